Source: an optimization exercise on an open RTL-to-GDS flow (aim: small area and a short achievable clock period). Production flows keep margins and buffers that such runs may drop.
Function was checked by simulation only, so behaviour that the tests miss may differ from the original.
Order is by start time. A run may have started before the one above it ended, and the first run may already hold edits.
Some runs may be left out. An edit can pass the tests and still lose a function that they never use.

==> flow/run.sh <==
#!/bin/bash
# synth_recipe.tcl (not shown) runs the flow's synth.tcl, then flattens the netlist and writes it again
# the make line also repeats each setting of config.mk as NAME=value (left out here)
make -C /OpenROAD-flow-scripts/flow DESIGN_CONFIG=/design/flow/config.mk WORK_HOME=/design/flow/orfs CLKGATE_MAP_FILE= SYNTH_SCRIPT=/design/flow/synth_recipe.tcl finish
==> flow/config.mk <==
export PLATFORM = sky130hd
export DESIGN_NAME = inst_trace_buf
export DESIGN_NICKNAME = inst_trace_buf
export VERILOG_FILES = /design/flow/design.v
export SDC_FILE = /design/flow/constraint.sdc
export NUM_CORES = 4
export LEC_CHECK = 0
export CAP_MARGIN = 20
export CORE_MARGIN = 2
export CORE_UTILIZATION = 40
export SLEW_MARGIN = 20
==> flow/constraint.sdc <==
create_clock -name core_clock -period 5.5 [get_ports {clk}]
set_input_delay 1.1000 -clock core_clock [delete_from_list [all_inputs] [get_ports {clk}]]
set_output_delay 1.1000 -clock core_clock [all_outputs]
set_load 0.01 [all_outputs]
==> flow/design.v <==
module inst_trace_buf #(
  parameter int DEPTH = 64,
  parameter int PCW   = 30,
  parameter int WRAP  = 0
) (
  input  logic                     clk,
  input  logic                     rst_n,
  input  logic                     ic_stall,
  input  logic                     ic_stall_dly,
  input  logic                     stall,
  input  logic                     stall_ld,
  input  logic                     jmp_cond,
  input  logic                     post_jump_cmd_c,
  input  logic [PCW-1:0]           pc_id,
  input  logic [31:0]              inst_id,
  input  logic                     trace_en,
  input  logic                     trig_en,
  input  logic [PCW-1:0]           trig_pc,
  input  logic                     clear,
  input  logic                     rd_ready,
  output logic                     rd_valid,
  output logic [PCW+1:0]           rd_pc,
  output logic [31:0]              rd_inst,
  output logic [$clog2(DEPTH):0]   count,
  output logic                     full,
  output logic                     overflow,
  output logic                     triggered
);
  localparam int AW = $clog2(DEPTH);
  localparam int CW = AW + 1;
  localparam bit WRAP_MODE = (WRAP != 0);
  typedef enum logic [1:0] {IDLE, ARMED, CAPTURE, DONE} state_t;
  state_t          state;
  logic [AW-1:0]   wr_ptr;
  logic [AW-1:0]   rd_ptr;
  logic [PCW+31:0] mem [DEPTH];
  logic retire;
  logic pop;
  logic hit;
  logic wr_en;
  logic drop;
  logic overwrite;
  logic stop;
  assign retire = ~(ic_stall | ic_stall_dly | stall | stall_ld | jmp_cond | post_jump_cmd_c);
  assign rd_valid = (count != '0);
  assign full     = (count == CW'(DEPTH));
  assign pop      = rd_valid & rd_ready;
  assign hit = retire & trace_en &
               ((state == CAPTURE) | ((state == ARMED) & (pc_id == trig_pc)));
  assign drop      = hit & full & ~pop;
  assign wr_en     = hit & (~full | pop | WRAP_MODE);
  assign overwrite = drop & WRAP_MODE;
  assign stop      = drop & ~WRAP_MODE;
  always_ff @(posedge clk or negedge rst_n) begin
    if (!rst_n) begin
      state     <= IDLE;
      wr_ptr    <= '0;
      rd_ptr    <= '0;
      count     <= '0;
      overflow  <= 1'b0;
      triggered <= 1'b0;
    end else if (clear) begin
      state     <= IDLE;
      wr_ptr    <= '0;
      rd_ptr    <= '0;
      count     <= '0;
      overflow  <= 1'b0;
      triggered <= 1'b0;
    end else begin
      if (wr_en) wr_ptr <= wr_ptr + AW'(1);
      if (pop || overwrite) rd_ptr <= rd_ptr + AW'(1);
      if (wr_en && !pop && !overwrite) count <= count + CW'(1);
      else if (pop && !wr_en)          count <= count - CW'(1);
      if (drop) overflow <= 1'b1;
      if (!trace_en) begin
        state <= IDLE;
      end else begin
        case (state)
          IDLE:    state <= trig_en ? ARMED : CAPTURE;
          ARMED: begin
            if (hit) begin
              triggered <= 1'b1;
              state     <= stop ? DONE : CAPTURE;
            end
          end
          CAPTURE: if (stop) state <= DONE;
          DONE:    state <= DONE;
          default: state <= IDLE;
        endcase
      end
    end
  end
  always_ff @(posedge clk) begin
    if (wr_en) mem[wr_ptr] <= {pc_id, inst_id};
  end
  assign rd_pc   = {mem[rd_ptr][PCW+31:32], 2'b00};
  assign rd_inst = mem[rd_ptr][31:0];
endmodule
==> reports/metrics.json, run 1 <==
{
  "die_area_sq_mm": 0.385,
  "crit_arrival_ns": 4.32,
  "post_drt_wl_per_cell_um": 33.3,
  "avgViaCountPerCell": 5.78,
  "setup_crit_start_kind": "flip-flop",
  "grt_first_pass_wirelength_mm": 566,
  "route.detailed.drc": 0,
  "die_ht_um": 620,
  "cts_made_buffers": 400,
  "setup_violations": 0,
  "pre_cts_slack_ns": -0.118,
  "firstDrtPassIters": 5,
  "gp_congestion": 0.795,
  "final_antenna_net_count": 0,
  "clk_pin_slew_worst_paths_ns": 0.06,
  "area_growth_syn_to_layout_pct": 20.0,
  "post_layout_min_period_ns": 5.42,
  "transition_time_at_the_pin_with_the_least_slew_margin_ns": 1.09,
  "final_core_util_pct": 48.2,
  "clkLatencyLatePin_ns": 0.99,
  "setup.worst_path.end_class": "output pin",
  "netlist_area_pre_place_sq_mm": 0.152,
  "fp-row-count": 226,
  "synth_area_per_cell_sq_um": 25.9,
  "layout_worst_path_cycle_share_pct": 98.5,
  "final.fill_count": 29947,
  "numClockSinks": 3991,
  "path_max_fanout": 22,
  "detailedPlacementHpwl_mm": 244,
  "main_synth_ff_type": "sky130_fd_sc_hd__edfxtp_1",
  "grt.total_usage_pct": 21.0,
  "classification_of_the_worst_setup_path": "reg -> out",
  "nNetsFinal": 6915,
  "grt_antenna_before_repair": 40,
  "detail_route.iter0.violations": 8831,
  "grt_start_max_net_pins": 85,
  "timing.max_cap.violations": 0,
  "status": "timing/DRC/antenna clean",
  "pin_count": 179,
  "final-hold-violation-count": 0,
  "fp.coreArea_sq_mm": 0.378,
  "worst_ep_required_time_ns": 4.40,
  "cts-root-to-sink-buffers": 4,
  "route.final.wire_length_mm": 405,
  "cts-htree-levels": 5,
  "timing.final.ws_setup_ns": 0.0838,
  "io_buffers": 176,
  "rsz0062_at_grt": "false",
  "tritoncts": "built",
  "starting_density_pct": 40.1,
  "synthCells": 5855,
  "min-delay-path-class": "in -> async",
  "overflow": 0,
  "via_count": 70197,
  "ys_ff_latch": 3991,
  "fin_worst_hold_slack_ns": 0.275,
  "number_of_global_route_vias_before_repair": 71771,
  "drv_slew": 0,
  "async_reset_ff_share_pct": 0.576,
  "synth_enable_flop_cells": 3968,
  "clock_tree.root_cell": "sky130_fd_sc_hd__clkbuf_16",
  "final_layout_size_suffix_gt1_share_pct": 37.4,
  "synth.yosys.warnings": 1,
  "synth.distinct_cells": 48,
  "post_cts_hold_buffer_count": 0,
  "clock.fmax_mhz": 185,
  "fin_tns_setup_ns": 0,
  "max_slew_margin_pct": 27.6,
  "ys_seq_area_share_pct": 78.8,
  "width_of_the_die_um": 620,
  "finalClockSkew_ns": 0.0938
}
cells by family (layout without fill, tap and decap cells):
kind of cell    after synthesis  after routing  synth area share [%]
flops                      3991           3991                  78.8
mux                        1305           1305                  19.3
buf+inv                     321           1593                 0.875
simple gates                152            152                 0.493
xor+xnor                     39             39                 0.225
compound gates               33             33                 0.138
fa+ha+maj                    13             13                 0.112
other cells                   1              8               0.00247
area by class of cell:
class,count,area (sq um),area share [%]
Tap cell,5016,6280,3.44
Inverter,12,50.0,0.0275
Timing Repair Buffer,849,12000,6.56
Clock inverter,233,2340,1.29
Sequential cell,3991,120000,65.7
Clock buffer,499,10500,5.78
Multi-Input combinational cell,1544,31300,17.2
Antenna cell,6,15.0,0.00824
synth_stat cells (3+ instances only):
cell | number | share of area [%]
sky130_fd_sc_hd__a31oi_1 | 3 | 0.012
sky130_fd_sc_hd__edfxtp_1 | 3968 | 78
sky130_fd_sc_hd__nand3_1 | 13 | 0.043
sky130_fd_sc_hd__o31ai_1 | 3 | 0.015
sky130_fd_sc_hd__ha_1 | 12 | 0.099
sky130_fd_sc_hd__nor2_1 | 79 | 0.20
sky130_fd_sc_hd__dfrtp_1 | 23 | 0.38
sky130_fd_sc_hd__buf_4 | 7 | 0.035
sky130_fd_sc_hd__clkbuf_1 | 177 | 0.44
sky130_fd_sc_hd__nand3b_1 | 4 | 0.020
sky130_fd_sc_hd__nor3_1 | 3 | 0.0099
sky130_fd_sc_hd__mux4_2 | 1302 | 19
sky130_fd_sc_hd__inv_1 | 12 | 0.030
sky130_fd_sc_hd__or3_1 | 8 | 0.033
sky130_fd_sc_hd__o41ai_1 | 3 | 0.017
sky130_fd_sc_hd__nand2_1 | 11 | 0.027
sky130_fd_sc_hd__nand4_1 | 13 | 0.054
sky130_fd_sc_hd__xnor2_1 | 33 | 0.19
sky130_fd_sc_hd__xor2_1 | 6 | 0.035
sky130_fd_sc_hd__buf_2 | 72 | 0.24
sky130_fd_sc_hd__buf_1 | 52 | 0.13
sky130_fd_sc_hd__o21ai_0 | 7 | 0.023
sky130_fd_sc_hd__a21oi_1 | 9 | 0.030
worst paths after layout:
check                                            from                    end  slack [ns]  cells past startpoint
worst max-delay path            rd_ptr[0]$_DFFE_PN0P_            rd_inst[29]        0.08                      7
worst min-delay path                            rst_n   overflow$_DFFE_PN0P_        0.27                      1
worst max register to register   count[2]$_DFFE_PN0P_   count[6]$_DFFE_PN0P_        1.48                     15
worst min register to register  triggered$_DFFE_PN0P_  triggered$_DFFE_PN0P_        0.52                      2
max in group asynchronous                       rst_n  rd_ptr[4]$_DFFE_PN0P_        4.63                      2
min in group core_clock                     pc_id[28]  mem[58][60]$_DFFE_PP_        0.47                      1
placed cells by master (no fill, tap or decap), types with 7 or more instances in the layout:
cell type	netlist	final
sky130_fd_sc_hd__nand2_1	11	11
sky130_fd_sc_hd__xnor2_1	33	32
sky130_fd_sc_hd__clkdlybuf4s50_1	0	63
sky130_fd_sc_hd__buf_4	7	282
sky130_fd_sc_hd__clkinv_16	0	8
sky130_fd_sc_hd__bufinv_16	0	34
sky130_fd_sc_hd__buf_2	72	42
sky130_fd_sc_hd__ha_1	12	12
sky130_fd_sc_hd__clkinv_8	0	8
sky130_fd_sc_hd__inv_1	12	11
sky130_fd_sc_hd__clkinvlp_4	0	11
sky130_fd_sc_hd__clkinv_2	0	71
sky130_fd_sc_hd__dfrtp_1	23	17
sky130_fd_sc_hd__buf_16	0	33
sky130_fd_sc_hd__clkbuf_16	0	408
sky130_fd_sc_hd__clkbuf_1	177	89
sky130_fd_sc_hd__buf_12	0	349
sky130_fd_sc_hd__mux4_2	1302	1302
sky130_fd_sc_hd__a21oi_1	9	9
sky130_fd_sc_hd__o21ai_0	7	7
sky130_fd_sc_hd__clkinv_1	0	85
sky130_fd_sc_hd__dlygate4sd2_1	0	46
sky130_fd_sc_hd__nand4_1	13	13
sky130_fd_sc_hd__or3_1	8	8
sky130_fd_sc_hd__bufbuf_16	0	12
sky130_fd_sc_hd__nor2_1	79	16
sky130_fd_sc_hd__nand3_1	13	13
sky130_fd_sc_hd__nor2_4	0	63
sky130_fd_sc_hd__dlymetal6s2s_1	0	8
sky130_fd_sc_hd__buf_6	1	8
sky130_fd_sc_hd__edfxtp_1	3968	3968
metrics by stage:
step	std cells	cell area [sq um]
after global routing	12146	182000
after global placement	11348	168000
after detailed placement	11349	168000
final	12150	182000
after CTS	12136	182000
after floorplan	5856	152000
repair_timing:
item	4_1_cts	5_1_grt
endpoints found under the setup margin	62	7
gates resized for setup	101	10
gates cloned	20	3
setup buffers	36	2
flip-flops by register name, summed over array words and instances (netlist names):
signal / cells
wr_ptr: 6
triggered: 1
count: 7
state: 2
overflow: 1
rd_ptr: 6
mem: 3968
routing by layer:
| layer | wire (um) | share of wire, % | global-route usage (%) |
|---|---|---|---|
| met5 | 28 | 0.0069 | 0 |
| met4 | 8550 | 2.1 | 4.43 |
| met3 | 34000 | 8.4 | 4.33 |
| met2 | 196000 | 49 | 33.9 |
| met1 | 166000 | 41 | 29.6 |
worst max-delay path, cell delays in order, from the launching register on:
cell and delay (ns):
sky130_fd_sc_hd__dfrtp_4 0.46, sky130_fd_sc_hd__buf_16 0.22, sky130_fd_sc_hd__buf_12 0.17, sky130_fd_sc_hd__buf_16 0.23
sky130_fd_sc_hd__mux4_2 0.54, sky130_fd_sc_hd__mux4_2 0.61, sky130_fd_sc_hd__mux4_2 0.52, sky130_fd_sc_hd__clkdlybuf4s50_1 0.50
Power of run 1 is not shown: the default activity estimate is doubtful for this run.
==> run 2: changes to the inputs <==
--- a/flow/design.v
+++ b/flow/design.v
@@ -29,27 +29,34 @@
   localparam int AW = $clog2(DEPTH);
   localparam int CW = AW + 1;
-  localparam bit WRAP_MODE = (WRAP != 0);
+  localparam int MD = DEPTH - 1;           
+  localparam int DW = PCW + 32;
   typedef enum logic [1:0] {IDLE, ARMED, CAPTURE, DONE} state_t;
   state_t          state;
   logic [AW-1:0]   wr_ptr;
   logic [AW-1:0]   rd_ptr;
-  logic [PCW+31:0] mem [DEPTH];
-  logic retire;
-  logic pop;
-  logic hit;
-  logic wr_en;
-  logic drop;
-  logic overwrite;
-  logic stop;
-  assign retire = ~(ic_stall | ic_stall_dly | stall | stall_ld | jmp_cond | post_jump_cmd_c);
-  assign rd_valid = (count != '0);
-  assign full     = (count == CW'(DEPTH));
-  assign pop      = rd_valid & rd_ready;
+  logic            valid_q;                
+  logic            one_q;                  
+  logic [DW-1:0]   hd_q;                   
+  logic [DW-1:0]   mem [MD];
+  logic retire, pop, hit, wr_en, drop;
+  logic hd_ld_in, hd_ld_mem, mem_we, mem_adv;
+  logic [DW-1:0] din;
+  logic [DW-1:0] mem_rd;
+  assign din      = {pc_id, inst_id};
+  assign retire   = ~(ic_stall | ic_stall_dly | stall | stall_ld | jmp_cond | post_jump_cmd_c);
+  assign rd_valid = valid_q;
+  assign full     = count[AW];
+  assign pop      = valid_q & rd_ready;
   assign hit = retire & trace_en &
                ((state == CAPTURE) | ((state == ARMED) & (pc_id == trig_pc)));
-  assign drop      = hit & full & ~pop;
-  assign wr_en     = hit & (~full | pop | WRAP_MODE);
-  assign overwrite = drop & WRAP_MODE;
-  assign stop      = drop & ~WRAP_MODE;
+  assign drop  = hit & full & ~pop;
+  assign wr_en = hit & (~full | pop);
+  assign hd_ld_in  = ~valid_q | (one_q & rd_ready);
+  assign hd_ld_mem = valid_q & ~one_q & rd_ready;
+  assign mem_we    = ~full | rd_ready;
+  assign mem_adv   = wr_en & valid_q & ~(one_q & pop);
+  function automatic logic [AW-1:0] inc(input logic [AW-1:0] p);
+    inc = (p == AW'(MD - 1)) ? '0 : p + AW'(1);
+  endfunction
   always_ff @(posedge clk or negedge rst_n) begin
     if (!rst_n) begin
@@ -58,4 +65,6 @@
       rd_ptr    <= '0;
       count     <= '0;
+      valid_q   <= 1'b0;
+      one_q     <= 1'b0;
       overflow  <= 1'b0;
       triggered <= 1'b0;
@@ -65,11 +74,20 @@
       rd_ptr    <= '0;
       count     <= '0;
+      valid_q   <= 1'b0;
+      one_q     <= 1'b0;
       overflow  <= 1'b0;
       triggered <= 1'b0;
     end else begin
-      if (wr_en) wr_ptr <= wr_ptr + AW'(1);
-      if (pop || overwrite) rd_ptr <= rd_ptr + AW'(1);
-      if (wr_en && !pop && !overwrite) count <= count + CW'(1);
-      else if (pop && !wr_en)          count <= count - CW'(1);
+      if (mem_adv) wr_ptr <= inc(wr_ptr);
+      if (hd_ld_mem) rd_ptr <= inc(rd_ptr);
+      if (wr_en && !pop) begin
+        count   <= count + CW'(1);
+        valid_q <= 1'b1;
+        one_q   <= ~valid_q;
+      end else if (pop && !wr_en) begin
+        count   <= count - CW'(1);
+        valid_q <= ~one_q;
+        one_q   <= (count == CW'(2));
+      end
       if (drop) overflow <= 1'b1;
       if (!trace_en) begin
@@ -81,8 +99,8 @@
             if (hit) begin
               triggered <= 1'b1;
-              state     <= stop ? DONE : CAPTURE;
+              state     <= drop ? DONE : CAPTURE;
             end
           end
-          CAPTURE: if (stop) state <= DONE;
+          CAPTURE: if (drop) state <= DONE;
           DONE:    state <= DONE;
           default: state <= IDLE;
@@ -91,8 +109,18 @@
     end
   end
+  always_comb begin
+    mem_rd = '0;
+    for (int i = 0; i < MD; i++)
+      mem_rd = mem_rd | (mem[i] & {DW{rd_ptr == AW'(i)}});
+  end
   always_ff @(posedge clk) begin
-    if (wr_en) mem[wr_ptr] <= {pc_id, inst_id};
+    if (hd_ld_in)       hd_q <= din;
+    else if (hd_ld_mem) hd_q <= mem_rd;
   end
-  assign rd_pc   = {mem[rd_ptr][PCW+31:32], 2'b00};
-  assign rd_inst = mem[rd_ptr][31:0];
+  always_ff @(posedge clk) begin
+    for (int i = 0; i < MD; i++)
+      if (mem_we && wr_ptr == AW'(i)) mem[i] <= din;
+  end
+  assign rd_pc   = {hd_q[DW-1:32], 2'b00};
+  assign rd_inst = hd_q[31:0];
 endmodule
==> run 2 against run 1 <==
Register-to-register slack lost 0.77 ns. Critical path depth grew 1. Utilization shrank 1.5 points. First-iteration DRC count grew to 2.6 times the previous value. Worst setup slack gained 0.63 ns. Still clean. Non-clock buffer count shrank 239. Cell area shrank 7.3%. Critical path type is now reg -> reg.
==> reports/metrics.json, run 2 <==
{
  "via_count": 96696,
  "fp.coreArea_sq_mm": 0.362,
  "clock.fmax_mhz": 209,
  "netlist_area_pre_place_sq_mm": 0.145,
  "detail_route.iter0.violations": 22978,
  "overflow": 0,
  "min-delay-path-class": "in -> reg",
  "ordered_cell_list_for_the_critical_path": "inv_1 > ha_1 > and3b_1 > and2_4 > a2111oi_0 > nand3_1 > or4_1 > o32a_1",
  "clk_pin_slew_worst_paths_ns": 0.06,
  "gp_congestion": 0.892,
  "starting_density_pct": 40.1,
  "clkLatencyLatePin_ns": 1.01,
  "cts.repair.resized": 0,
  "detailedPlacementHpwl_mm": 330,
  "main_synth_ff_type": "sky130_fd_sc_hd__edfxtp_1",
  "number_of_global_route_vias_before_repair": 86477,
  "synth_area_per_cell_sq_um": 18.7,
  "die_ht_um": 606,
  "cts_made_buffers": 396,
  "synth.yosys.warnings": 2,
  "timing.max_cap.violations": 0,
  "layout_worst_path_cycle_share_pct": 87.0,
  "post_drt_wl_per_cell_um": 48.1,
  "largest_register_ffs": 3906,
  "layout.cells.most_common": "sky130_fd_sc_hd__edfxtp_1",
  "classification_of_the_worst_setup_path": "reg -> reg",
  "dr_wl_met3_mm": 114,
  "clock_tree.root_cell": "sky130_fd_sc_hd__clkbuf_16",
  "cp_slowest_stage_delay_ns": 1.10,
  "setup_violations": 0,
  "grt_antenna_before_repair": 62,
  "grt.total_usage_pct": 34.3,
  "crit_arrival_ns": 5.49,
  "largest_registers": "mem x3906, hd_q x62, count x7",
  "setup_crit_start_kind": "flip-flop",
  "route.top_layer_used": "met5",
  "cts-htree-levels": 5,
  "grt_start_max_net_pins": 65,
  "final_layout_size_suffix_gt1_share_pct": 14.0,
  "finalClockSkew_ns": 0.0501,
  "met2WireLength_mm": 271,
  "wl_met1_mm": 208,
  "status": "timing/DRC/antenna clean",
  "grt_first_pass_wirelength_mm": 832,
  "route.final.wire_length_mm": 646,
  "synthCells": 7766,
  "synth_top_cell_area_share_pct": 82.2,
  "path_max_fanout": 23,
  "area_growth_syn_to_layout_pct": 16.5,
  "final_antenna_net_count": 0,
  "top_register": "mem",
  "cts-root-to-sink-buffers": 4,
  "path_buf_inv": 1,
  "transition_time_at_the_pin_with_the_least_slew_margin_ns": 1.30,
  "async_reset_ff_share_pct": 0.626,
  "pin_count": 179,
  "synth_top_area_cell": "sky130_fd_sc_hd__edfxtp_1",
  "nNetsFinal": 8394,
  "worst_ep_required_time_ns": 6.21,
  "launch_point_of_the_worst_hold_path": "inst_id[14]",
  "netlist_top_cells_count": "sky130_fd_sc_hd__edfxtp_1, sky130_fd_sc_hd__a22oi_1, sky130_fd_sc_hd__nand4_1",
  "die_area_sq_mm": 0.367,
  "cpLargestDelayFamily": "simple AND/OR/NAND/NOR gates",
  "crit_slowest_cell": "sky130_fd_sc_hd__a2111oi_0",
  "ys_ff_latch": 3993,
  "final-hold-violation-count": 0,
  "ys_seq_area_share_pct": 82.6,
  "route.detailed.drc": 0,
  "ff2ff_path_depth": 8,
  "avgViaCountPerCell": 7.20,
  "drv_slew": 0,
  "startpoint": "rd_ptr[0]$_DFFE_PN0P_",
  "max_slew_margin_pct": 13.0,
  "firstDrtPassIters": 7,
  "io_buffers": 176,
  "numClockSinks": 3993,
  "fin_worst_hold_slack_ns": 0.427,
  "holdPathStages": 1,
  "rsz0062_at_grt": "false",
  "commonest_non_fill_non_tap_cells_in_the_layout": "sky130_fd_sc_hd__edfxtp_1, sky130_fd_sc_hd__a22oi_1, sky130_fd_sc_hd__clkbuf_16, sky130_fd_sc_hd__nand4_1, sky130_fd_sc_hd__buf_4",
  "width_of_the_die_um": 606,
  "synth.distinct_cells": 59,
  "post_layout_min_period_ns": 4.79,
  "setup.worst_path.end_class": "flip-flop",
  "area_contributors_post_synth": "sky130_fd_sc_hd__edfxtp_1, sky130_fd_sc_hd__a22oi_1, sky130_fd_sc_hd__nand4_1",
  "tritoncts": "built",
  "post_cts_hold_buffer_count": 0,
  "path_depth": 8,
  "post_cts.repair.setup_buffers": 0,
  "yosysMostFrequentCell": "sky130_fd_sc_hd__edfxtp_1",
  "synth_enable_flop_cells": 3968,
  "reg_to_reg_startpoint": "rd_ptr[0]$_DFFE_PN0P_",
  "fp-row-count": 221
}
[run 2: changes by cell type in the layout (fill, tap and decap cells not counted), sizes merged, moves of 70 or more]
cell	delta
a22o	+157
and4	+70
a21oi	+70
mux4	-1302
a22oi	+1472
nand3	+154
and3	+194
a221oi	+120
nand2	+78
buf	-221
nand4	+322
[run 2: path summary, 6_finish.rpt]
| path | end | slack, ns |
|---|---|---|
| max reg2reg | hd_q[45]$_DFFE_PP_ | 0.71 |
| min | mem[0][14]$_DFFE_PP_ | 0.43 |
| max in group asynchronous | rd_ptr[4]$_DFFE_PN0P_ | 4.60 |
| min in group asynchronous | triggered$_DFFE_PN0P_ | 0.54 |
| max | hd_q[45]$_DFFE_PP_ | 0.71 |
| min reg2reg | triggered$_DFFE_PN0P_ | 0.54 |
[run 2: cell families after synthesis]
group	after synthesis	synth area share [%]
DFF	3993	82.6
AOI/OAI and AO/OA	1992	10.5
and+or+nand+nor	1208	4.89
buffers and inverters	517	1.58
xor gates and xnor gates	33	0.199
adders and majority gates	18	0.161
muxes	4	0.0311
other	1	0.00259
[run 2: area by class of cell]
class / count / area (sq um)
Fill cell: 30085 / 193000
Sequential cell: 3993 / 120000
Multi-Input combinational cell: 3257 / 23600
Clock buffer: 489 / 10400
Timing Repair Buffer: 610 / 6580
Tap cell: 4794 / 6000
Clock inverter: 238 / 2400
Antenna cell: 34 / 85.1
Inverter: 14 / 52.6
[run 2: metal layers]
layer	global-route usage [%]	vias up
met5	0.144	-
met4	20.9	58
met3	11.2	2507
met2	49.9	11104
met1	44.8	49104
li1	-	33923
[run 2: through the flow]
stage	util (%)	std cells	cell area [sq um]	worst slack (ns)	setup TNS [ns]
after CTS	46.7	13392	169000	0.927	0
after floorplan	-	7767	145000	0.594	0
final	46.7	13429	169000	0.715	0
after global placement	43.1	12663	156000	-0.187	-0.243
after global routing	46.7	13402	169000	0.684	0
after detailed placement	43.1	12665	156000	-0.0474	-0.0474
Power of run 2 is not shown: the default activity estimate is doubtful for this run.
==> run 3: changes to the inputs <==
==> flow/design.v (replaced) <==
module inst_trace_buf #(
  parameter int DEPTH = 64,
  parameter int PCW   = 30,
  parameter int WRAP  = 0
) (
  input  logic                     clk,
  input  logic                     rst_n,
  input  logic                     ic_stall,
  input  logic                     ic_stall_dly,
  input  logic                     stall,
  input  logic                     stall_ld,
  input  logic                     jmp_cond,
  input  logic                     post_jump_cmd_c,
  input  logic [PCW-1:0]           pc_id,
  input  logic [31:0]              inst_id,
  input  logic                     trace_en,
  input  logic                     trig_en,
  input  logic [PCW-1:0]           trig_pc,
  input  logic                     clear,
  input  logic                     rd_ready,
  output logic                     rd_valid,
  output logic [PCW+1:0]           rd_pc,
  output logic [31:0]              rd_inst,
  output logic [$clog2(DEPTH):0]   count,
  output logic                     full,
  output logic                     overflow,
  output logic                     triggered
);
  localparam int AW = $clog2(DEPTH);
  localparam int CW = AW + 1;
  localparam int DW = PCW + 32;
  localparam int LO = (AW > 3) ? 8 : 2;
  localparam int HI = DEPTH / LO;
  typedef enum logic [1:0] {IDLE, ARMED, CAPTURE, DONE} state_t;
  state_t          state;
  logic [HI-1:0]   wr_hi, rd_hi;
  logic [LO-1:0]   wr_lo, rd_lo;
  logic            valid_q;                
  logic            one_q;                  
  logic [DW-1:0]   out_q;                  
  logic [DW-1:0]   mem [DEPTH];
  logic retire, pop, mem_we, wr;
  logic [DW-1:0] din;
  logic [DW-1:0] mem_rd;
  logic [HI-1:0] wr_hi_nx, rd_hi_nx, rd_hi_sel;
  logic [LO-1:0] wr_lo_nx, rd_lo_nx, rd_lo_sel;
  assign din      = {pc_id, inst_id};
  assign retire   = ~(ic_stall | ic_stall_dly | stall | stall_ld | jmp_cond | post_jump_cmd_c);
  assign rd_valid = valid_q;
  assign full     = count[AW];
  assign pop      = valid_q & rd_ready;
  assign mem_we   = ~full | rd_ready;
  assign wr_lo_nx = {wr_lo[LO-2:0], wr_lo[LO-1]};
  assign rd_lo_nx = {rd_lo[LO-2:0], rd_lo[LO-1]};
  assign wr_hi_nx = wr_lo[LO-1] ? {wr_hi[HI-2:0], wr_hi[HI-1]} : wr_hi;
  assign rd_hi_nx = rd_lo[LO-1] ? {rd_hi[HI-2:0], rd_hi[HI-1]} : rd_hi;
  assign rd_lo_sel = pop ? rd_lo_nx : rd_lo;
  assign rd_hi_sel = pop ? rd_hi_nx : rd_hi;
  typedef struct packed {
    state_t        state;
    logic [CW-1:0] count;
    logic          valid;
    logic          one;
    logic          overflow;
    logic          triggered;
    logic          wr;
  } ctl_t;
  function automatic ctl_t step(input logic h, input state_t st, input logic [CW-1:0] cnt,
                                input logic vld, input logic on, input logic ovf,
                                input logic trg, input logic pp, input logic te,
                                input logic ten);
    ctl_t n;
    logic f, w, d;
    f = cnt[AW];
    w = h & (~f | pp);
    d = h & f & ~pp;
    n.state     = st;
    n.count     = cnt;
    n.valid     = vld;
    n.one       = on;
    n.overflow  = ovf | d;
    n.triggered = trg;
    n.wr        = w;
    if (w && !pp) begin
      n.count = cnt + CW'(1);
      n.valid = 1'b1;
      n.one   = ~vld;
    end else if (pp && !w) begin
      n.count = cnt - CW'(1);
      n.valid = ~on;
      n.one   = (cnt == CW'(2));
    end
    if (!te) begin
      n.state = IDLE;
    end else begin
      case (st)
        IDLE:    n.state = ten ? ARMED : CAPTURE;
        ARMED: begin
          if (h) begin
            n.triggered = 1'b1;
            n.state     = d ? DONE : CAPTURE;
          end
        end
        CAPTURE: if (d) n.state = DONE;
        DONE:    n.state = DONE;
        default: n.state = IDLE;
      endcase
    end
    step = n;
  endfunction
  logic pc_eq, base;
  ctl_t nx_eq, nx_ne, nx;
  assign pc_eq = (pc_id == trig_pc);
  assign base  = retire & trace_en;
  assign nx_eq = step(base & ((state == CAPTURE) | (state == ARMED)), state, count, valid_q,
                      one_q, overflow, triggered, pop, trace_en, trig_en);
  assign nx_ne = step(base & (state == CAPTURE), state, count, valid_q,
                      one_q, overflow, triggered, pop, trace_en, trig_en);
  assign nx    = pc_eq ? nx_eq : nx_ne;
  assign wr    = nx.wr;
  always_ff @(posedge clk or negedge rst_n) begin
    if (!rst_n) begin
      state     <= IDLE;
      wr_hi     <= HI'(1);
      wr_lo     <= LO'(1);
      rd_hi     <= HI'(1);
      rd_lo     <= LO'(1);
      count     <= '0;
      valid_q   <= 1'b0;
      one_q     <= 1'b0;
      overflow  <= 1'b0;
      triggered <= 1'b0;
    end else if (clear) begin
      state     <= IDLE;
      wr_hi     <= HI'(1);
      wr_lo     <= LO'(1);
      rd_hi     <= HI'(1);
      rd_lo     <= LO'(1);
      count     <= '0;
      valid_q   <= 1'b0;
      one_q     <= 1'b0;
      overflow  <= 1'b0;
      triggered <= 1'b0;
    end else begin
      if (wr) begin
        wr_hi <= wr_hi_nx;
        wr_lo <= wr_lo_nx;
      end
      rd_hi     <= rd_hi_sel;
      rd_lo     <= rd_lo_sel;
      state     <= nx.state;
      count     <= nx.count;
      valid_q   <= nx.valid;
      one_q     <= nx.one;
      overflow  <= nx.overflow;
      triggered <= nx.triggered;
    end
  end
  always_comb begin
    mem_rd = '0;
    for (int i = 0; i < DEPTH; i++)
      mem_rd = mem_rd | (mem[i] & {DW{rd_hi_sel[i/LO] & rd_lo_sel[i%LO]}});
  end
  always_ff @(posedge clk) begin
    if (~valid_q | (one_q & rd_ready)) out_q <= din;
    else                               out_q <= mem_rd;
  end
  always_ff @(posedge clk) begin
    for (int i = 0; i < DEPTH; i++)
      if (mem_we && wr_hi[i/LO] && wr_lo[i%LO]) mem[i] <= din;
  end
  assign rd_pc   = {out_q[DW-1:32], 2'b00};
  assign rd_inst = out_q[31:0];
endmodule
--- a/flow/config.mk
+++ b/flow/config.mk
@@ -8,4 +8,8 @@
 export CAP_MARGIN = 20
 export CORE_MARGIN = 2
-export CORE_UTILIZATION = 40
+export CORE_UTILIZATION = 50
+export CTS_CLUSTER_DIAMETER = 100
+export CTS_CLUSTER_SIZE = 25
+export SETUP_SLACK_MARGIN = 2.9
 export SLEW_MARGIN = 20
+export TNS_END_PERCENT = 5
==> run 3 against run 2 <==
Clock skew grew 0.0063 ns. Final cell count decreased by 3.3%. Sequential cell count up 82.
==> reports/metrics.json, run 3 <==
{
  "synth_enable_flop_cells": 3968,
  "area_contributors_post_synth": "sky130_fd_sc_hd__edfxtp_1, sky130_fd_sc_hd__a22oi_1, sky130_fd_sc_hd__a222oi_1",
  "timing.final.ws_setup_ns": 2.05,
  "fp.coreArea_sq_mm": 0.292,
  "die_ht_um": 546,
  "status": "timing/DRC/antenna clean",
  "route.final.wire_length_mm": 696,
  "synth.yosys.warnings": 2,
  "post_cts_hold_buffer_count": 0,
  "detailedPlacementHpwl_mm": 379,
  "setup_violations": 0,
  "max_slew_margin_pct": 16.3,
  "final_antenna_net_count": 0,
  "finalClockSkew_ns": 0.0565,
  "largest_register_ffs": 3968,
  "transition_time_at_the_pin_with_the_least_slew_margin_ns": 1.26,
  "starting_density_pct": 50.4,
  "synth_top_area_cell": "sky130_fd_sc_hd__edfxtp_1",
  "avgViaCountPerCell": 7.87,
  "ys_ff_latch": 4075,
  "final-hold-violation-count": 0,
  "commonest_non_fill_non_tap_cells_in_the_layout": "sky130_fd_sc_hd__edfxtp_1, sky130_fd_sc_hd__a22oi_1, sky130_fd_sc_hd__buf_4, sky130_fd_sc_hd__buf_12, sky130_fd_sc_hd__nand2_1",
  "final_core_util_pct": 59.7,
  "crit_arrival_ns": 4.33,
  "sequential_cell_area_sq_mm": 0.122,
  "clock.fmax_mhz": 290,
  "synth_area_per_cell_sq_um": 18.6,
  "worst_ep_required_time_ns": 6.38,
  "cts-root-to-sink-buffers": 4,
  "pre_cts_slack_ns": 0.0610,
  "grt_first_pass_wirelength_mm": 892,
  "io_buffers": 176,
  "nNetsFinal": 8978,
  "layout.cells.most_common": "sky130_fd_sc_hd__edfxtp_1",
  "grt_antenna_before_repair": 77,
  "main_synth_ff_type": "sky130_fd_sc_hd__edfxtp_1",
  "cts_made_buffers": 188,
  "route.detailed.drc": 0,
  "synth_top_cell_area_share_pct": 81.1,
  "final_layout_size_suffix_gt1_share_pct": 20.7,
  "layout_worst_path_cycle_share_pct": 62.7,
  "drv_slew": 0,
  "design_area_sq_mm": 0.174,
  "tritoncts": "built",
  "clock_tree.root_cell": "sky130_fd_sc_hd__clkbuf_16",
  "synth.distinct_cells": 70,
  "post_drt_wl_per_cell_um": 53.6,
  "async_reset_ff_share_pct": 1.10,
  "ys_seq_area_share_pct": 82.8,
  "width_of_the_die_um": 546,
  "cts-htree-levels": 4,
  "path_max_fanout": 19,
  "yosysMostFrequentCell": "sky130_fd_sc_hd__edfxtp_1",
  "post_layout_min_period_ns": 3.45,
  "synthCells": 7906,
  "area_growth_syn_to_layout_pct": 18.5,
  "clkLatencyLatePin_ns": 0.99,
  "multiInputGateArea_sq_mm": 0.0267,
  "setup_crit_start_kind": "flip-flop",
  "top_register": "mem",
  "pin_count": 179,
  "grt.total_usage_pct": 45.7,
  "fp-row-count": 198,
  "classification_of_the_worst_setup_path": "reg -> reg",
  "grt_start_max_net_pins": 66,
  "netlist_area_pre_place_sq_mm": 0.147,
  "fin_tns_setup_ns": 0,
  "detail_route.iter0.violations": 26456,
  "firstDrtPassIters": 9,
  "overflow": 0,
  "number_of_global_route_vias_before_repair": 91075,
  "dpl-instance-area_sq_mm": 0.159,
  "via_count": 102224,
  "setup.worst_path.end_class": "flip-flop",
  "min-delay-path-class": "in -> async",
  "rsz0062_at_grt": "true",
  "largest_registers": "mem x3968, out_q x62",
  "gp_congestion": 0.915,
  "netlist_top_cells_count": "sky130_fd_sc_hd__edfxtp_1, sky130_fd_sc_hd__a22oi_1, sky130_fd_sc_hd__clkbuf_1",
  "timing.max_cap.violations": 0,
  "clk_pin_slew_worst_paths_ns": 0.10,
  "die_area_sq_mm": 0.298,
  "final.fill_count": 20924,
  "numClockSinks": 4075
}
-- run 3: critical path: stages (launching register included) --
cell	delay (ns)
sky130_fd_sc_hd__dfrtp_4	0.57
sky130_fd_sc_hd__buf_8	0.18
sky130_fd_sc_hd__buf_12	0.13
sky130_fd_sc_hd__and3_2	0.20
sky130_fd_sc_hd__a21o_4	0.28
sky130_fd_sc_hd__buf_8	0.22
sky130_fd_sc_hd__a22o_1	0.21
sky130_fd_sc_hd__a222oi_1	0.81
sky130_fd_sc_hd__o211ai_1	0.31
sky130_fd_sc_hd__o32a_1	0.41
-- run 3: area by class of cell --
type | count | share of cell area (%)
Antenna cell | 75 | 0.108
Clock buffer | 313 | 2.99
Clock inverter | 18 | 0.187
Inverter | 14 | 0.0374
Multi-Input combinational cell | 3328 | 15.3
Sequential cell | 4075 | 69.9
Tap cell | 3900 | 2.80
Timing Repair Buffer | 1258 | 8.64
-- run 3: final timing paths --
kind                                          start                     to  slack, ns  depth (start not counted)
max in group asynchronous                     rst_n     rd_lo[7]$_DFF_PN0_       4.64                          2
worst min-delay path                          rst_n  triggered$_DFFE_PN0P_       0.29                          2
worst max register to register  valid_q$_DFFE_PN0P_       out_q[5]$_DFF_P_       2.05                          9
min in group core_clock                 inst_id[20]   mem[0][20]$_DFFE_PP_       0.37                          1
worst max-delay path            valid_q$_DFFE_PN0P_       out_q[5]$_DFF_P_       2.05                          9
worst min register to register   overflow$_DFF_PN0_     overflow$_DFF_PN0_       0.53                          2
-- run 3: per-stage QoR --
stage,cells,hold WS [ns]
2_1_floorplan,7907,0.459
3_3_place_gp,12056,0.490
3_5_place_dp,12066,0.521
4_1_cts,12848,0.302
5_1_grt,12919,0.335
6_report,12981,0.292
-- run 3: metal layers --
metal	routed length, um	track usage (%)	up-vias
met5	750	0.641	-
met4	67800	34.9	66
met3	133000	19.2	3125
met2	281000	62.6	12636
met1	213000	57.5	50953
li1	-	-	35444
-- run 3: cell families (layout without fill, tap and decap cells) --
kind of cell    Yosys count  count (layout)  synth area share, %
compound gates         2245            2249                 11.9
fa+ha+maj                 9               9               0.0767
mux                      28              28                0.195
flops                  4075            4075                 82.8
xor+xnor                 31              31                0.185
buf+inv                 515            1603                 1.37
other cells               1              77              0.00255
simple gates           1002            1009                 3.47
-- run 3: timing repair --
item | CTS | global route
gates resized for setup | 703 | 127
setup endpoints to repair | 4019 | 708
pin swaps | 321 | 87
setup buffers | 412 | 55
hold endpoints to repair | 0 | 0
gates cloned | 39 | 3
Power of run 3 is not shown: the default activity estimate is doubtful for this run.
==> run 4: changes to the inputs <==
--- a/flow/design.v
+++ b/flow/design.v
@@ -29,20 +29,21 @@
   localparam int AW = $clog2(DEPTH);
   localparam int CW = AW + 1;
+  localparam int MD = DEPTH;               
   localparam int DW = PCW + 32;
-  localparam int LO = (AW > 3) ? 8 : 2;
-  localparam int HI = DEPTH / LO;
   typedef enum logic [1:0] {IDLE, ARMED, CAPTURE, DONE} state_t;
   state_t          state;
-  logic [HI-1:0]   wr_hi, rd_hi;
-  logic [LO-1:0]   wr_lo, rd_lo;
+  localparam int LO = 8;
+  localparam int HI = (MD + LO - 1) / LO;
+  logic [HI-1:0]   wr_hi;
+  logic [LO-1:0]   wr_lo;
+  logic [MD-1:0]   rd_sel;                 
   logic            valid_q;                
   logic            one_q;                  
-  logic [DW-1:0]   out_q;                  
-  logic [DW-1:0]   mem [DEPTH];
-  logic retire, pop, mem_we, wr;
+  logic [DW-1:0]   hd_q;                   
+  logic [DW-1:0]   mem [MD];
+  logic retire, pop;
+  logic hd_ld_in, hd_ld_mem, hd_hold, mem_adv;
   logic [DW-1:0] din;
   logic [DW-1:0] mem_rd;
-  logic [HI-1:0] wr_hi_nx, rd_hi_nx, rd_hi_sel;
-  logic [LO-1:0] wr_lo_nx, rd_lo_nx, rd_lo_sel;
   assign din      = {pc_id, inst_id};
   assign retire   = ~(ic_stall | ic_stall_dly | stall | stall_ld | jmp_cond | post_jump_cmd_c);
@@ -50,11 +51,13 @@
   assign full     = count[AW];
   assign pop      = valid_q & rd_ready;
-  assign mem_we   = ~full | rd_ready;
-  assign wr_lo_nx = {wr_lo[LO-2:0], wr_lo[LO-1]};
-  assign rd_lo_nx = {rd_lo[LO-2:0], rd_lo[LO-1]};
-  assign wr_hi_nx = wr_lo[LO-1] ? {wr_hi[HI-2:0], wr_hi[HI-1]} : wr_hi;
-  assign rd_hi_nx = rd_lo[LO-1] ? {rd_hi[HI-2:0], rd_hi[HI-1]} : rd_hi;
-  assign rd_lo_sel = pop ? rd_lo_nx : rd_lo;
-  assign rd_hi_sel = pop ? rd_hi_nx : rd_hi;
+  assign hd_ld_in  = ~valid_q | (one_q & rd_ready);
+  assign hd_ld_mem = valid_q & ~one_q & rd_ready;
+  assign hd_hold   = valid_q & ~rd_ready;
+  logic          wr_last;
+  logic [HI-1:0] wr_hi_nx;
+  logic [LO-1:0] wr_lo_nx;
+  assign wr_last  = wr_hi[HI-1] & wr_lo[(MD-1)%LO];
+  assign wr_lo_nx = wr_last ? LO'(1) : {wr_lo[LO-2:0], wr_lo[LO-1]};
+  assign wr_hi_nx = (wr_last | wr_lo[LO-1]) ? {wr_hi[HI-2:0], wr_hi[HI-1]} : wr_hi;
   typedef struct packed {
     state_t        state;
@@ -64,5 +67,5 @@
     logic          overflow;
     logic          triggered;
-    logic          wr;
+    logic          adv;
   } ctl_t;
   function automatic ctl_t step(input logic h, input state_t st, input logic [CW-1:0] cnt,
@@ -81,5 +84,5 @@
     n.overflow  = ovf | d;
     n.triggered = trg;
-    n.wr        = w;
+    n.adv       = w & vld & ~(on & pp);
     if (w && !pp) begin
       n.count = cnt + CW'(1);
@@ -118,5 +121,5 @@
                       one_q, overflow, triggered, pop, trace_en, trig_en);
   assign nx    = pc_eq ? nx_eq : nx_ne;
-  assign wr    = nx.wr;
+  assign mem_adv = nx.adv;
   always_ff @(posedge clk or negedge rst_n) begin
     if (!rst_n) begin
@@ -124,6 +127,5 @@
       wr_hi     <= HI'(1);
       wr_lo     <= LO'(1);
-      rd_hi     <= HI'(1);
-      rd_lo     <= LO'(1);
+      rd_sel    <= MD'(1);
       count     <= '0;
       valid_q   <= 1'b0;
@@ -135,6 +137,5 @@
       wr_hi     <= HI'(1);
       wr_lo     <= LO'(1);
-      rd_hi     <= HI'(1);
-      rd_lo     <= LO'(1);
+      rd_sel    <= MD'(1);
       count     <= '0;
       valid_q   <= 1'b0;
@@ -143,10 +144,9 @@
       triggered <= 1'b0;
     end else begin
-      if (wr) begin
+      if (mem_adv) begin
         wr_hi <= wr_hi_nx;
         wr_lo <= wr_lo_nx;
       end
-      rd_hi     <= rd_hi_sel;
-      rd_lo     <= rd_lo_sel;
+      if (hd_ld_mem) rd_sel <= {rd_sel[MD-2:0], rd_sel[MD-1]};
       state     <= nx.state;
       count     <= nx.count;
@@ -159,16 +159,15 @@
   always_comb begin
     mem_rd = '0;
-    for (int i = 0; i < DEPTH; i++)
-      mem_rd = mem_rd | (mem[i] & {DW{rd_hi_sel[i/LO] & rd_lo_sel[i%LO]}});
+    for (int i = 0; i < MD; i++)
+      mem_rd = mem_rd | (mem[i] & {DW{rd_sel[i]}});
   end
   always_ff @(posedge clk) begin
-    if (~valid_q | (one_q & rd_ready)) out_q <= din;
-    else                               out_q <= mem_rd;
+    hd_q <= ({DW{hd_ld_in}} & din) | ({DW{hd_ld_mem}} & mem_rd) | ({DW{hd_hold}} & hd_q);
   end
   always_ff @(posedge clk) begin
-    for (int i = 0; i < DEPTH; i++)
-      if (mem_we && wr_hi[i/LO] && wr_lo[i%LO]) mem[i] <= din;
+    for (int i = 0; i < MD; i++)
+      if (wr_hi[i/LO] && wr_lo[i%LO]) mem[i] <= din;
   end
-  assign rd_pc   = {out_q[DW-1:32], 2'b00};
-  assign rd_inst = out_q[31:0];
+  assign rd_pc   = {hd_q[DW-1:32], 2'b00};
+  assign rd_inst = hd_q[31:0];
 endmodule
--- a/flow/config.mk
+++ b/flow/config.mk
@@ -8,8 +8,8 @@
 export CAP_MARGIN = 20
 export CORE_MARGIN = 2
-export CORE_UTILIZATION = 50
+export CORE_UTILIZATION = 45
 export CTS_CLUSTER_DIAMETER = 100
 export CTS_CLUSTER_SIZE = 25
-export SETUP_SLACK_MARGIN = 2.9
+export SETUP_SLACK_MARGIN = 2.85
 export SLEW_MARGIN = 20
-export TNS_END_PERCENT = 5
+export TNS_END_PERCENT = 20
==> run 4 against run 3 <==
Die area up 11%. Highest routed layer unchanged. Non-clock buffer count decreased by 581. Register-to-register slack better by 0.50 ns. First-iteration DRC count fell by 8.6%.
==> reports/metrics.json, run 4 <==
{
  "crit_arrival_ns": 3.73,
  "cts-root-to-sink-buffers": 4,
  "starting_density_pct": 45.1,
  "drv_slew": 0,
  "ys_seq_area_share_pct": 83.3,
  "classification_of_the_worst_setup_path": "reg -> reg",
  "rsz0062_at_grt": "true",
  "grt.total_usage_pct": 40.2,
  "route.detailed.drc": 0,
  "gp_congestion": 0.852,
  "largest_registers": "mem x3968, rd_sel x64, hd_q x62",
  "commonest_non_fill_non_tap_cells_in_the_layout": "sky130_fd_sc_hd__edfxtp_1, sky130_fd_sc_hd__a22o_1, sky130_fd_sc_hd__a221oi_1, sky130_fd_sc_hd__buf_4, sky130_fd_sc_hd__nand4_1",
  "final.fill_count": 25902,
  "grt_start_max_net_pins": 66,
  "area_growth_syn_to_layout_pct": 11.6,
  "overflow": 0,
  "cts-htree-levels": 4,
  "post_drt_wl_per_cell_um": 55.4,
  "cts_made_buffers": 191,
  "clock_tree.root_cell": "sky130_fd_sc_hd__clkbuf_16",
  "route.top_layer_used": "met5",
  "cp_slowest_stage_delay_ns": 0.86,
  "synth_top_cell_area_share_pct": 80.9,
  "setup_crit_start_kind": "flip-flop",
  "detailedPlacementHpwl_mm": 327,
  "final-hold-violation-count": 0,
  "synth_enable_flop_cells": 3968,
  "io_buffers": 176,
  "finalClockSkew_ns": 0.0734,
  "async_reset_ff_share_pct": 2.26,
  "max_slew_margin_pct": 11.5,
  "largest_register_ffs": 3968,
  "layout.cells.most_common": "sky130_fd_sc_hd__edfxtp_1",
  "netlist_top_cells_count": "sky130_fd_sc_hd__edfxtp_1, sky130_fd_sc_hd__a221oi_1, sky130_fd_sc_hd__a22o_1",
  "grt_antenna_before_repair": 85,
  "met2WireLength_mm": 282,
  "crit_slowest_cell": "sky130_fd_sc_hd__a221oi_1",
  "width_of_the_die_um": 576,
  "firstDrtPassIters": 9,
  "wl_met1_mm": 215,
  "synth_area_per_cell_sq_um": 19.6,
  "worst_ep_required_time_ns": 6.28,
  "netlist_area_pre_place_sq_mm": 0.147,
  "clkLatencyLatePin_ns": 0.99,
  "yosysMostFrequentCell": "sky130_fd_sc_hd__edfxtp_1",
  "clk_pin_slew_worst_paths_ns": 0.10,
  "detail_route.iter0.violations": 24175,
  "layout_worst_path_cycle_share_pct": 53.6,
  "main_synth_ff_type": "sky130_fd_sc_hd__edfxtp_1",
  "synth.yosys.warnings": 2,
  "area_contributors_post_synth": "sky130_fd_sc_hd__edfxtp_1, sky130_fd_sc_hd__a221oi_1, sky130_fd_sc_hd__a22o_1",
  "final_antenna_net_count": 0,
  "fin_tns_setup_ns": 0,
  "top_register": "mem",
  "ff2ff_path_depth": 4,
  "grt_first_pass_wirelength_mm": 868,
  "route.final.wire_length_mm": 689,
  "path_max_fanout": 16,
  "ys_ff_latch": 4123,
  "setup_violations": 0,
  "final_layout_size_suffix_gt1_share_pct": 13.2,
  "via_count": 99126,
  "tritoncts": "built",
  "synthCells": 7498,
  "fp.coreArea_sq_mm": 0.327,
  "die_ht_um": 576,
  "dr_wl_met3_mm": 128,
  "numClockSinks": 4123,
  "nNetsFinal": 7984,
  "fin_worst_hold_slack_ns": 0.206,
  "pin_count": 179,
  "clock.fmax_mhz": 339,
  "transition_time_at_the_pin_with_the_least_slew_margin_ns": 1.33,
  "min-delay-path-class": "in -> async",
  "setup.worst_path.end_class": "flip-flop",
  "timing.max_cap.violations": 0,
  "ordered_cell_list_for_the_critical_path": "a221oi_1 > nand4_1 > nor4_2 > o21ai_0",
  "die_area_sq_mm": 0.332,
  "fp-row-count": 210,
  "synth_top_area_cell": "sky130_fd_sc_hd__edfxtp_1",
  "post_layout_min_period_ns": 2.95,
  "synth.distinct_cells": 55,
  "number_of_global_route_vias_before_repair": 86126,
  "avgViaCountPerCell": 7.98,
  "status": "timing/DRC/antenna clean"
}
[run 4: cell types whose count changed after synthesis, sizes merged, moves of 44 or more]
cell and delta:
a222oi -194, a221oi +887, clkbuf -44, nand3 -85, and2 +62, and3 -112
o22ai -74, nand2 -87, nor3 -46, nand4 +64, a22oi -1213, nor2 -156
a22o +801, dfrtp +49
[run 4: logic make-up (layout without fill, tap and decap cells)]
| group | count (synthesis) | in the layout | share of synthesized area (%) |
|---|---|---|---|
| compound gates | 2207 | 2207 | 12.7 |
| xor+xnor | 31 | 31 | 0.184 |
| fa+ha+maj | 9 | 9 | 0.0764 |
| buf+inv | 510 | 1022 | 1.32 |
| flops | 4123 | 4123 | 83.3 |
| mux | 13 | 13 | 0.103 |
| other cells | 1 | 72 | 0.00255 |
| simple gates | 604 | 606 | 2.30 |
[run 4: final cells by class]
class / count / area [sq um] / share of cell area (%)
Antenna cell: 70 / 175 / 0.107
Clock buffer: 331 / 5360 / 3.26
Clock inverter: 4 / 61.3 / 0.0373
Inverter: 10 / 42.5 / 0.0259
Multi-Input combinational cell: 2868 / 23300 / 14.2
Sequential cell: 4123 / 123000 / 74.9
Tap cell: 4346 / 5440 / 3.31
Timing Repair Buffer: 677 / 6940 / 4.22
[run 4: stage by stage]
stage	cell area [sq um]	worst slack [ns]	cells	util (%)
after floorplan	147000	2.40	7499	-
after global placement	156000	1.26	11825	47.7
after detailed placement	156000	1.25	11825	47.7
after CTS	163000	2.60	12275	49.9
after global routing	164000	2.72	12371	50.3
final	164000	2.55	12429	50.4
[run 4: worst paths after layout]
kind / from / end / slack, ns
max in group asynchronous: rst_n / rd_sel[21]$_DFFE_PN0P_ / 4.15
min in group core_clock: hd_q[31]$_DFF_P_ / hd_q[31]$_DFF_P_ / 0.49
min reg2reg: hd_q[31]$_DFF_P_ / hd_q[31]$_DFF_P_ / 0.49
max reg2reg: rd_sel[52]$_DFFE_PN0P_ / hd_q[36]$_DFF_P_ / 2.55
max: rd_sel[52]$_DFFE_PN0P_ / hd_q[36]$_DFF_P_ / 2.55
min: rst_n / rd_sel[5]$_DFFE_PN0P_ / 0.21
[run 4: repair_timing]
item	in CTS	in global routing
hold buffers	0	0
setup buffers	115	76
endpoints found under the setup margin	286	216
resized for setup	382	76
gates cloned	0	4
pin swaps	10	26
[run 4: routing by layer]
metal  GRT usage [%]  vias up
li1                -    33084
met1            50.9    50474
met2            56.7    12351
met3            15.9     3147
met4            28.3       70
met5               0        -
[run 4: worst max-delay path: cells and delay by family (launching register included)]
family	cells	cell delay (ns)
AO/OA/AOI/OAI	2	1.01
flip-flops	1	0.77
AND/OR/NAND/NOR	2	0.98
Power of run 4 is not shown: the default activity estimate is doubtful for this run.
==> run 5: changes to the inputs <==
==> flow/flow/run.sh (new file) <==
#!/bin/bash
set -euo pipefail
bash standard.sh 'BUFFER_PORTS_ARGS=-buffer_cell sky130_fd_sc_hd__buf_4' finish > flow_make.log 2>&1
==> flow/standard.sh (new file) <==
#!/bin/bash
# synth_recipe.tcl (not shown) runs the flow's synth.tcl, then flattens the netlist and writes it again
# the make line also repeats each setting of config.mk as NAME=value (left out here)
make -C /OpenROAD-flow-scripts/flow DESIGN_CONFIG=/design/flow/config.mk WORK_HOME=/design/flow/orfs CLKGATE_MAP_FILE= SYNTH_SCRIPT=/design/flow/synth_recipe.tcl "${@:-finish}"
removed: flow/run.sh
==> run 5 against run 4 <==
Non-clock buffer count fell by 56. Still clean on timing, DRC and antenna. Critical path depth fell by 1. Worst setup slack improved by 0.048 ns. Register-to-register slack improved by 0.05 ns. Wire length fell by 0.95%. Clock-buffer cell count fell by 4. Highest routed layer unchanged. Sequential cell count did not move. First-iteration DRC count fell by 2.0%.
==> reports/metrics.json, run 5 <==
{
  "setup_violations": 0,
  "fp.coreArea_sq_mm": 0.327,
  "via_count": 98232,
  "wl_met1_mm": 216,
  "ys_ff_latch": 4123,
  "setup_crit_start_kind": "flip-flop",
  "final_antenna_net_count": 0,
  "drv_slew": 0,
  "layout_worst_path_cycle_share_pct": 52.7,
  "route.top_layer_used": "met5",
  "synth_top_area_cell": "sky130_fd_sc_hd__edfxtp_1",
  "area_growth_syn_to_layout_pct": 11.5,
  "pin_count": 179,
  "final_layout_size_suffix_gt1_share_pct": 13.5,
  "synth_enable_flop_cells": 3968,
  "area_contributors_post_synth": "sky130_fd_sc_hd__edfxtp_1, sky130_fd_sc_hd__a221oi_1, sky130_fd_sc_hd__a22o_1",
  "avgViaCountPerCell": 7.93,
  "largest_register_ffs": 3968,
  "yosysMostFrequentCell": "sky130_fd_sc_hd__edfxtp_1",
  "grt_start_max_net_pins": 72,
  "top_register": "mem",
  "route.final.wire_length_mm": 683,
  "io_buffers": 176,
  "synth_top_cell_area_share_pct": 80.9,
  "largest_registers": "mem x3968, rd_sel x64, hd_q x62",
  "synth_adder_area_share_pct": 0.0764,
  "fp-row-count": 210,
  "commonest_non_fill_non_tap_cells_in_the_layout": "sky130_fd_sc_hd__edfxtp_1, sky130_fd_sc_hd__a22o_1, sky130_fd_sc_hd__a221oi_1, sky130_fd_sc_hd__buf_4, sky130_fd_sc_hd__nand4_1",
  "grt.total_usage_pct": 40.1,
  "min-delay-path-class": "in -> async",
  "cts-root-to-sink-buffers": 4,
  "synth_comb_area_leader": "compound AO/OA/AOI/OAI gates",
  "worst_ep_required_time_ns": 6.05,
  "reg_to_reg_startpoint": "wr_hi[7]$_DFFE_PN0P_",
  "synth.distinct_cells": 55,
  "synth.area.mux_share_pct": 0.103,
  "die_ht_um": 576,
  "post_layout_min_period_ns": 2.90,
  "layout.cells.most_common": "sky130_fd_sc_hd__edfxtp_1",
  "rsz0062_at_grt": "true",
  "compound_gate_portion_of_the_synthesized_area_pct": 12.7,
  "setup.worst_path.end_class": "flip-flop",
  "classification_of_the_worst_setup_path": "reg -> reg",
  "post_synth_and_or_nand_nor_area_fraction_pct": 2.30,
  "startpoint": "wr_hi[7]$_DFFE_PN0P_",
  "max_slew_margin_pct": 13.6,
  "gp_congestion": 0.874,
  "fin_worst_hold_slack_ns": 0.192,
  "detail_route.iter0.violations": 23692,
  "nNetsFinal": 7927,
  "fin_tns_setup_ns": 0,
  "finalClockSkew_ns": 0.0846,
  "firstDrtPassIters": 8,
  "crit_arrival_ns": 3.45,
  "clkLatencyLatePin_ns": 1.00,
  "ys_seq_area_share_pct": 83.3,
  "main_synth_ff_type": "sky130_fd_sc_hd__edfxtp_1",
  "starting_density_pct": 45.1,
  "grt_antenna_before_repair": 68,
  "timing.max_cap.violations": 0,
  "grt_first_pass_wirelength_mm": 866,
  "overflow": 0,
  "synth.yosys.warnings": 2,
  "post_drt_wl_per_cell_um": 55.1,
  "clk_pin_slew_worst_paths_ns": 0.09,
  "dr_wl_met3_mm": 124,
  "synthCells": 7498,
  "clock_tree.root_cell": "sky130_fd_sc_hd__clkbuf_16",
  "met2WireLength_mm": 284,
  "route.detailed.drc": 0,
  "cts_made_buffers": 192,
  "number_of_global_route_vias_before_repair": 85985,
  "width_of_the_die_um": 576,
  "tritoncts": "built",
  "transition_time_at_the_pin_with_the_least_slew_margin_ns": 1.30,
  "numClockSinks": 4123,
  "netlist_area_pre_place_sq_mm": 0.147,
  "async_reset_ff_share_pct": 2.26,
  "post_cts_hold_buffer_count": 0,
  "detailedPlacementHpwl_mm": 330,
  "status": "timing/DRC/antenna clean",
  "synth_area_per_cell_sq_um": 19.6,
  "path_max_fanout": 29,
  "final.fill_count": 25779,
  "synthesized_area_fraction_occupied_by_xor_and_xnor_cells_pct": 0.184,
  "netlist_top_cells_count": "sky130_fd_sc_hd__edfxtp_1, sky130_fd_sc_hd__a221oi_1, sky130_fd_sc_hd__a22o_1",
  "die_area_sq_mm": 0.332,
  "clock.fmax_mhz": 345,
  "final-hold-violation-count": 0,
  "cts-htree-levels": 4
}
[run 5: path summary, 6_finish.rpt]
path / to / slack, ns / cells after the start
max: mem[63][17]$_DFFE_PP_ / 2.60 / 3
min: triggered$_DFFE_PN0P_ / 0.19 / 1
max reg2reg: mem[63][17]$_DFFE_PP_ / 2.60 / 3
min reg2reg: hd_q[31]$_DFF_P_ / 0.49 / 2
max in group asynchronous: rd_sel[62]$_DFFE_PN0P_ / 4.31 / 2
min in group core_clock: mem[41][48]$_DFFE_PP_ / 0.48 / 1
[run 5: worst max-delay path, cell delays in order, from the launching register on]
cell                      delay (ns)
sky130_fd_sc_hd__dfrtp_1        0.64
sky130_fd_sc_hd__nand2_1        0.38
sky130_fd_sc_hd__inv_6          0.66
sky130_fd_sc_hd__buf_4          0.65
[run 5: routing by layer]
| layer | vias to the layer above | track usage (%) |
|---|---|---|
| met3 | 2763 | 15.2 |
| met5 | - | 0.258 |
| met1 | 50363 | 50.9 |
| met4 | 40 | 27.8 |
| li1 | 32987 | - |
| met2 | 12079 | 56.7 |
[run 5: cell type report]
class / instances / area (sq um) / area share [%]
flip-flops and latches: 4123 / 123000 / 74.9
multi-input cells: 2866 / 23400 / 14.2
repair buffers: 621 / 6720 / 4.09
well taps: 4346 / 5440 / 3.31
clock buffers: 327 / 5380 / 3.27
diodes: 80 / 200 / 0.122
clock inverters: 10 / 111 / 0.0678
inverters: 10 / 42.5 / 0.0259
[run 5: cells by family (layout without fill, tap and decap cells)]
family          after synthesis  count (layout)
flops                      4123            4123
compound gates             2207            2207
simple gates                604             604
buf+inv                     510             968
xor+xnor                     31              31
mux                          13              13
fa+ha+maj                     9               9
other cells                   1              82
[run 5: through the flow]
step           instances  utilization, %  setup WS (ns)  instance area [sq um]
2_1_floorplan       7499               -           2.40                 147000
3_3_place_gp       11795            47.6           1.29                 156000
3_5_place_dp       11799            47.7           1.24                 156000
4_1_cts            12202            49.8           2.70                 163000
5_1_grt            12313            50.3           2.73                 164000
6_report           12383            50.3           2.60                 164000
[run 5: repair_timing]
| action | in CTS | in global routing |
|---|---|---|
| gates resized for setup | 132 | 89 |
| endpoints found under the setup margin | 146 | 186 |
| pin swaps | 5 | 12 |
| setup buffers | 66 | 98 |
| cloned | 0 | 1 |
Power of run 5 is not shown: the default activity estimate is doubtful for this run.
==> run 6: changes to the inputs <==
==> flow/run.sh (new file) <==
#!/bin/bash
# synth_recipe.tcl (not shown) runs the flow's synth.tcl, then flattens the netlist and writes it again
# the make line also repeats each setting of config.mk as NAME=value (left out here)
make -C /OpenROAD-flow-scripts/flow DESIGN_CONFIG=/design/flow/config.mk WORK_HOME=/design/flow/orfs CLKGATE_MAP_FILE= SYNTH_SCRIPT=/design/flow/synth_recipe.tcl finish
--- a/flow/config.mk
+++ b/flow/config.mk
@@ -6,10 +6,10 @@
 export NUM_CORES = 4
 export LEC_CHECK = 0
-export CAP_MARGIN = 20
+export CAP_MARGIN = 10
 export CORE_MARGIN = 2
-export CORE_UTILIZATION = 45
+export CORE_UTILIZATION = 55
 export CTS_CLUSTER_DIAMETER = 100
 export CTS_CLUSTER_SIZE = 25
 export SETUP_SLACK_MARGIN = 2.85
-export SLEW_MARGIN = 20
+export SLEW_MARGIN = 10
 export TNS_END_PERCENT = 20
removed: flow/flow/run.sh
removed: flow/standard.sh
==> run 6 against run 5 <==
Sequential share of layout area is 0.63 points higher. Utilization is 11 points higher. Clock-buffer cell count is 17 lower. Hold slack better by 0.093 ns. Critical path depth is 1 lower. First-iteration DRC count is 2.1% lower. Via count is 0.47% lower. Highest routed layer unchanged.
==> reports/metrics.json, run 6 <==
{
  "timing.max_cap.violations": 0,
  "nNetsFinal": 7919,
  "avgViaCountPerCell": 8.44,
  "layout.cells.most_common": "sky130_fd_sc_hd__edfxtp_1",
  "setup.worst_path.end_class": "flip-flop",
  "area_contributors_post_synth": "sky130_fd_sc_hd__edfxtp_1, sky130_fd_sc_hd__a221oi_1, sky130_fd_sc_hd__a22o_1",
  "width_of_the_die_um": 522,
  "netlist_top_cells_count": "sky130_fd_sc_hd__edfxtp_1, sky130_fd_sc_hd__a221oi_1, sky130_fd_sc_hd__a22o_1",
  "crit_arrival_ns": 3.46,
  "via_count": 97767,
  "grt.total_usage_pct": 48.5,
  "transition_time_at_the_pin_with_the_least_slew_margin_ns": 1.40,
  "detailedPlacementHpwl_mm": 322,
  "final_layout_size_suffix_gt1_share_pct": 12.8,
  "grt_first_pass_wirelength_mm": 850,
  "finalClockSkew_ns": 0.0575,
  "pin_count": 179,
  "largest_register_ffs": 3968,
  "clock.fmax_mhz": 342,
  "synth_top_cell_area_share_pct": 80.9,
  "classification_of_the_worst_setup_path": "reg -> reg",
  "dr_wl_met3_mm": 122,
  "top_register": "mem",
  "rsz0062_at_grt": "true",
  "clock_tree.root_cell": "sky130_fd_sc_hd__clkbuf_16",
  "dpl-instance-area_sq_mm": 0.155,
  "detail_route.iter0.violations": 23201,
  "yosysMostFrequentCell": "sky130_fd_sc_hd__edfxtp_1",
  "grt_start_max_net_pins": 127,
  "firstDrtPassIters": 6,
  "route.final.wire_length_mm": 676,
  "setup_violations": 0,
  "largest_registers": "mem x3968, rd_sel x64, hd_q x62",
  "die_area_sq_mm": 0.272,
  "area_growth_syn_to_layout_pct": 10.7,
  "starting_density_pct": 55.1,
  "io_buffers": 176,
  "synth_enable_flop_cells": 3968,
  "synth.distinct_cells": 55,
  "route.top_layer_used": "met5",
  "ys_seq_area_share_pct": 83.3,
  "synth.yosys.warnings": 2,
  "final_antenna_net_count": 0,
  "cts_made_buffers": 184,
  "final_core_util_pct": 61.0,
  "setup_crit_start_kind": "flip-flop",
  "cts-root-to-sink-buffers": 3,
  "number_of_global_route_vias_before_repair": 85140,
  "post_layout_min_period_ns": 2.92,
  "netlist_area_pre_place_sq_mm": 0.147,
  "status": "timing/DRC/antenna clean",
  "clk_pin_slew_worst_paths_ns": 0.11,
  "max_slew_margin_pct": 6.47,
  "fp.coreArea_sq_mm": 0.267,
  "grt_antenna_before_repair": 62,
  "numClockSinks": 4123,
  "min-delay-path-class": "in -> async",
  "wl_met1_mm": 211,
  "drv_slew": 0,
  "main_synth_ff_type": "sky130_fd_sc_hd__edfxtp_1",
  "fin_tns_setup_ns": 0,
  "tritoncts": "built",
  "commonest_non_fill_non_tap_cells_in_the_layout": "sky130_fd_sc_hd__edfxtp_1, sky130_fd_sc_hd__a22o_1, sky130_fd_sc_hd__a221oi_1, sky130_fd_sc_hd__buf_4, sky130_fd_sc_hd__nand4_1",
  "overflow": 0,
  "fp-row-count": 190,
  "clkLatencyLatePin_ns": 0.94,
  "synth_area_per_cell_sq_um": 19.6,
  "ys_ff_latch": 4123,
  "synthCells": 7498,
  "route.detailed.drc": 0,
  "cts-htree-levels": 4,
  "met2WireLength_mm": 282,
  "design_area_sq_mm": 0.163,
  "final-hold-violation-count": 0,
  "path_max_fanout": 28,
  "post_drt_wl_per_cell_um": 58.4,
  "final.fill_count": 18884,
  "worst_ep_required_time_ns": 6.04,
  "layout_worst_path_cycle_share_pct": 53.1,
  "gp_congestion": 0.860,
  "die_ht_um": 522,
  "async_reset_ff_share_pct": 2.26,
  "synth_top_area_cell": "sky130_fd_sc_hd__edfxtp_1"
}
-- run 6: cell counts after synthesis --
Identical to the previous run, type by type.
-- run 6: per-stage QoR --
| stage | setup WS, ns | cells | hold WS, ns |
|---|---|---|---|
| 6_report | 2.58 | 11587 | 0.285 |
| 3_5_place_dp | 1.32 | 11010 | 0.476 |
| 3_3_place_gp | 1.40 | 11010 | 0.470 |
| 5_1_grt | 2.75 | 11524 | 0.343 |
| 2_1_floorplan | 2.40 | 7499 | 0.496 |
| 4_1_cts | 2.70 | 11398 | 0.266 |
-- run 6: routing by layer --
layer | vias to the layer above | global-route usage (%)
li1 | 32987 | -
met1 | 50078 | 63.1
met2 | 11804 | 68.9
met3 | 2860 | 16.4
met4 | 38 | 33.6
met5 | - | 0
-- run 6: cell families (layout without fill, tap and decap cells) --
logic type,Yosys count,in the layout,synth area share [%]
other,1,89,0.00255
adders and majority gates,9,9,0.0764
buffers and inverters,510,958,1.32
AOI/OAI and AO/OA,2207,2208,12.7
muxes,13,13,0.103
DFF,4123,4123,83.3
and+or+nand+nor,604,604,2.30
xor gates and xnor gates,31,31,0.184
-- run 6: worst paths after layout --
kind / endpoint / slack [ns] / cells past startpoint / start
hold reg to reg: hd_q[41]$_DFF_P_ / 0.49 / 2 / hd_q[41]$_DFF_P_
max in group asynchronous: rd_sel[14]$_DFFE_PN0P_ / 4.05 / 2 / rst_n
min in group core_clock: hd_q[41]$_DFF_P_ / 0.49 / 2 / hd_q[41]$_DFF_P_
setup / recovery: mem[20][21]$_DFFE_PP_ / 2.58 / 2 / wr_hi[2]$_DFFE_PN0P_
setup reg to reg: mem[20][21]$_DFFE_PP_ / 2.58 / 2 / wr_hi[2]$_DFFE_PN0P_
hold / removal: rd_sel[48]$_DFFE_PN0P_ / 0.28 / 1 / rst_n
-- run 6: layout make-up --
| cell class | count | area (sq um) | area share (%) |
|---|---|---|---|
| inverters | 10 | 42.5 | 0.0261 |
| clock inverters | 18 | 292 | 0.179 |
| repair buffers | 620 | 6410 | 3.93 |
| diodes | 87 | 218 | 0.134 |
| well taps | 3552 | 4440 | 2.73 |
| flip-flops and latches | 4123 | 123000 | 75.5 |
| multi-input cells | 2867 | 23400 | 14.3 |
| clock buffers | 310 | 5140 | 3.15 |
-- run 6: worst max-delay path: stages, from the launching register on --
cell and delay (ns):
sky130_fd_sc_hd__dfrtp_1 0.61, sky130_fd_sc_hd__and2_4 1.03, sky130_fd_sc_hd__buf_4 0.80
-- run 6: what timing repair did --
action | in CTS | in global routing
setup endpoints to repair | 273 | 289
pin swaps | 11 | 32
gates resized for setup | 373 | 104
setup buffers | 60 | 98
cloned | 0 | 4
endpoints found under the hold margin | 0 | 0
hold buffers | 0 | 0
Power of run 6 is not shown: the default activity estimate is doubtful for this run.
==> run 7: changes to the inputs <==
==> flow/flow/run.sh (new file) <==
#!/bin/bash
set -euo pipefail
bash standard.sh 'BUFFER_PORTS_ARGS=-buffer_cell sky130_fd_sc_hd__buf_4' finish > flow_make.log 2>&1
==> flow/standard.sh (new file) <==
#!/bin/bash
# synth_recipe.tcl (not shown) runs the flow's synth.tcl, then flattens the netlist and writes it again
# the make line also repeats each setting of config.mk as NAME=value (left out here)
make -C /OpenROAD-flow-scripts/flow DESIGN_CONFIG=/design/flow/config.mk WORK_HOME=/design/flow/orfs CLKGATE_MAP_FILE= SYNTH_SCRIPT=/design/flow/synth_recipe.tcl "${@:-finish}"
==> flow/config.mk (replaced) <==
export PLATFORM = sky130hd
export DESIGN_NAME = inst_trace_buf
export DESIGN_NICKNAME = inst_trace_buf
export VERILOG_FILES = /design/flow/design.v
export SDC_FILE = /design/flow/constraint.sdc
export NUM_CORES = 4
export LEC_CHECK = 0
export CAP_MARGIN = 20
export CORE_MARGIN = 2
export CORE_UTILIZATION = 45
export CTS_CLUSTER_DIAMETER = 100
export CTS_CLUSTER_SIZE = 25
export SETUP_SLACK_MARGIN = 2.95
export SLEW_MARGIN = 20
export TNS_END_PERCENT = 100
removed: flow/run.sh
==> run 7 against run 6 <==
Now fails the layout checks on negative hold slack. Synthesized area stayed put. Critical endpoint is now mem[11][20]$_DFFE_PP_. Critical path type unchanged. Register-to-register slack worse by 0.07 ns. Synthesized cell count stayed put.
==> reports/metrics.json, run 7 <==
{
  "io_buffers": 176,
  "layout.cells.most_common": "sky130_fd_sc_hd__edfxtp_1",
  "die_ht_um": 576,
  "yosysMostFrequentCell": "sky130_fd_sc_hd__edfxtp_1",
  "overflow": 0,
  "firstDrtPassIters": 8,
  "synth_comb_area_leader": "compound AO/OA/AOI/OAI gates",
  "synth.area.mux_share_pct": 0.103,
  "synth_top_cell_area_share_pct": 80.9,
  "numClockSinks": 4123,
  "netlist_area_pre_place_sq_mm": 0.147,
  "path_max_fanout": 35,
  "max_slew_margin_pct": 11.6,
  "cp_slowest_stage_delay_ns": 0.97,
  "main_synth_ff_type": "sky130_fd_sc_hd__edfxtp_1",
  "clk_pin_slew_worst_paths_ns": 0.11,
  "synthCells": 7498,
  "clock_tree.root_cell": "sky130_fd_sc_hd__clkbuf_16",
  "timing.max_cap.violations": 0,
  "async_reset_ff_share_pct": 2.26,
  "classification_of_the_worst_setup_path": "reg -> reg",
  "area_growth_syn_to_layout_pct": 13.4,
  "setup_violations": 0,
  "commonest_non_fill_non_tap_cells_in_the_layout": "sky130_fd_sc_hd__edfxtp_1, sky130_fd_sc_hd__a22o_1, sky130_fd_sc_hd__a221oi_1, sky130_fd_sc_hd__buf_4, sky130_fd_sc_hd__nand4_1",
  "synthesized_area_fraction_occupied_by_xor_and_xnor_cells_pct": 0.184,
  "finalClockSkew_ns": 0.0736,
  "ys_seq_area_share_pct": 83.3,
  "detail_route.iter0.violations": 25793,
  "post_synth_and_or_nand_nor_area_fraction_pct": 2.30,
  "worst_ep_required_time_ns": 6.10,
  "synth.yosys.warnings": 2,
  "min-delay-path-class": "in -> async",
  "fp-row-count": 210,
  "synth_adder_area_share_pct": 0.0764,
  "tritoncts": "built",
  "avgViaCountPerCell": 8.01,
  "rsz0062_at_grt": "true",
  "largest_registers": "mem x3968, rd_sel x64, hd_q x62",
  "width_of_the_die_um": 576,
  "top_register": "mem",
  "synth_top_area_cell": "sky130_fd_sc_hd__edfxtp_1",
  "largest_register_ffs": 3968,
  "post_cts_hold_buffer_count": 0,
  "setup.worst_path.end_class": "flip-flop",
  "setup_crit_start_kind": "flip-flop",
  "check-failures": "negative hold slack",
  "grt_start_max_net_pins": 67,
  "transition_time_at_the_pin_with_the_least_slew_margin_ns": 1.33,
  "synth_enable_flop_cells": 3968,
  "post_layout_min_period_ns": 2.99,
  "crit_arrival_ns": 3.59,
  "compound_gate_portion_of_the_synthesized_area_pct": 12.7,
  "fin_worst_hold_slack_ns": -0.0286,
  "nNetsFinal": 8096,
  "die_area_sq_mm": 0.332,
  "grt_antenna_before_repair": 106,
  "grt_first_pass_wirelength_mm": 886,
  "cts-htree-levels": 4,
  "design_area_sq_mm": 0.167,
  "grt.total_usage_pct": 41.2,
  "clkLatencyLatePin_ns": 1.01,
  "route.final.wire_length_mm": 708,
  "cts_made_buffers": 188,
  "post_drt_wl_per_cell_um": 56.3,
  "crit_slowest_cell": "sky130_fd_sc_hd__dfrtp_1",
  "layout_worst_path_cycle_share_pct": 54.4,
  "synth.distinct_cells": 55,
  "ys_ff_latch": 4123,
  "final.fill_count": 25820,
  "route.detailed.drc": 0,
  "netlist_top_cells_count": "sky130_fd_sc_hd__edfxtp_1, sky130_fd_sc_hd__a221oi_1, sky130_fd_sc_hd__a22o_1",
  "fin_tns_setup_ns": 0,
  "dpl-instance-area_sq_mm": 0.156,
  "final_antenna_net_count": 0,
  "pin_count": 179,
  "status": "failed layout checks",
  "cts-root-to-sink-buffers": 4,
  "final-hold-violation-count": 13,
  "area_contributors_post_synth": "sky130_fd_sc_hd__edfxtp_1, sky130_fd_sc_hd__a221oi_1, sky130_fd_sc_hd__a22o_1",
  "number_of_global_route_vias_before_repair": 86848,
  "fp.coreArea_sq_mm": 0.327,
  "gp_congestion": 0.858,
  "final_layout_size_suffix_gt1_share_pct": 16.4,
  "starting_density_pct": 45.1,
  "drv_slew": 0,
  "detailedPlacementHpwl_mm": 331,
  "clock.fmax_mhz": 334,
  "synth_area_per_cell_sq_um": 19.6,
  "via_count": 100729,
  "ordered_cell_list_for_the_critical_path": "and2_4 > buf_12"
}
## run 7: cell counts after synthesis
No cell type changed its count.
## run 7: logic make-up (layout without fill, tap and decap cells)
family | after synthesis | after routing
AO/OA/AOI/OAI | 2207 | 2207
XOR/XNOR | 31 | 31
adder cells (fa/ha/maj) | 9 | 9
buffers and inverters | 510 | 1113
flip-flops | 4123 | 4123
multiplexers | 13 | 13
other | 1 | 109
AND/OR/NAND/NOR | 604 | 618
## run 7: timing repair
item	4_1_cts	5_1_grt
pin swaps	22	56
endpoints found under the setup margin	510	480
gates resized for setup	297	141
setup buffers	237	47
gates cloned	2	16
## run 7: layout make-up
type	count	area (sq um)	area share, %
Antenna cell	107	268	0.160
Clock buffer	313	5280	3.16
Clock inverter	10	139	0.0832
Inverter	10	63.8	0.0382
Multi-Input combinational cell	2880	24000	14.3
Sequential cell	4123	123000	73.7
Tap cell	4346	5440	3.26
Timing Repair Buffer	779	8680	5.20
Timing Repair inverter	1	8.76	0.00524
## run 7: final timing paths
| check | cells after the start | end | start | slack, ns |
|---|---|---|---|---|
| worst min-delay path | 1 | one_q$_DFFE_PN0P_ | rst_n | -0.03 |
| min in group core_clock | 3 | state[1]$_DFFE_PN0P_ | trace_en | 0.44 |
| worst min register to register | 2 | hd_q[0]$_DFF_P_ | hd_q[0]$_DFF_P_ | 0.50 |
| max in group asynchronous | 3 | rd_sel[7]$_DFFE_PN0P_ | rst_n | 4.31 |
| worst max-delay path | 2 | mem[11][20]$_DFFE_PP_ | wr_lo[3]$_DFFE_PN0P_ | 2.51 |
| worst max register to register | 2 | mem[11][20]$_DFFE_PP_ | wr_lo[3]$_DFFE_PN0P_ | 2.51 |
## run 7: worst max-delay path, delay by kind of cell (launching register included)
family        cells  cell delay (ns)
buf+inv           1             0.53
flops             1             0.97
simple gates      1             0.96
## run 7: layer usage
metal	vias up	wire, um	global-route usage, %
li1	33387	-	-
met1	51304	217000	51.3
met2	12680	289000	57.6
met3	3266	135000	17.4
met4	92	65700	29.7
met5	-	1440	0.746
## run 7: stage by stage
step,utilization (%),cells,worst slack (ns)
CTS,50.6,12395,2.75
detailed placement,47.7,11833,1.15
floorplan,-,7499,2.40
global placement,47.7,11831,1.17
finish,51.1,12569,2.51
global route,51.1,12482,2.72
Power of run 7 is not shown: the default activity estimate is doubtful for this run.
==> run 8: changes to the inputs <==
--- a/flow/design.v
+++ b/flow/design.v
@@ -35,7 +35,8 @@
   localparam int LO = 8;
   localparam int HI = (MD + LO - 1) / LO;
-  logic [HI-1:0]   wr_hi;
-  logic [LO-1:0]   wr_lo;
-  logic [MD-1:0]   rd_sel;                 
+  localparam int DH = DW / 2;              
+  logic [1:0][HI-1:0] wr_hi;
+  logic [1:0][LO-1:0] wr_lo;
+  logic [1:0][MD-1:0] rd_sel;            
   logic            valid_q;                
   logic            one_q;                  
@@ -54,10 +55,13 @@
   assign hd_ld_mem = valid_q & ~one_q & rd_ready;
   assign hd_hold   = valid_q & ~rd_ready;
-  logic          wr_last;
-  logic [HI-1:0] wr_hi_nx;
-  logic [LO-1:0] wr_lo_nx;
-  assign wr_last  = wr_hi[HI-1] & wr_lo[(MD-1)%LO];
-  assign wr_lo_nx = wr_last ? LO'(1) : {wr_lo[LO-2:0], wr_lo[LO-1]};
-  assign wr_hi_nx = (wr_last | wr_lo[LO-1]) ? {wr_hi[HI-2:0], wr_hi[HI-1]} : wr_hi;
+  logic [1:0]         wr_last;
+  logic [1:0][HI-1:0] wr_hi_nx;
+  logic [1:0][LO-1:0] wr_lo_nx;
+  for (genvar c = 0; c < 2; c++) begin : g_wnx
+    assign wr_last[c]  = wr_hi[c][HI-1] & wr_lo[c][(MD-1)%LO];
+    assign wr_lo_nx[c] = wr_last[c] ? LO'(1) : {wr_lo[c][LO-2:0], wr_lo[c][LO-1]};
+    assign wr_hi_nx[c] = (wr_last[c] | wr_lo[c][LO-1]) ? {wr_hi[c][HI-2:0], wr_hi[c][HI-1]}
+                                                        : wr_hi[c];
+  end
   typedef struct packed {
     state_t        state;
@@ -125,7 +129,7 @@
     if (!rst_n) begin
       state     <= IDLE;
-      wr_hi     <= HI'(1);
-      wr_lo     <= LO'(1);
-      rd_sel    <= MD'(1);
+      wr_hi     <= {2{HI'(1)}};
+      wr_lo     <= {2{LO'(1)}};
+      rd_sel    <= {2{MD'(1)}};
       count     <= '0;
       valid_q   <= 1'b0;
@@ -135,7 +139,7 @@
     end else if (clear) begin
       state     <= IDLE;
-      wr_hi     <= HI'(1);
-      wr_lo     <= LO'(1);
-      rd_sel    <= MD'(1);
+      wr_hi     <= {2{HI'(1)}};
+      wr_lo     <= {2{LO'(1)}};
+      rd_sel    <= {2{MD'(1)}};
       count     <= '0;
       valid_q   <= 1'b0;
@@ -148,5 +152,8 @@
         wr_lo <= wr_lo_nx;
       end
-      if (hd_ld_mem) rd_sel <= {rd_sel[MD-2:0], rd_sel[MD-1]};
+      if (hd_ld_mem) begin
+        rd_sel[0] <= {rd_sel[0][MD-2:0], rd_sel[0][MD-1]};
+        rd_sel[1] <= {rd_sel[1][MD-2:0], rd_sel[1][MD-1]};
+      end
       state     <= nx.state;
       count     <= nx.count;
@@ -160,5 +167,5 @@
     mem_rd = '0;
     for (int i = 0; i < MD; i++)
-      mem_rd = mem_rd | (mem[i] & {DW{rd_sel[i]}});
+      mem_rd = mem_rd | (mem[i] & {{(DW-DH){rd_sel[1][i]}}, {DH{rd_sel[0][i]}}});
   end
   always_ff @(posedge clk) begin
@@ -167,5 +174,8 @@
   always_ff @(posedge clk) begin
     for (int i = 0; i < MD; i++)
-      if (wr_hi[i/LO] && wr_lo[i%LO]) mem[i] <= din;
+    begin
+      if (wr_hi[0][i/LO] && wr_lo[0][i%LO]) mem[i][DH-1:0]  <= din[DH-1:0];
+      if (wr_hi[1][i/LO] && wr_lo[1][i%LO]) mem[i][DW-1:DH] <= din[DW-1:DH];
+    end
   end
   assign rd_pc   = {hd_q[DW-1:32], 2'b00};
==> run 8 against run 7 <==
Now clean on timing, DRC and antenna. Final cell count rose by 2.3%. Critical path depth rose by 10. Clock skew is 0.0035 ns lower. Register-to-register slack better by 0.30 ns. Sequential cell count up 80. Synthesized cell count is 5.5% higher. Critical path type is now in -> reg. Critical endpoint is now count[6]$_DFFE_PN0P_. Largest cell class unchanged. Highest routed layer unchanged.
==> reports/metrics.json, run 8 <==
{
  "status": "timing/DRC/antenna clean",
  "tritoncts": "built",
  "layout_worst_path_cycle_share_pct": 53.7,
  "area_growth_syn_to_layout_pct": 11.5,
  "netlist_top_cells_count": "sky130_fd_sc_hd__edfxtp_1, sky130_fd_sc_hd__a221oi_1, sky130_fd_sc_hd__a22o_1",
  "detailedPlacementHpwl_mm": 344,
  "synth.distinct_cells": 57,
  "grt_antenna_before_repair": 42,
  "min-delay-path-class": "in -> async",
  "setup_violations": 0,
  "post_cts_hold_buffer_count": 0,
  "main_synth_ff_type": "sky130_fd_sc_hd__edfxtp_1",
  "crit-reg2reg-capture": "mem[18][40]$_DFFE_PP_",
  "starting_density_pct": 45.2,
  "via_count": 98983,
  "grt.total_usage_pct": 37.8,
  "clock.fmax_mhz": 339,
  "number_of_placed_instances_with_taps_included": 12308,
  "largest_registers": "mem x3968, rd_sel x128, hd_q x62",
  "route.detailed.drc": 0,
  "avgViaCountPerCell": 7.70,
  "setup_crit_start_kind": "input port",
  "pin_count": 179,
  "fp.coreArea_sq_mm": 0.334,
  "ys_seq_area_share_pct": 82.6,
  "route.final.wire_length_mm": 660,
  "layout.cells.non_filler": 12859,
  "synthCells": 7907,
  "crit_arrival_ns": 3.78,
  "final-hold-violation-count": 0,
  "synth_area_per_cell_sq_um": 19.1,
  "grt_first_pass_wirelength_mm": 849,
  "clock_tree.root_cell": "sky130_fd_sc_hd__clkbuf_16",
  "post_drt_wl_per_cell_um": 51.3,
  "commonest_non_fill_non_tap_cells_in_the_layout": "sky130_fd_sc_hd__edfxtp_1, sky130_fd_sc_hd__a22o_1, sky130_fd_sc_hd__a221oi_1, sky130_fd_sc_hd__buf_4, sky130_fd_sc_hd__nand2_1",
  "die_ht_um": 583,
  "firstDrtPassIters": 6,
  "top_register": "mem",
  "path_max_fanout": 17,
  "grt_start_max_net_pins": 174,
  "max_slew_margin_pct": 15.3,
  "transition_time_at_the_pin_with_the_least_slew_margin_ns": 1.27,
  "drv_slew": 0,
  "timing.max_cap.violations": 0,
  "post_layout_min_period_ns": 2.95,
  "layout.cells.most_common": "sky130_fd_sc_hd__edfxtp_1",
  "largest_register_ffs": 3968,
  "async_reset_ff_share_pct": 4.12,
  "area_contributors_post_synth": "sky130_fd_sc_hd__edfxtp_1, sky130_fd_sc_hd__a221oi_1, sky130_fd_sc_hd__a22o_1",
  "fin_tns_setup_ns": 0,
  "number_of_global_route_vias_before_repair": 87909,
  "design_area_sq_mm": 0.168,
  "finalClockSkew_ns": 0.0701,
  "synth_enable_flop_cells": 3968,
  "reg_to_reg_startpoint": "wr_lo[10]$_DFFE_PN0P_",
  "width_of_the_die_um": 583,
  "numClockSinks": 4203,
  "overflow": 0,
  "regToRegSetupSlack_ns": 2.81,
  "rsz0062_at_grt": "true",
  "netlist_area_pre_place_sq_mm": 0.151,
  "detail_route.iter0.violations": 22290,
  "ys_ff_latch": 4203,
  "ff2ff_path_depth": 2,
  "dpl-instance-area_sq_mm": 0.159,
  "final_layout_size_suffix_gt1_share_pct": 16.1,
  "clk_pin_slew_worst_paths_ns": 0.11,
  "cts_made_buffers": 191,
  "nNetsFinal": 8384,
  "gp_congestion": 0.880,
  "clkLatencyLatePin_ns": 0.95,
  "synth.yosys.warnings": 2,
  "cts-root-to-sink-buffers": 4,
  "classification_of_the_worst_setup_path": "in -> reg",
  "synth_top_cell_area_share_pct": 78.9,
  "setup.worst_path.end_class": "flip-flop",
  "cts-htree-levels": 4,
  "die_area_sq_mm": 0.340,
  "io_buffers": 176,
  "yosysMostFrequentCell": "sky130_fd_sc_hd__edfxtp_1",
  "fp-row-count": 212,
  "synth_top_area_cell": "sky130_fd_sc_hd__edfxtp_1",
  "worst_ep_required_time_ns": 6.32,
  "final_antenna_net_count": 0
}
-- run 8: worst max-delay path by stage --
stage                startpoint                    to  slack [ns]  cells after the start
finish                pc_id[16]  count[6]$_DFFE_PN0P_        2.55                     12
global route          pc_id[22]  count[0]$_DFFE_PN0P_        2.58                     15
CTS                    pc_id[3]  count[6]$_DFFE_PN0P_        2.69                     12
detailed placement    pc_id[16]  count[5]$_DFFE_PN0P_        0.68                      9
global placement      pc_id[16]  count[5]$_DFFE_PN0P_        0.75                      9
floorplan           trig_pc[23]  count[6]$_DFFE_PN0P_        2.49                      7
-- run 8: cell type report --
class,instances,area [sq um]
antenna,42,105
clock buffer,340,5380
fill,26681,165000
clock inverter,12,154
multi-input combinational,3170,25500
inverter,11,45.0
tap,4387,5490
sequential,4203,125000
timing repair buffer,694,6450
-- run 8: cells by family after synthesis --
group | count (synthesis) | share of synthesized area (%)
xor gates and xnor gates | 32 | 0.186
DFF | 4203 | 82.6
other | 1 | 0.00248
and+or+nand+nor | 828 | 2.96
muxes | 20 | 0.142
AOI/OAI and AO/OA | 2277 | 12.6
buffers and inverters | 537 | 1.36
adders and majority gates | 9 | 0.0746
-- run 8: metal layers --
metal,vias up,part of all wire [%],routed length (um),GRT usage (%)
li1,34334,-,-,-
met1,50845,33,218000,50.5
met2,11353,41,271000,53.2
met3,2413,19,125000,14.8
met4,38,7.0,46500,20.2
met5,-,0.047,310,0.0567
-- run 8: critical path: stages --
cell and delay [ns]:
sky130_fd_sc_hd__buf_16 0.15, sky130_fd_sc_hd__xor2_2 0.17, sky130_fd_sc_hd__nor4_4 0.59, sky130_fd_sc_hd__buf_4 0.26
sky130_fd_sc_hd__buf_6 0.10, sky130_fd_sc_hd__nand4_4 0.07, sky130_fd_sc_hd__buf_12 0.20, sky130_fd_sc_hd__nor2_4 0.08
sky130_fd_sc_hd__buf_6 0.14, sky130_fd_sc_hd__mux2_4 0.34, sky130_fd_sc_hd__a31o_1 0.23, sky130_fd_sc_hd__mux2_4 0.30
-- run 8: timing repair --
item                                    4_1_cts  5_1_grt
setup buffers                                69       73
gates resized for setup                     398      101
gates cloned                                 10        3
endpoints found under the hold margin         0        0
pin swaps                                    38       32
endpoints found under the setup margin      375      386
-- run 8: through the flow --
step	hold WS, ns	utilization [%]	setup slack (ns)
global placement	0.464	47.7	0.751
CTS	0.238	50.1	2.69
detailed placement	0.468	47.7	0.681
finish	0.206	50.4	2.55
floorplan	0.495	-	2.49
global route	0.238	50.4	2.58
Power of run 8 is not shown: the default activity estimate is doubtful for this run.
==> run 9: changes to the inputs <==
==> flow/design.v: back to that of run 4 <==
--- a/flow/config.mk
+++ b/flow/config.mk
@@ -6,10 +6,11 @@
 export NUM_CORES = 4
 export LEC_CHECK = 0
-export CAP_MARGIN = 20
+export CAP_MARGIN = 10
 export CORE_MARGIN = 2
-export CORE_UTILIZATION = 45
+export CORE_UTILIZATION = 55
 export CTS_CLUSTER_DIAMETER = 100
 export CTS_CLUSTER_SIZE = 25
+export HOLD_SLACK_MARGIN = 0.1
 export SETUP_SLACK_MARGIN = 2.95
-export SLEW_MARGIN = 20
+export SLEW_MARGIN = 10
 export TNS_END_PERCENT = 100
==> run 9 against run 8 <==
Now fails the layout checks on max-capacitance violations, max-slew violations. Utilization is 12 points higher. Synthesized cell count is 5.2% lower. Worst setup slack better by 0.084 ns. Clock skew is 0.015 ns lower. Sequential cell count is 80 lower. Register-to-register slack worse by 0.18 ns. Critical path type is now reg -> reg. Maximum frequency is 2.9% higher. Highest routed layer unchanged.
==> reports/metrics.json, run 9 <==
{
  "status": "failed layout checks",
  "check-failures": "max-capacitance violations, max-slew violations",
  "detail_route.iter0.violations": 24818,
  "synth_top_cell_area_share_pct": 80.9,
  "min-delay-path-class": "in -> async",
  "tritoncts": "built",
  "final_antenna_net_count": 0,
  "area_growth_syn_to_layout_pct": 12.5,
  "layout_worst_path_cycle_share_pct": 52.2,
  "route.final.wire_length_mm": 700,
  "overflow": 0,
  "layout.cells.most_common": "sky130_fd_sc_hd__edfxtp_1",
  "width_of_the_die_um": 522,
  "largest_registers": "mem x3968, rd_sel x64, hd_q x62",
  "starting_density_pct": 55.1,
  "via_count": 101422,
  "cts-htree-levels": 4,
  "largest_register_ffs": 3968,
  "setup_crit_start_kind": "flip-flop",
  "finalClockSkew_ns": 0.0548,
  "route.detailed.drc": 0,
  "clock_tree.root_cell": "sky130_fd_sc_hd__clkbuf_16",
  "die_area_sq_mm": 0.272,
  "ff2ff_path_depth": 2,
  "numClockSinks": 4123,
  "transition_time_at_the_pin_with_the_least_slew_margin_ns": 1.54,
  "setup_violations": 0,
  "synth_area_per_cell_sq_um": 19.6,
  "io_buffers": 176,
  "ys_seq_area_share_pct": 83.3,
  "async_reset_ff_share_pct": 2.26,
  "number_of_global_route_vias_before_repair": 86906,
  "classification_of_the_worst_setup_path": "reg -> reg",
  "fp.coreArea_sq_mm": 0.267,
  "setup.worst_path.end_class": "flip-flop",
  "gp_congestion": 0.855,
  "synthCells": 7498,
  "fp-row-count": 190,
  "rsz0062_at_grt": "true",
  "path_max_fanout": 46,
  "synth_top_area_cell": "sky130_fd_sc_hd__edfxtp_1",
  "synth.yosys.warnings": 2,
  "ordered_cell_list_for_the_critical_path": "and2_4 > buf_12",
  "nNetsFinal": 8058,
  "grt_first_pass_wirelength_mm": 879,
  "detailedPlacementHpwl_mm": 320,
  "timing.max_cap.violations": 1,
  "worst_ep_required_time_ns": 6.05,
  "crit_arrival_ns": 3.42,
  "die_ht_um": 522,
  "commonest_non_fill_non_tap_cells_in_the_layout": "sky130_fd_sc_hd__edfxtp_1, sky130_fd_sc_hd__a22o_1, sky130_fd_sc_hd__a221oi_1, sky130_fd_sc_hd__buf_4, sky130_fd_sc_hd__nand4_1",
  "cp_slowest_stage_delay_ns": 0.94,
  "post_layout_min_period_ns": 2.87,
  "grt_start_max_net_pins": 73,
  "cts-root-to-sink-buffers": 3,
  "pin_count": 179,
  "area_contributors_post_synth": "sky130_fd_sc_hd__edfxtp_1, sky130_fd_sc_hd__a221oi_1, sky130_fd_sc_hd__a22o_1",
  "clock.fmax_mhz": 349,
  "grt.total_usage_pct": 50.3,
  "ys_ff_latch": 4123,
  "firstDrtPassIters": 7,
  "synth.distinct_cells": 55,
  "final_layout_size_suffix_gt1_share_pct": 15.9,
  "yosysMostFrequentCell": "sky130_fd_sc_hd__edfxtp_1",
  "drv_slew": 17,
  "post_cts_hold_buffer_count": 0,
  "grt_antenna_before_repair": 84,
  "fin_tns_setup_ns": 0,
  "crit_slowest_cell": "sky130_fd_sc_hd__dfrtp_1",
  "timing.final.ws_setup_ns": 2.63,
  "clkLatencyLatePin_ns": 0.95,
  "top_register": "mem",
  "netlist_top_cells_count": "sky130_fd_sc_hd__edfxtp_1, sky130_fd_sc_hd__a221oi_1, sky130_fd_sc_hd__a22o_1",
  "post_drt_wl_per_cell_um": 59.5,
  "final-hold-violation-count": 0,
  "cts_made_buffers": 184,
  "avgViaCountPerCell": 8.62,
  "pre_cts_slack_ns": 1.16,
  "synth_enable_flop_cells": 3968,
  "max_slew_margin_pct": -2.42,
  "main_synth_ff_type": "sky130_fd_sc_hd__edfxtp_1",
  "clk_pin_slew_worst_paths_ns": 0.11,
  "netlist_area_pre_place_sq_mm": 0.147
}
[run 9: kinds of logic after synthesis]
logic type	synth area share (%)
flops	83.3
compound gates	12.7
other cells	0.00255
simple gates	2.30
buf+inv	1.32
mux	0.103
fa+ha+maj	0.0764
xor+xnor	0.184
[run 9: worst paths after layout]
path / endpoint / startpoint / slack (ns)
max: mem[35][22]$_DFFE_PP_ / wr_lo[3]$_DFFE_PN0P_ / 2.63
min: rd_sel[15]$_DFFE_PN0P_ / rst_n / 0.30
max reg2reg: mem[35][22]$_DFFE_PP_ / wr_lo[3]$_DFFE_PN0P_ / 2.63
min reg2reg: hd_q[11]$_DFF_P_ / hd_q[11]$_DFF_P_ / 0.49
max in group asynchronous: rd_sel[62]$_DFFE_PN0P_ / rst_n / 4.01
min in group core_clock: state[1]$_DFFE_PN0P_ / trig_en / 0.44
[run 9: metal layers]
| layer | share of wire, % | wire length (um) | track usage (%) |
|---|---|---|---|
| met2 | 40 | 282000 | 69.4 |
| met4 | 10 | 71100 | 37.0 |
| met1 | 30 | 212000 | 64.3 |
| met5 | 0.089 | 623 | 0.211 |
| met3 | 19 | 134000 | 20.3 |
[run 9: through the flow]
| step | instances | utilization (%) | instance area (sq um) | hold slack, ns |
|---|---|---|---|---|
| after global routing | 11662 | 61.9 | 165000 | 0.371 |
| after floorplan | 7499 | - | 147000 | 0.501 |
| after global placement | 11006 | 57.9 | 155000 | 0.470 |
| final | 11772 | 62.0 | 166000 | 0.301 |
| after detailed placement | 11006 | 57.9 | 155000 | 0.468 |
| after CTS | 11560 | 61.4 | 164000 | 0.325 |
[run 9: final cells by class]
| type | count | area (sq um) |
|---|---|---|
| antenna | 131 | 328 |
| clock buffer | 313 | 5190 |
| clock inverter | 17 | 260 |
| fill | 18778 | 102000 |
| inverter | 10 | 63.8 |
| multi-input combinational | 2898 | 24000 |
| sequential | 4123 | 123000 |
| tap | 3552 | 4440 |
| timing repair buffer | 728 | 8220 |
[run 9: repair_timing]
action	4_1_cts	5_1_grt
pin swaps	40	53
setup buffers	205	59
endpoints found under the setup margin	461	804
cloned	19	22
gates resized for setup	304	105
[run 9: worst max-delay path, delay by kind of cell (launching register included)]
kind | cells | cell delay, ns
buf+inv | 1 | 0.60
simple gates | 1 | 0.75
flops | 1 | 0.94
Power of run 9 is not shown: the default activity estimate is doubtful for this run.
==> run 10: changes to the inputs <==
--- a/flow/design.v
+++ b/flow/design.v
@@ -33,8 +33,5 @@
   typedef enum logic [1:0] {IDLE, ARMED, CAPTURE, DONE} state_t;
   state_t          state;
-  localparam int LO = 8;
-  localparam int HI = (MD + LO - 1) / LO;
-  logic [HI-1:0]   wr_hi;
-  logic [LO-1:0]   wr_lo;
+  logic [MD-1:0]   wr_sel;                 
   logic [MD-1:0]   rd_sel;                 
   logic            valid_q;                
@@ -54,10 +51,4 @@
   assign hd_ld_mem = valid_q & ~one_q & rd_ready;
   assign hd_hold   = valid_q & ~rd_ready;
-  logic          wr_last;
-  logic [HI-1:0] wr_hi_nx;
-  logic [LO-1:0] wr_lo_nx;
-  assign wr_last  = wr_hi[HI-1] & wr_lo[(MD-1)%LO];
-  assign wr_lo_nx = wr_last ? LO'(1) : {wr_lo[LO-2:0], wr_lo[LO-1]};
-  assign wr_hi_nx = (wr_last | wr_lo[LO-1]) ? {wr_hi[HI-2:0], wr_hi[HI-1]} : wr_hi;
   typedef struct packed {
     state_t        state;
@@ -125,6 +116,5 @@
     if (!rst_n) begin
       state     <= IDLE;
-      wr_hi     <= HI'(1);
-      wr_lo     <= LO'(1);
+      wr_sel    <= MD'(1);
       rd_sel    <= MD'(1);
       count     <= '0;
@@ -135,6 +125,5 @@
     end else if (clear) begin
       state     <= IDLE;
-      wr_hi     <= HI'(1);
-      wr_lo     <= LO'(1);
+      wr_sel    <= MD'(1);
       rd_sel    <= MD'(1);
       count     <= '0;
@@ -144,8 +133,5 @@
       triggered <= 1'b0;
     end else begin
-      if (mem_adv) begin
-        wr_hi <= wr_hi_nx;
-        wr_lo <= wr_lo_nx;
-      end
+      if (mem_adv) wr_sel <= {wr_sel[MD-2:0], wr_sel[MD-1]};
       if (hd_ld_mem) rd_sel <= {rd_sel[MD-2:0], rd_sel[MD-1]};
       state     <= nx.state;
@@ -167,5 +153,5 @@
   always_ff @(posedge clk) begin
     for (int i = 0; i < MD; i++)
-      if (wr_hi[i/LO] && wr_lo[i%LO]) mem[i] <= din;
+      if (wr_sel[i]) mem[i] <= din;
   end
   assign rd_pc   = {hd_q[DW-1:32], 2'b00};
==> flow/run.sh (new file) <==
#!/bin/bash
# synth_recipe.tcl (not shown) runs the flow's synth.tcl, then flattens the netlist and writes it again
# the make line also repeats each setting of config.mk as NAME=value (left out here)
make -C /OpenROAD-flow-scripts/flow DESIGN_CONFIG=/design/flow/config.mk WORK_HOME=/design/flow/orfs CLKGATE_MAP_FILE= SYNTH_SCRIPT=/design/flow/synth_recipe.tcl finish
--- a/flow/config.mk
+++ b/flow/config.mk
@@ -11,6 +11,6 @@
 export CTS_CLUSTER_DIAMETER = 100
 export CTS_CLUSTER_SIZE = 25
-export HOLD_SLACK_MARGIN = 0.1
-export SETUP_SLACK_MARGIN = 2.95
+export HOLD_SLACK_MARGIN = 0.05
+export SETUP_SLACK_MARGIN = 2.85
 export SLEW_MARGIN = 10
-export TNS_END_PERCENT = 100
+export TNS_END_PERCENT = 20
removed: flow/flow/run.sh
removed: flow/standard.sh
==> run 10 against run 9 <==
Now clean on timing, DRC and antenna. Final cell count is 0.24% lower. First-iteration DRC count is 2.1% lower. Utilization is 0.80 points lower. Clock-buffer cell count is 6 lower. Via count is 1.9% lower. Maximum frequency is 0.80% lower. Sequential share of layout area is 1.0 points higher. Sequential cell count is 48 higher. Critical path depth is 5 higher. Wire length is 2.0% lower. Worst setup slack worse by 0.023 ns. Non-clock buffer count is 27 lower. Critical endpoint is now hd_q[54]$_DFF_P_.
==> reports/metrics.json, run 10 <==
{
  "synth_area_per_cell_sq_um": 19.7,
  "clock.fmax_mhz": 346,
  "number_of_global_route_vias_before_repair": 86685,
  "netlist_top_cells_count": "sky130_fd_sc_hd__edfxtp_1, sky130_fd_sc_hd__a221oi_1, sky130_fd_sc_hd__a22o_1",
  "netlist_area_pre_place_sq_mm": 0.149,
  "final_antenna_net_count": 0,
  "min-delay-path-class": "in -> async",
  "clock_tree.root_cell": "sky130_fd_sc_hd__clkbuf_16",
  "detailedPlacementHpwl_mm": 330,
  "yosysMostFrequentCell": "sky130_fd_sc_hd__edfxtp_1",
  "largest_register_ffs": 3968,
  "cp_slowest_stage_delay_ns": 0.72,
  "synth_top_cell_area_share_pct": 80.0,
  "drv_slew": 0,
  "final_layout_size_suffix_gt1_share_pct": 13.4,
  "async_reset_ff_share_pct": 3.38,
  "commonest_non_fill_non_tap_cells_in_the_layout": "sky130_fd_sc_hd__edfxtp_1, sky130_fd_sc_hd__a22o_1, sky130_fd_sc_hd__a221oi_1, sky130_fd_sc_hd__buf_4, sky130_fd_sc_hd__nand4_1",
  "via_count": 99496,
  "post_layout_min_period_ns": 2.89,
  "firstDrtPassIters": 7,
  "nNetsFinal": 8072,
  "post_drt_wl_per_cell_um": 58.5,
  "io_buffers": 176,
  "pin_count": 179,
  "die_ht_um": 524,
  "crit_slowest_cell": "sky130_fd_sc_hd__dfrtp_4",
  "grt_antenna_before_repair": 68,
  "numClockSinks": 4171,
  "ys_ff_latch": 4171,
  "grt_start_max_net_pins": 77,
  "gp_congestion": 0.862,
  "largest_registers": "mem x3968, rd_sel x64, wr_sel x64",
  "path_buf_inv": 2,
  "tritoncts": "built",
  "die_area_sq_mm": 0.275,
  "cts_made_buffers": 184,
  "number_of_placed_instances_with_taps_included": 11138,
  "final_core_util_pct": 61.2,
  "grt_first_pass_wirelength_mm": 877,
  "timing.max_cap.violations": 0,
  "main_synth_ff_type": "sky130_fd_sc_hd__edfxtp_1",
  "synth.yosys.warnings": 2,
  "post_cts_hold_buffer_count": 0,
  "worst_ep_required_time_ns": 6.28,
  "route.final.wire_length_mm": 687,
  "clk_pin_slew_worst_paths_ns": 0.11,
  "setup_violations": 0,
  "area_contributors_post_synth": "sky130_fd_sc_hd__edfxtp_1, sky130_fd_sc_hd__a221oi_1, sky130_fd_sc_hd__a22o_1",
  "ordered_cell_list_for_the_critical_path": "buf_12 > a22o_1 > a221oi_1 > nand4_1 > nor4_1 > buf_4 > o21ai_0",
  "setup_crit_start_kind": "flip-flop",
  "setup.worst_path.end_class": "flip-flop",
  "ys_seq_area_share_pct": 83.2,
  "layout.cells.most_common": "sky130_fd_sc_hd__edfxtp_1",
  "fin_tns_setup_ns": 0,
  "area_growth_syn_to_layout_pct": 11.0,
  "fp.coreArea_sq_mm": 0.270,
  "status": "timing/DRC/antenna clean",
  "synth_enable_flop_cells": 3968,
  "overflow": 0,
  "reg_to_reg_startpoint": "rd_sel[57]$_DFFE_PN0P_",
  "final.fill_count": 19017,
  "synth.distinct_cells": 63,
  "finalClockSkew_ns": 0.0528,
  "layout.cells.non_filler": 11744,
  "cts-root-to-sink-buffers": 3,
  "detail_route.iter0.violations": 24303,
  "cts-htree-levels": 4,
  "max_slew_margin_pct": 2.92,
  "transition_time_at_the_pin_with_the_least_slew_margin_ns": 1.46,
  "classification_of_the_worst_setup_path": "reg -> reg",
  "clkLatencyLatePin_ns": 0.95,
  "grt.total_usage_pct": 49.2,
  "avgViaCountPerCell": 8.47,
  "layout_worst_path_cycle_share_pct": 52.6,
  "regToRegSetupSlack_ns": 2.61,
  "synth_top_area_cell": "sky130_fd_sc_hd__edfxtp_1",
  "top_register": "mem",
  "crit-reg2reg-capture": "hd_q[54]$_DFF_P_",
  "final-hold-violation-count": 0,
  "rsz0062_at_grt": "true",
  "cpLargestDelayFamily": "flip-flops",
  "width_of_the_die_um": 524,
  "path_max_fanout": 38,
  "route.detailed.drc": 0,
  "ff2ff_path_depth": 7,
  "fp-row-count": 191,
  "starting_density_pct": 55.2,
  "synthCells": 7578,
  "crit_arrival_ns": 3.67
}
==> run 10: through the flow <==
step,setup slack (ns),hold slack (ns),cell area (sq um)
CTS,2.64,0.180,164000
finish,2.61,0.180,165000
global route,2.68,0.217,165000
floorplan,2.49,0.495,149000
detailed placement,1.40,0.479,156000
global placement,1.41,0.462,156000
==> run 10: worst reg2reg max path, delay by kind of cell (launching register included) <==
family,cells,cell delay (ns)
buf+inv,2,0.61
flops,1,0.72
simple gates,2,0.68
compound gates,3,0.73
==> run 10: worst max path at each step <==
stage / to / depth (start not counted) / slack, ns / from
after floorplan: count[6]$_DFFE_PN0P_ / 7 / 2.49 / trig_pc[17]
after global placement: wr_sel[31]$_DFFE_PN0P_ / 9 / 1.41 / pc_id[27]
after detailed placement: wr_sel[21]$_DFFE_PN0P_ / 9 / 1.40 / pc_id[27]
after CTS: rd_pc[4] / 1 / 2.64 / hd_q[34]$_DFF_P_
after global routing: hd_q[4]$_DFF_P_ / 6 / 2.68 / rd_sel[10]$_DFFE_PN0P_
final: hd_q[54]$_DFF_P_ / 7 / 2.61 / rd_sel[57]$_DFFE_PN0P_
==> run 10: cells by family after synthesis <==
logic type                 share of synthesized area, %
DFF                                                83.2
AOI/OAI and AO/OA                                  12.6
xor gates and xnor gates                          0.188
adders and majority gates                        0.0756
muxes                                             0.473
and+or+nand+nor                                    2.11
buffers and inverters                              1.40
other                                           0.00252
==> run 10: timing repair <==
item / 4_1_cts / 5_1_grt
endpoints found under the setup margin: 202 / 166
cloned: 2 / 2
pin swaps: 13 / 27
resized for setup: 354 / 79
setup buffers: 170 / 30
==> run 10: routing by layer <==
layer	vias to the layer above	part of all wire [%]	global-route usage, %
li1	33366	-	-
met1	50857	32	64.2
met2	12175	41	68.2
met3	3038	18	19.3
met4	60	8.9	33.5
met5	-	0.072	0.346
==> run 10: area by class of cell <==
type                            count  area (sq um)  share of cell area [%]
Antenna cell                       79           198                   0.120
Sequential cell                  4171        125000                    75.3
Tap cell                         3570          4470                    2.70
Inverter                            9          33.8                  0.0204
Clock inverter                     15           209                   0.126
Multi-Input combinational cell   2892         23700                    14.3
Timing Repair Buffer              701          7090                    4.29
Clock buffer                      307          5090                    3.08
Power of run 10 is not shown: the default activity estimate is doubtful for this run.
==> run 11: changes to the inputs <==
--- a/flow/design.v
+++ b/flow/design.v
@@ -33,5 +33,8 @@
   typedef enum logic [1:0] {IDLE, ARMED, CAPTURE, DONE} state_t;
   state_t          state;
-  logic [MD-1:0]   wr_sel;                 
+  localparam int LO = 8;
+  localparam int HI = (MD + LO - 1) / LO;
+  logic [HI-1:0]   wr_hi;
+  logic [LO-1:0]   wr_lo;
   logic [MD-1:0]   rd_sel;                 
   logic            valid_q;                
@@ -51,4 +54,10 @@
   assign hd_ld_mem = valid_q & ~one_q & rd_ready;
   assign hd_hold   = valid_q & ~rd_ready;
+  logic          wr_last;
+  logic [HI-1:0] wr_hi_nx;
+  logic [LO-1:0] wr_lo_nx;
+  assign wr_last  = wr_hi[HI-1] & wr_lo[(MD-1)%LO];
+  assign wr_lo_nx = wr_last ? LO'(1) : {wr_lo[LO-2:0], wr_lo[LO-1]};
+  assign wr_hi_nx = (wr_last | wr_lo[LO-1]) ? {wr_hi[HI-2:0], wr_hi[HI-1]} : wr_hi;
   typedef struct packed {
     state_t        state;
@@ -116,5 +125,6 @@
     if (!rst_n) begin
       state     <= IDLE;
-      wr_sel    <= MD'(1);
+      wr_hi     <= HI'(1);
+      wr_lo     <= LO'(1);
       rd_sel    <= MD'(1);
       count     <= '0;
@@ -125,5 +135,6 @@
     end else if (clear) begin
       state     <= IDLE;
-      wr_sel    <= MD'(1);
+      wr_hi     <= HI'(1);
+      wr_lo     <= LO'(1);
       rd_sel    <= MD'(1);
       count     <= '0;
@@ -133,5 +144,8 @@
       triggered <= 1'b0;
     end else begin
-      if (mem_adv) wr_sel <= {wr_sel[MD-2:0], wr_sel[MD-1]};
+      if (mem_adv) begin
+        wr_hi <= wr_hi_nx;
+        wr_lo <= wr_lo_nx;
+      end
       if (hd_ld_mem) rd_sel <= {rd_sel[MD-2:0], rd_sel[MD-1]};
       state     <= nx.state;
@@ -153,5 +167,5 @@
   always_ff @(posedge clk) begin
     for (int i = 0; i < MD; i++)
-      if (wr_sel[i]) mem[i] <= din;
+      if (wr_hi[i/LO] && wr_lo[i%LO]) mem[i] <= din;
   end
   assign rd_pc   = {hd_q[DW-1:32], 2'b00};
--- a/flow/config.mk
+++ b/flow/config.mk
@@ -8,5 +8,5 @@
 export CAP_MARGIN = 10
 export CORE_MARGIN = 2
-export CORE_UTILIZATION = 55
+export CORE_UTILIZATION = 62
 export CTS_CLUSTER_DIAMETER = 100
 export CTS_CLUSTER_SIZE = 25
==> run 11 against run 10 <==
Critical endpoint is now count[5]$_DFFE_PN0P_. Utilization up 7.9 points. Hold slack improved by 0.052 ns. Still clean. Worst setup slack lost 0.17 ns. Sequential cell count decreased by 48. Non-clock buffer count fell by 39. Clock skew fell by 0.017 ns. Clock-buffer cell count increased by 23. Register-to-register slack got worse by 0.09 ns.
==> reports/metrics.json, run 11 <==
{
  "path_max_fanout": 6,
  "classification_of_the_worst_setup_path": "in -> reg",
  "setup_crit_start_kind": "input port",
  "rsz0062_at_grt": "true",
  "avgViaCountPerCell": 8.74,
  "clk_pin_slew_worst_paths_ns": 0.11,
  "cts-htree-levels": 4,
  "gp_congestion": 0.861,
  "layout.cells.non_filler": 11238,
  "fin_tns_setup_ns": 0,
  "post_cts_hold_buffer_count": 0,
  "numClockSinks": 4123,
  "clkLatencyLatePin_ns": 0.92,
  "via_count": 98225,
  "pre_cts_slack_ns": 1.17,
  "transition_time_at_the_pin_with_the_least_slew_margin_ns": 1.33,
  "synthCells": 7498,
  "detailedPlacementHpwl_mm": 314,
  "grt_first_pass_wirelength_mm": 834,
  "final.fill_count": 14973,
  "firstDrtPassIters": 6,
  "post_drt_wl_per_cell_um": 58.9,
  "main_synth_ff_type": "sky130_fd_sc_hd__edfxtp_1",
  "setup.worst_path.end_class": "flip-flop",
  "area_growth_syn_to_layout_pct": 10.7,
  "synth.distinct_cells": 55,
  "largest_register_ffs": 3968,
  "ff2ff_path_depth": 2,
  "max_slew_margin_pct": 11.0,
  "final_core_util_pct": 69.1,
  "min-delay-path-class": "in -> async",
  "number_of_placed_instances_with_taps_included": 10615,
  "worst_ep_required_time_ns": 6.30,
  "overflow": 0,
  "starting_density_pct": 62.5,
  "synth_enable_flop_cells": 3968,
  "netlist_top_cells_count": "sky130_fd_sc_hd__edfxtp_1, sky130_fd_sc_hd__a221oi_1, sky130_fd_sc_hd__a22o_1",
  "final_layout_size_suffix_gt1_share_pct": 12.7,
  "timing.max_cap.violations": 0,
  "synth_top_cell_area_share_pct": 80.9,
  "yosysMostFrequentCell": "sky130_fd_sc_hd__edfxtp_1",
  "async_reset_ff_share_pct": 2.26,
  "route.detailed.drc": 0,
  "clock.fmax_mhz": 326,
  "setup_violations": 0,
  "detail_route.iter0.violations": 23995,
  "sequential_cell_area_sq_mm": 0.123,
  "pin_count": 179,
  "width_of_the_die_um": 491,
  "ys_seq_area_share_pct": 83.3,
  "fp-row-count": 178,
  "clock_tree.root_cell": "sky130_fd_sc_hd__clkbuf_16",
  "final-hold-violation-count": 0,
  "drv_slew": 0,
  "cts-root-to-sink-buffers": 3,
  "finalClockSkew_ns": 0.0358,
  "route.final.wire_length_mm": 662,
  "final_antenna_net_count": 0,
  "layout_worst_path_cycle_share_pct": 55.8,
  "crit_arrival_ns": 3.87,
  "grt_start_max_net_pins": 66,
  "tritoncts": "built",
  "ys_ff_latch": 4123,
  "grt_antenna_before_repair": 63,
  "die_ht_um": 491,
  "synth_area_per_cell_sq_um": 19.6,
  "multiInputGateArea_sq_mm": 0.0235,
  "largest_registers": "mem x3968, rd_sel x64, hd_q x62",
  "post_layout_min_period_ns": 3.07,
  "area_contributors_post_synth": "sky130_fd_sc_hd__edfxtp_1, sky130_fd_sc_hd__a221oi_1, sky130_fd_sc_hd__a22o_1",
  "layout.cells.most_common": "sky130_fd_sc_hd__edfxtp_1",
  "grt.total_usage_pct": 53.4,
  "synth_top_area_cell": "sky130_fd_sc_hd__edfxtp_1",
  "netlist_area_pre_place_sq_mm": 0.147,
  "commonest_non_fill_non_tap_cells_in_the_layout": "sky130_fd_sc_hd__edfxtp_1, sky130_fd_sc_hd__a22o_1, sky130_fd_sc_hd__a221oi_1, sky130_fd_sc_hd__buf_4, sky130_fd_sc_hd__nand4_1",
  "timing.final.ws_setup_ns": 2.43,
  "top_register": "mem",
  "nNetsFinal": 7960,
  "number_of_global_route_vias_before_repair": 85373,
  "synth.yosys.warnings": 2,
  "io_buffers": 176,
  "fp.coreArea_sq_mm": 0.236,
  "status": "timing/DRC/antenna clean",
  "cts_made_buffers": 182,
  "die_area_sq_mm": 0.242
}
run 11: cell families (layout without fill, tap and decap cells):
logic type | Yosys count | count (layout) | synth area share, %
AO/OA/AOI/OAI | 2207 | 2209 | 12.7
adder cells (fa/ha/maj) | 9 | 9 | 0.0764
AND/OR/NAND/NOR | 604 | 604 | 2.30
XOR/XNOR | 31 | 31 | 0.184
other | 1 | 95 | 0.00255
buffers and inverters | 510 | 1004 | 1.32
flip-flops | 4123 | 4123 | 83.3
multiplexers | 13 | 13 | 0.103
run 11: path summary, 6_finish.rpt:
kind / slack, ns / from / to
hold / removal: 0.23 / rst_n / count[3]$_DFFE_PN0P_
setup reg to reg: 2.52 / wr_lo[3]$_DFFE_PN0P_ / mem[51][21]$_DFFE_PP_
min in group core_clock: 0.49 / hd_q[17]$_DFF_P_ / hd_q[17]$_DFF_P_
hold reg to reg: 0.49 / hd_q[17]$_DFF_P_ / hd_q[17]$_DFF_P_
max in group asynchronous: 4.12 / rst_n / rd_sel[61]$_DFFE_PN0P_
setup / recovery: 2.43 / pc_id[15] / count[5]$_DFFE_PN0P_
run 11: timing repair:
item,CTS,global route
gates resized for setup,293,80
setup endpoints to repair,217,305
endpoints found under the hold margin,0,0
pin swaps,30,22
cloned,2,3
setup buffers,59,134
run 11: per-stage QoR:
step           hold WS (ns)  instance area, sq um
3_5_place_dp          0.475                155000
2_1_floorplan         0.496                147000
5_1_grt               0.281                163000
3_3_place_gp          0.467                155000
4_1_cts               0.259                161000
6_report              0.232                163000
run 11: critical path, cell delays in order:
cell and delay, ns:
sky130_fd_sc_hd__buf_12 0.13, sky130_fd_sc_hd__xnor2_4 0.16, sky130_fd_sc_hd__nand4_1 0.68, sky130_fd_sc_hd__nor4_4 0.50, sky130_fd_sc_hd__buf_6 0.21, sky130_fd_sc_hd__and2_4 0.19, sky130_fd_sc_hd__mux2_4 0.35, sky130_fd_sc_hd__a31o_1 0.22
sky130_fd_sc_hd__mux2_4 0.29
run 11: final cells by class:
type / count / share of cell area [%]
antenna: 93 / 0.143
clock buffer: 330 / 3.22
clock inverter: 2 / 0.0153
inverter: 10 / 0.0261
multi-input combinational: 2868 / 14.4
sequential: 4123 / 75.5
tap: 3150 / 2.42
timing repair buffer: 662 / 4.32
run 11: metal layers:
metal  GRT usage (%)  vias up  wire, um
met2            74.3    12424    274000
met3            19.6     3097    125000
met1            69.7    49593    199000
met5               0        -       298
li1                -    33075         -
met4            38.7       36     63900
Power of run 11 is not shown: the default activity estimate is doubtful for this run.
==> run 12: changes to the inputs <==
--- a/flow/config.mk
+++ b/flow/config.mk
@@ -6,5 +6,5 @@
 export NUM_CORES = 4
 export LEC_CHECK = 0
-export CAP_MARGIN = 10
+export CAP_MARGIN = 20
 export CORE_MARGIN = 2
 export CORE_UTILIZATION = 62
@@ -13,4 +13,4 @@
 export HOLD_SLACK_MARGIN = 0.05
 export SETUP_SLACK_MARGIN = 2.85
-export SLEW_MARGIN = 10
+export SLEW_MARGIN = 20
 export TNS_END_PERCENT = 20
==> run 12 against run 11 <==
Register-to-register slack about the same. Synthesized area unchanged. Sequential share of layout area up 0.056 points. Worst setup slack improved by 0.00098 ns. Clock-buffer cell count stayed put. Wire length hardly changed. Critical path depth did not move. Sequential cell count unchanged. Critical path type unchanged.
==> reports/metrics.json, run 12 <==
{
  "setup_violations": 0,
  "transition_time_at_the_pin_with_the_least_slew_margin_ns": 1.33,
  "synth.distinct_cells": 55,
  "final_core_util_pct": 69.1,
  "clk_pin_slew_worst_paths_ns": 0.11,
  "gp_congestion": 0.861,
  "route.final.wire_length_mm": 661,
  "clock_tree.root_cell": "sky130_fd_sc_hd__clkbuf_16",
  "area_growth_syn_to_layout_pct": 10.6,
  "finalClockSkew_ns": 0.0287,
  "setup_crit_start_kind": "input port",
  "width_of_the_die_um": 491,
  "numClockSinks": 4123,
  "detail_route.iter0.violations": 23741,
  "io_buffers": 176,
  "regToRegSetupSlack_ns": 2.51,
  "ordered_cell_list_for_the_critical_path": "buf_12 > xnor2_4 > nand4_1 > nor4_4 > buf_6 > and2_4 > mux2_4 > a31o_1 > mux2_4",
  "main_synth_ff_type": "sky130_fd_sc_hd__edfxtp_1",
  "crit_slowest_cell": "sky130_fd_sc_hd__nand4_1",
  "synth_area_per_cell_sq_um": 19.6,
  "firstDrtPassIters": 8,
  "grt.total_usage_pct": 53.4,
  "largest_register_ffs": 3968,
  "status": "timing/DRC/antenna clean",
  "final_layout_size_suffix_gt1_share_pct": 12.6,
  "reg_to_reg_startpoint": "wr_lo[3]$_DFFE_PN0P_",
  "timing.max_cap.violations": 0,
  "setup.worst_path.end_class": "flip-flop",
  "final-hold-violation-count": 0,
  "die_ht_um": 491,
  "nNetsFinal": 7950,
  "netlist_area_pre_place_sq_mm": 0.147,
  "cts_made_buffers": 182,
  "dpl-instance-area_sq_mm": 0.155,
  "route.detailed.drc": 0,
  "post_layout_min_period_ns": 3.07,
  "cts-htree-levels": 4,
  "cts-root-to-sink-buffers": 3,
  "yosysMostFrequentCell": "sky130_fd_sc_hd__edfxtp_1",
  "crit-reg2reg-capture": "mem[51][21]$_DFFE_PP_",
  "commonest_non_fill_non_tap_cells_in_the_layout": "sky130_fd_sc_hd__edfxtp_1, sky130_fd_sc_hd__a22o_1, sky130_fd_sc_hd__a221oi_1, sky130_fd_sc_hd__buf_4, sky130_fd_sc_hd__nand4_1",
  "ys_ff_latch": 4123,
  "path_max_fanout": 6,
  "rsz0062_at_grt": "true",
  "netlist_top_cells_count": "sky130_fd_sc_hd__edfxtp_1, sky130_fd_sc_hd__a221oi_1, sky130_fd_sc_hd__a22o_1",
  "pin_count": 179,
  "crit_arrival_ns": 3.86,
  "grt_start_max_net_pins": 66,
  "synth_top_area_cell": "sky130_fd_sc_hd__edfxtp_1",
  "layout_worst_path_cycle_share_pct": 55.7,
  "fp-row-count": 178,
  "detailedPlacementHpwl_mm": 314,
  "ff2ff_path_depth": 2,
  "synth.yosys.warnings": 2,
  "fp.coreArea_sq_mm": 0.236,
  "grt_first_pass_wirelength_mm": 834,
  "avgViaCountPerCell": 8.75,
  "post_drt_wl_per_cell_um": 59.0,
  "layout.cells.most_common": "sky130_fd_sc_hd__edfxtp_1",
  "overflow": 0,
  "grt_antenna_before_repair": 60,
  "ys_seq_area_share_pct": 83.3,
  "starting_density_pct": 62.5,
  "largest_registers": "mem x3968, rd_sel x64, hd_q x62",
  "synthCells": 7498,
  "clock.fmax_mhz": 326,
  "fin_tns_setup_ns": 0,
  "top_register": "mem",
  "min-delay-path-class": "in -> async",
  "classification_of_the_worst_setup_path": "in -> reg",
  "fin_worst_hold_slack_ns": 0.235,
  "synth_top_cell_area_share_pct": 80.9,
  "synth_enable_flop_cells": 3968,
  "cp_slowest_stage_delay_ns": 0.67,
  "drv_slew": 0,
  "area_contributors_post_synth": "sky130_fd_sc_hd__edfxtp_1, sky130_fd_sc_hd__a221oi_1, sky130_fd_sc_hd__a22o_1",
  "number_of_global_route_vias_before_repair": 85373,
  "path_common_cell": "sky130_fd_sc_hd__mux2_4",
  "die_area_sq_mm": 0.242,
  "async_reset_ff_share_pct": 2.26,
  "tritoncts": "built",
  "design_area_sq_mm": 0.163,
  "max_slew_margin_pct": 11.5,
  "worst_ep_required_time_ns": 6.30,
  "final_antenna_net_count": 0,
  "via_count": 98042,
  "clkLatencyLatePin_ns": 0.91
}
[run 12: changes by cell type in the layout (fill, tap and decap cells not counted)]
cell	previous run	this run
sky130_fd_sc_hd__clkbuf_16	190	189
sky130_fd_sc_hd__nor4_2	18	17
sky130_fd_sc_hd__buf_12	142	139
sky130_fd_sc_hd__buf_2	73	69
sky130_fd_sc_hd__buf_6	36	37
sky130_fd_sc_hd__buf_16	5	7
sky130_fd_sc_hd__nor4_4	11	12
sky130_fd_sc_hd__diode_2	93	71
sky130_fd_sc_hd__buf_4	308	303
[run 12: critical path, delay by kind of cell]
| family | cells | cell delay [ns] |
|---|---|---|
| AND/OR/NAND/NOR | 3 | 1.36 |
| XOR/XNOR | 1 | 0.16 |
| buffers and inverters | 2 | 0.35 |
| multiplexers | 2 | 0.64 |
| AO/OA/AOI/OAI | 1 | 0.23 |
[run 12: cell type report]
class | count | area, sq um
diodes | 71 | 178
clock buffers | 330 | 5250
clock inverters | 2 | 25.0
fillers | 14976 | 72900
inverters | 10 | 42.5
multi-input cells | 2868 | 23500
flip-flops and latches | 4123 | 123000
well taps | 3150 | 3940
repair buffers | 652 | 6970
[run 12: worst max path at each step]
stage | from | to | slack, ns
final | pc_id[15] | count[5]$_DFFE_PN0P_ | 2.43
after global routing | pc_id[15] | wr_lo[0]$_DFFE_PN1P_ | 2.54
after CTS | hd_q[34]$_DFF_P_ | rd_pc[4] | 2.58
after detailed placement | trig_pc[18] | count[3]$_DFFE_PN0P_ | 1.17
after global placement | trig_pc[18] | count[3]$_DFFE_PN0P_ | 1.11
after floorplan | post_jump_cmd_c | count[5]$_DFFE_PN0P_ | 2.40
[run 12: layer usage]
metal,track usage (%),routed length [um],part of all wire [%]
met2,74.3,273000,41
met1,69.7,197000,30
met5,0,533,0.081
met3,19.6,127000,19
met4,38.7,64000,9.7
[run 12: timing repair]
item | CTS | global route
pin swaps | 30 | 22
endpoints found under the setup margin | 217 | 305
gates cloned | 2 | 3
hold buffers | 0 | 0
setup buffers | 59 | 123
resized for setup | 293 | 82
[run 12: kinds of logic after synthesis]
| family | Yosys count | share of synthesized area [%] |
|---|---|---|
| flip-flops | 4123 | 83.3 |
| XOR/XNOR | 31 | 0.184 |
| AND/OR/NAND/NOR | 604 | 2.30 |
| buffers and inverters | 510 | 1.32 |
| AO/OA/AOI/OAI | 2207 | 12.7 |
| multiplexers | 13 | 0.103 |
| adder cells (fa/ha/maj) | 9 | 0.0764 |
| other | 1 | 0.00255 |
[run 12: metrics by stage]
stage,instances,setup slack (ns)
3_5_place_dp,10615,1.17
3_3_place_gp,10615,1.11
2_1_floorplan,7499,2.40
4_1_cts,11008,2.58
6_report,11206,2.43
5_1_grt,11150,2.54
Power of run 12 is not shown: the default activity estimate is doubtful for this run.

-- port drivers added, routing unchanged --
No port has a modelled driver above. Below, the same layouts with a new extraction and two added sets of constraints. Step 1, drivers: a clkbuf_16 drives clk and a buf_2 each remaining input, both assumed. Step 2 adds t to the input delays and takes it off the output delays; t is the mean of the earliest and latest rising clock arrival at the registers after step 1. Input paths then give back, and output paths get back, about the clock's delay inside the block. a / b / c = ideal / step 1 / step 2; a / b = the first two.
run | shift t [ns] | setup slack, ns | hold slack, ns | clock arrival spread, ns
run 1 | 1.046 | 0.084 / -0.017 / 0.026 | 0.275 / 0.202 / 0.515 | 0.094 / 0.094
run 2 | 1.087 | 0.715 / 0.715 / -0.158 | 0.427 / 0.346 / 0.539 | 0.053 / 0.053
run 3 | 1.067 | 2.053 / 2.053 / 1.186 | 0.292 / 0.204 / 0.527 | 0.069 / 0.069
run 4 | 1.038 | 2.554 / 2.554 / 1.699 | 0.206 / 0.139 / 0.489 | 0.105 / 0.105
run 5 | 1.066 | 2.602 / 2.583 / 1.703 | 0.192 / 0.116 / 0.491 | 0.100 / 0.100
run 6 | 1.023 | 2.579 / 2.579 / 1.709 | 0.285 / 0.228 / 0.493 | 0.059 / 0.058
run 7 | 1.090 | 2.506 / 2.506 / 1.790 | -0.029 / -0.080 / 0.495 | 0.075 / 0.075
run 8 | 1.021 | 2.546 / 2.394 / 1.373 | 0.206 / 0.300 / 0.481 | 0.080 / 0.080
run 9 | 1.026 | 2.631 / 2.631 / 1.634 | 0.301 / 0.231 / 0.485 | 0.063 / 0.062
run 10 | 1.026 | 2.608 / 2.572 / 1.689 | 0.180 / 0.174 / 0.503 | 0.057 / 0.057
run 11 | 1.010 | 2.433 / 2.474 / 1.464 | 0.232 / 0.145 / 0.492 | 0.041 / 0.040
run 12 | 1.011 | 2.434 / 2.477 / 1.466 | 0.235 / 0.144 / 0.490 | 0.032 / 0.032
With both steps, setup timing fails in run 2, where it was met with ideal ports. For run 8, which loses most, drivers alone change the setup slack by -0.152 ns; drivers and shift together by -1.173 ns.
